This design comes from an exercise in tuning for small area on the open sky130 flow, not from production work.
Where RTL was checked, it was by simulation tests only, not by an equivalence proof against the original.
Order is by start time. A run may have started before the one above it ended, and the first run may already hold edits.
The series may have gaps, and a smaller design here may also do less where the tests do not look.
Function not checked in runs 2 and 3: the RTL went through the layout flow alone.
Power figures rest on the tool's default switching activity, not on a simulated workload.

==> design.v <==
package perf_pkg;
  localparam int unsigned NUM_EXT_EVENTS = 2;
  localparam int unsigned NUM_INT_EVENTS = 6;
  localparam int unsigned NUM_HPM        = NUM_INT_EVENTS + NUM_EXT_EVENTS;
  localparam int unsigned NUM_COUNTERS   = 3 + NUM_HPM;
  localparam int unsigned CNT_IDX_W      = $clog2(NUM_COUNTERS);
  localparam int unsigned HPM_WIDTH  = 40;
  localparam int unsigned WIDE_WIDTH = 64;
  typedef logic [HPM_WIDTH-1:0]  hpm_cnt_t;
  typedef logic [WIDE_WIDTH-1:0] wide_cnt_t;
  localparam int unsigned SLOT_MCYCLE   = 0;
  localparam int unsigned SLOT_TIME     = 1;
  localparam int unsigned SLOT_MINSTRET = 2;
  localparam int unsigned HPM_BASE      = 3;
  localparam int unsigned EV_IMISS        = HPM_BASE;
  localparam int unsigned EV_LOAD         = HPM_BASE + 1;
  localparam int unsigned EV_STORE        = HPM_BASE + 2;
  localparam int unsigned EV_JUMP         = HPM_BASE + 3;
  localparam int unsigned EV_BRANCH       = HPM_BASE + 4;
  localparam int unsigned EV_BRANCH_TAKEN = HPM_BASE + 5;
  localparam int unsigned EV_EXT_BASE     = HPM_BASE + NUM_INT_EVENTS;
endpackage
package csr_pkg;
  localparam int unsigned CSR_ADDR_W = 12;
  typedef enum logic [1:0] {
    CSR_READ  = 2'b00,
    CSR_WRITE = 2'b01,
    CSR_SET   = 2'b10,
    CSR_CLEAR = 2'b11
  } csr_op_t;
  localparam logic [CSR_ADDR_W-1:0] CSR_MCOUNTINHIBIT = 12'h320;
  localparam logic [CSR_ADDR_W-1:0] CSR_MCYCLE = 12'hB00;
  localparam logic [CSR_ADDR_W-1:0] CSR_MCYCLEH = 12'hB80;
endpackage
`timescale 1ns/1ps
module perf_event_decode (
  input  logic                                clk_i,
  input  logic                                rst_ni,
  input  logic                                instr_ret_i,
  input  logic                                imiss_i,
  input  logic                                jump_i,
  input  logic                                branch_i,
  input  logic                                branch_taken_i,
  input  logic [perf_pkg::NUM_EXT_EVENTS-1:0] ext_event_i,
  input  logic                                data_req_i,
  input  logic                                data_gnt_i,
  input  logic                                data_we_i,
  input  logic [perf_pkg::NUM_COUNTERS-1:0]   inhibit_i,
  output logic [perf_pkg::NUM_COUNTERS-1:0]   inc_o
);
  logic [perf_pkg::NUM_COUNTERS-1:0] events;
  logic                              data_xfer;
  assign data_xfer = data_req_i & data_gnt_i;
  always_comb begin
    events = '0;
    events[perf_pkg::SLOT_MCYCLE]     = 1'b1;
    events[perf_pkg::SLOT_MINSTRET]   = instr_ret_i;
    events[perf_pkg::EV_IMISS]        = imiss_i;
    events[perf_pkg::EV_LOAD]         = data_xfer & ~data_we_i;
    events[perf_pkg::EV_STORE]        = data_xfer & data_we_i;
    events[perf_pkg::EV_JUMP]         = jump_i;
    events[perf_pkg::EV_BRANCH]       = branch_i;
    events[perf_pkg::EV_BRANCH_TAKEN] = branch_taken_i;
    events[perf_pkg::EV_EXT_BASE +: perf_pkg::NUM_EXT_EVENTS] = ext_event_i;
  end
  always_ff @(posedge clk_i or negedge rst_ni) begin
    if (!rst_ni) begin
      inc_o <= '0;
    end else begin
      inc_o <= events & ~inhibit_i;
    end
  end
endmodule
`timescale 1ns/1ps
module perf_counter #(
  parameter int unsigned W = perf_pkg::WIDE_WIDTH
) (
  input  logic        clk_i,
  input  logic        rst_ni,
  input  logic        inc_i,
  input  logic        we_lo_i,
  input  logic        we_hi_i,
  input  logic [31:0] wdata_i,
  output logic [W-1:0] count_o
);
  logic [W-1:0]                    count_q;
  logic [perf_pkg::WIDE_WIDTH-1:0] wr_ext;
  always_comb begin
    wr_ext = perf_pkg::WIDE_WIDTH'(count_q);
    if (we_lo_i) begin
      wr_ext[31:0] = wdata_i;
    end
    if (we_hi_i) begin
      wr_ext[63:32] = wdata_i;
    end
  end
  always_ff @(posedge clk_i or negedge rst_ni) begin
    if (!rst_ni) begin
      count_q <= '0;
    end else if (we_lo_i || we_hi_i) begin
      count_q <= wr_ext[W-1:0];
    end else if (inc_i) begin
      count_q <= count_q + 1'b1;
    end
  end
  assign count_o = count_q;
endmodule
`timescale 1ns/1ps
module perf_csr_file (
  input  logic                                 clk_i,
  input  logic                                 rst_ni,
  input  logic                                 csr_access_i,
  input  logic [csr_pkg::CSR_ADDR_W-1:0]       csr_addr_i,
  input  csr_pkg::csr_op_t                     csr_op_i,
  input  logic [31:0]                          csr_wdata_i,
  output logic [31:0]                          csr_rdata_o,
  output logic                                 csr_illegal_o,
  input  logic [perf_pkg::NUM_COUNTERS-1:0][perf_pkg::WIDE_WIDTH-1:0] count_i,
  output logic [perf_pkg::NUM_COUNTERS-1:0]    inhibit_o,
  output logic [perf_pkg::NUM_COUNTERS-1:0]    cnt_we_lo_o,
  output logic [perf_pkg::NUM_COUNTERS-1:0]    cnt_we_hi_o,
  output logic [31:0]                          cnt_wdata_o
);
  logic [csr_pkg::CSR_ADDR_W-1:0]    lo_offset;
  logic [csr_pkg::CSR_ADDR_W-1:0]    hi_offset;
  logic                              sel_inhibit;
  logic                              sel_lo;
  logic                              sel_hi;
  logic                              legal;
  logic [perf_pkg::CNT_IDX_W-1:0]    idx;
  logic [perf_pkg::NUM_COUNTERS-1:0] slot_sel;
  logic [31:0]                       old_val;
  logic [31:0]                       new_val;
  logic                              do_write;
  logic [perf_pkg::NUM_COUNTERS-1:0] inhibit_q;
  assign lo_offset = csr_addr_i - csr_pkg::CSR_MCYCLE;
  assign hi_offset = csr_addr_i - csr_pkg::CSR_MCYCLEH;
  assign sel_inhibit = (csr_addr_i == csr_pkg::CSR_MCOUNTINHIBIT);
  assign sel_lo      = (lo_offset < perf_pkg::NUM_COUNTERS);
  assign sel_hi      = (hi_offset < perf_pkg::NUM_COUNTERS);
  assign legal       = sel_inhibit | sel_lo | sel_hi;
  assign idx = csr_addr_i[perf_pkg::CNT_IDX_W-1:0];
  always_comb begin
    slot_sel = '0;
    for (int unsigned k = 0; k < perf_pkg::NUM_COUNTERS; k++) begin
      slot_sel[k] = (idx == k) && (k != perf_pkg::SLOT_TIME);
    end
  end
  always_comb begin
    old_val = '0;
    if (sel_inhibit) begin
      old_val = 32'(inhibit_q);
    end else if (sel_lo) begin
      old_val = count_i[idx][31:0];
    end else if (sel_hi) begin
      old_val = count_i[idx][63:32];
    end
  end
  assign csr_rdata_o   = old_val;
  assign csr_illegal_o = csr_access_i & ~legal;
  always_comb begin
    unique case (csr_op_i)
      csr_pkg::CSR_WRITE: new_val = csr_wdata_i;
      csr_pkg::CSR_SET:   new_val = old_val | csr_wdata_i;
      csr_pkg::CSR_CLEAR: new_val = old_val & ~csr_wdata_i;
      default:            new_val = old_val;
    endcase
  end
  assign do_write = csr_access_i && legal && (csr_op_i != csr_pkg::CSR_READ);
  assign cnt_we_lo_o = (do_write && sel_lo) ? slot_sel : '0;
  assign cnt_we_hi_o = (do_write && sel_hi) ? slot_sel : '0;
  assign cnt_wdata_o = new_val;
  always_ff @(posedge clk_i or negedge rst_ni) begin
    if (!rst_ni) begin
      inhibit_q <= '0;
    end else if (do_write && sel_inhibit) begin
      inhibit_q                      <= new_val[perf_pkg::NUM_COUNTERS-1:0];
      inhibit_q[perf_pkg::SLOT_TIME] <= 1'b0;
    end
  end
  assign inhibit_o = inhibit_q;
endmodule
`timescale 1ns/1ps
module perf_monitor_top (
  input  logic                                clk_i,
  input  logic                                rst_ni,
  input  logic                                instr_ret_i,
  input  logic                                imiss_i,
  input  logic                                jump_i,
  input  logic                                branch_i,
  input  logic                                branch_taken_i,
  input  logic [perf_pkg::NUM_EXT_EVENTS-1:0] ext_event_i,
  input  logic                                data_req_i,
  input  logic                                data_gnt_i,
  input  logic                                data_we_i,
  input  logic                                csr_access_i,
  input  logic [csr_pkg::CSR_ADDR_W-1:0]      csr_addr_i,
  input  csr_pkg::csr_op_t                    csr_op_i,
  input  logic [31:0]                         csr_wdata_i,
  output logic [31:0]                         csr_rdata_o,
  output logic                                csr_illegal_o
);
  logic [perf_pkg::NUM_COUNTERS-1:0]                          inc;
  logic [perf_pkg::NUM_COUNTERS-1:0]                          inhibit;
  logic [perf_pkg::NUM_COUNTERS-1:0]                          cnt_we_lo;
  logic [perf_pkg::NUM_COUNTERS-1:0]                          cnt_we_hi;
  logic [31:0]                                                cnt_wdata;
  logic [perf_pkg::NUM_COUNTERS-1:0][perf_pkg::WIDE_WIDTH-1:0] count;
  perf_event_decode u_decode (
    .clk_i          ( clk_i          ),
    .rst_ni         ( rst_ni         ),
    .instr_ret_i    ( instr_ret_i    ),
    .imiss_i        ( imiss_i        ),
    .jump_i         ( jump_i         ),
    .branch_i       ( branch_i       ),
    .branch_taken_i ( branch_taken_i ),
    .ext_event_i    ( ext_event_i    ),
    .data_req_i     ( data_req_i     ),
    .data_gnt_i     ( data_gnt_i     ),
    .data_we_i      ( data_we_i      ),
    .inhibit_i      ( inhibit        ),
    .inc_o          ( inc            )
  );
  perf_counter #(
    .W ( perf_pkg::WIDE_WIDTH )
  ) u_mcycle (
    .clk_i   ( clk_i                            ),
    .rst_ni  ( rst_ni                           ),
    .inc_i   ( inc[perf_pkg::SLOT_MCYCLE]       ),
    .we_lo_i ( cnt_we_lo[perf_pkg::SLOT_MCYCLE] ),
    .we_hi_i ( cnt_we_hi[perf_pkg::SLOT_MCYCLE] ),
    .wdata_i ( cnt_wdata                        ),
    .count_o ( count[perf_pkg::SLOT_MCYCLE]     )
  );
  assign count[perf_pkg::SLOT_TIME] = '0;
  perf_counter #(
    .W ( perf_pkg::WIDE_WIDTH )
  ) u_minstret (
    .clk_i   ( clk_i                              ),
    .rst_ni  ( rst_ni                             ),
    .inc_i   ( inc[perf_pkg::SLOT_MINSTRET]       ),
    .we_lo_i ( cnt_we_lo[perf_pkg::SLOT_MINSTRET] ),
    .we_hi_i ( cnt_we_hi[perf_pkg::SLOT_MINSTRET] ),
    .wdata_i ( cnt_wdata                          ),
    .count_o ( count[perf_pkg::SLOT_MINSTRET]     )
  );
  for (genvar k = 0; k < perf_pkg::NUM_HPM; k++) begin : g_hpm
    perf_pkg::hpm_cnt_t hpm_count;
    perf_counter #(
      .W ( perf_pkg::HPM_WIDTH )
    ) u_hpm (
      .clk_i   ( clk_i                          ),
      .rst_ni  ( rst_ni                         ),
      .inc_i   ( inc[perf_pkg::HPM_BASE + k]       ),
      .we_lo_i ( cnt_we_lo[perf_pkg::HPM_BASE + k] ),
      .we_hi_i ( cnt_we_hi[perf_pkg::HPM_BASE + k] ),
      .wdata_i ( cnt_wdata                      ),
      .count_o ( hpm_count                      )
    );
    assign count[perf_pkg::HPM_BASE + k] =
      {{(perf_pkg::WIDE_WIDTH - perf_pkg::HPM_WIDTH){1'b0}}, hpm_count};
  end
  perf_csr_file u_csr (
    .clk_i         ( clk_i         ),
    .rst_ni        ( rst_ni        ),
    .csr_access_i  ( csr_access_i  ),
    .csr_addr_i    ( csr_addr_i    ),
    .csr_op_i      ( csr_op_i      ),
    .csr_wdata_i   ( csr_wdata_i   ),
    .csr_rdata_o   ( csr_rdata_o   ),
    .csr_illegal_o ( csr_illegal_o ),
    .count_i       ( count         ),
    .inhibit_o     ( inhibit       ),
    .cnt_we_lo_o   ( cnt_we_lo     ),
    .cnt_we_hi_o   ( cnt_we_hi     ),
    .cnt_wdata_o   ( cnt_wdata     )
  );
endmodule
==> run.sh <==
#!/bin/bash
# synth_recipe.tcl (not shown) runs the flow's synth.tcl, then flattens the netlist and writes it again
# the make line also repeats each setting of config.mk as NAME=value (left out here)
make -C /OpenROAD-flow-scripts/flow DESIGN_CONFIG=/design/flow/config.mk WORK_HOME=/design/flow/orfs CLKGATE_MAP_FILE= SYNTH_SCRIPT=/design/flow/synth_recipe.tcl finish
==> config.mk <==
export PLATFORM = sky130hd
export DESIGN_NAME = perf_monitor_top
export DESIGN_NICKNAME = perf_monitor_top
export VERILOG_FILES = /design/flow/design.v
export SDC_FILE = /design/flow/constraint.sdc
export NUM_CORES = 4
export LEC_CHECK = 0
export CAP_MARGIN = 20
export CORE_MARGIN = 2
export CORE_UTILIZATION = 40
export SLEW_MARGIN = 20
==> constraint.sdc <==
create_clock -name core_clock -period 8.0 [get_ports {clk_i}]
set_input_delay 1.6000 -clock core_clock [delete_from_list [all_inputs] [get_ports {clk_i}]]
set_output_delay 1.6000 -clock core_clock [all_outputs]
set_load 0.01 [all_outputs]
==> results of run 1 <==
==> layout make-up <==
type	instances	share of cell area
Clock inverter	21	0.00615
Timing Repair Buffer	208	0.0490
Antenna cell	9	0.000605
Multi-Input combinational cell	3196	0.542
Sequential cell	468	0.315
Tap cell	1070	0.0360
Clock buffer	86	0.0451
Inverter	62	0.00625
==> flip-flops by register name, indices dropped and copies added (netlist names) <==
name and count:
g_hpm.u_hpm.count_q 320, u_csr.inhibit_q 10, u_decode.inc_o 10, u_mcycle.count_q 64
u_minstret.count_q 64
==> worst paths after layout <==
check                                           start                         end  slack, ns  cells after the start
hold reg to reg            g_hpm[3].u_hpm.count_q[12]  g_hpm[3].u_hpm.count_q[12]       0.55                      2
min in group asynchronous                      rst_ni   g_hpm[7].u_hpm.count_q[8]       1.02                      1
hold / removal             g_hpm[3].u_hpm.count_q[12]  g_hpm[3].u_hpm.count_q[12]       0.55                      2
setup / recovery                        csr_addr_i[3]             csr_rdata_o[17]       1.19                      7
max in group asynchronous                      rst_ni        u_mcycle.count_q[19]       5.50                      2
setup reg to reg                 u_mcycle.count_q[36]          u_csr.inhibit_q[4]       4.24                      8
==> Yosys cell counts (22+ instances only) <==
library cell,instances,share of area
or3_1,42,0.0079
o21ai_0,359,0.054
a21oi_1,442,0.067
buf_2,45,0.0068
nand4b_1,30,0.0079
a221oi_1,67,0.018
dfrtp_1,468,0.35
inv_1,62,0.0070
mux2i_1,55,0.017
o22ai_1,80,0.015
a21o_1,42,0.0095
o221ai_1,99,0.026
xnor2_1,23,0.0061
a31oi_1,50,0.0094
mux4_2,29,0.020
nand3_1,201,0.030
clkbuf_1,249,0.028
nor2b_1,22,0.0042
nor3_1,92,0.014
mux2_2,63,0.021
and2_1,42,0.0079
and4_1,39,0.010
and3_1,100,0.019
a211oi_1,66,0.015
nand4_1,120,0.023
a22oi_1,46,0.010
o211a_1,30,0.0091
nand2_1,353,0.040
nor2_1,226,0.026
nor4_1,80,0.015
o211ai_1,71,0.016
nand2b_1,33,0.0062
==> power breakdown <==
| part | internal [uW] | leakage, uW | switching (uW) | total, uW |
|---|---|---|---|---|
| clock network | 1570 | 0.000940 | 1150 | 2720 |
| logic | 320 | 0.00686 | 720 | 1040 |
| registers | 2510 | 0.00616 | 323 | 2830 |
| total | 4400 | 0.0140 | 2190 | 6590 |
==> worst max-delay path, delay by kind of cell <==
| kind | cells | cell delay [ns] |
|---|---|---|
| buffers and inverters | 3 | 1.72 |
| AND/OR/NAND/NOR | 3 | 1.09 |
| AO/OA/AOI/OAI | 1 | 0.78 |
==> cell usage in the layout, fill, tap and decap left out, types with 23 or more instances in the layout <==
| cell | n |
|---|---|
| dfrtp_1 | 468 |
| a21oi_1 | 427 |
| nand2_1 | 350 |
| o21ai_0 | 349 |
| nor2_1 | 220 |
| nand3_1 | 201 |
| nand4_1 | 120 |
| buf_4 | 114 |
| and3_1 | 99 |
| o221ai_1 | 99 |
| nor3_1 | 90 |
| clkdlybuf4s50_1 | 85 |
| o22ai_1 | 80 |
| nor4_1 | 79 |
| o211ai_1 | 71 |
| a221oi_1 | 66 |
| a211oi_1 | 65 |
| mux2_2 | 63 |
| inv_1 | 62 |
| clkbuf_16 | 58 |
| mux2i_1 | 55 |
| a31oi_1 | 50 |
| a22oi_1 | 45 |
| and2_1 | 43 |
| or3_1 | 42 |
| a21o_1 | 42 |
| and4_1 | 39 |
| nand2b_1 | 33 |
| o211a_1 | 30 |
| nand4b_1 | 30 |
| mux4_2 | 29 |
| xnor2_1 | 23 |
==> stage by stage <==
stage | setup slack (ns) | std cells
after CTS | 1.40 | 5111
after floorplan | 2.92 | 4039
final | 1.19 | 5120
after global placement | 1.43 | 5003
after global routing | 1.15 | 5117
after detailed placement | 1.41 | 5004
==> layer usage <==
metal	track usage	routed length, um
met2	0.579	73000
met3	0.0960	21800
met4	0.262	14000
met1	0.546	68600
met5	0	53
==> kinds of logic (layout without fill, tap and decap cells) <==
kind of cell / after synthesis / after routing / synth area share
AND/OR/NAND/NOR: 1480 / 1480 / 0.237
buffers and inverters: 375 / 377 / 0.0450
other: 0 / 9 / 0
adder cells (fa/ha/maj): 11 / 11 / 0.00416
flip-flops: 468 / 468 / 0.354
multiplexers: 147 / 147 / 0.0578
XOR/XNOR: 23 / 23 / 0.00608
AO/OA/AOI/OAI: 1535 / 1535 / 0.297
==> impl.org, run 1 <==
** Run status
- Result of the run :: timing/DRC/antenna clean

** Global route
- Global-route wire length before repair :: 252000 um
- The initial antenna violation count came to 18.
- Global-route usage over all layers :: 0.405
- Entering global routing, the biggest net connects 136 pins.
- Number of global-route vias before repair :: 33800
- Global routing finished with a remaining overflow of 0.

** Power
- The analysis attributes to cell leakage a power of 0.0140 uW.
- Worst VDD drop :: between 0.00015 and 0.0002 V
- The design draws 6590 uW.
- Power per cell area :: 177 mW/mm2

** Yosys
- Post-synthesis cell count :: 4039
- Flip-flop cell with the highest count after synthesis :: dfrtp_1
- Counting flops with a built-in enable in the synthesized netlist gives 0.
- The number of different library cells used by synthesis comes to ~90.
- In this run the mean area of a mapped cell was 8.20 um2.
- Part of the Yosys area used for sequential elements :: 0.354
- The synthesized design contains 468 register bits.
- Syn_nets :: 4109
- Netlist area before placement :: 0.0331 mm2
- Synthesis warning total :: 4
- In the synthesized netlist the async set-or-reset flop fraction comes to 1.00.

** Floorplan
- The die is 292 um tall.
- The core region is 0.0820 mm2.
- Initial core utilization :: 0.404
- The die covers about 0.085 mm2.
- Horizontal die dimension :: approximately 300 um
- In this run the core area contains 105 standard-cell rows.
- I/O Pins :: between 90 and 100

** Finish
- Measured on the finished design, the core utilization comes to 0.454.
- Summed area of non-filler cells in the final layout :: 0.0372 mm2
- Layout cell share with drive strength beyond 1 :: 0.102
- Layout fillers :: 8234
- The area growth from synthesis to layout is 12.4%.
- Summing all flip-flop and latch instances after layout gives 0.0117 mm2.
- Number of nets in the final layout :: 4064
- The multi-input combinational cells in the finished layout cover a total of 0.0202 mm2.

** Timing
- Setup repair after global routing left no endpoint under its margin.
- Worst slew margin relative to its limit :: 0.138
- Fin Clk Skew :: ~0.027 ns
- Final setup viols :: 0
- At the pin with the least slew margin, the transition time is 1.27 ns.
- For this run, the top clock speed supported by timing is 147 MHz.
- Hold timing on the final database bottoms out at a slack of ~0.55 ns.
- Count of final max-slew check failures :: 0
- Count of final hold-check violations :: 0
- After routing, the total negative slack on setup checks comes to 0 ns.
- Final worst path period need :: 6.81 ns
- Period utilization :: 0.852

** Worst setup path
- Slowest stage delay, CP :: just under 0.8 ns
- Data on the critical path arrives at its endpoint at about 5.2 ns.
- Kind of critical path :: input pin to primary output
- Most frequent cell on the critical path :: clkdlybuf4s50_1
- Endpoint kind of the worst setup timing path :: primary output
- Slowest stage cell on the critical path :: o21ai_0
- Walking the worst path, the cells encountered are clkdlybuf4s50_1 > buf_4 > nand2b_1 > nor3_1 > nand2_1 > o21ai_0 > clkdlybuf4s50_1.
- At the worst endpoint, the required time is 6.40 ns.
- Highest net fanout along the worst path :: 28
- The worst setup path is launched from an input pin.

** Clock tree
- Clock-pin slew was measured on the worst setup and hold paths at ~0.05 ns.
- The clock net in this run drives a total of 468 sinks.
- Largest buffer count on any clock path :: 3
- In this run, CTS created clock tree buffers numbering 58.
- Post-CTS Hold Fix Bufs :: 0
- Cell chosen for the clock root :: clkbuf_16
- CTS built an H-tree with a depth of 2.
- Number of setup buffers added after CTS :: 0
- Clock latency on the worst-skew pair, taken at its later pin, is roughly 0.66 ns.
- Clock tree from TritonCTS :: done
- In this run, post-CTS repair resized a total of 0 instances.

** Min path
- The min-delay analysis places its worst path in the category flip-flop to flip-flop.

** Drt
- Detailed router's first-iteration violation count :: 6032
- The first detailed-routing pass took 7 iterations.
- Summing over every cut layer, the via total after detailed routing is 37400.
- Summed over all layers, the routed wires come to 177000 um.
- Drt wl/cell :: approximately 35 um
- After detailed routing, the number of remaining DRC violations is 0.
- Post-DR vias/cell :: 7.30
- Number of antenna-violating nets in the routed design :: 0

** Place
- The count of buffers added on input and output ports is between 90 and 100.
- The HPWL after detailed placement is 125000 um.
- Summing all placed instances gives a cell area of 0.0353 mm2.
- The congestion estimate from routability-driven global placement came to 1.06.

** Flow run
- Across the run, the number of max-cap violations was 0.
==> run 2, diff against run 1 <==
--- a/design.v
+++ b/design.v
@@ -74,9 +74,11 @@
 `timescale 1ns/1ps
 module perf_counter #(
-  parameter int unsigned W = perf_pkg::WIDE_WIDTH
+  parameter int unsigned W = perf_pkg::WIDE_WIDTH,
+  parameter int unsigned S = 22
 ) (
   input  logic        clk_i,
   input  logic        rst_ni,
   input  logic        inc_i,
+  input  logic        cancel_i,
   input  logic        we_lo_i,
   input  logic        we_hi_i,
@@ -84,13 +86,35 @@
   output logic [W-1:0] count_o
 );
-  logic [W-1:0]                    count_q;
-  logic [perf_pkg::WIDE_WIDTH-1:0] wr_ext;
-  always_comb begin
-    wr_ext = perf_pkg::WIDE_WIDTH'(count_q);
-    if (we_lo_i) begin
-      wr_ext[31:0] = wdata_i;
+  localparam int unsigned NS = (W + S - 1) / S;
+  logic [W-1:0]  count_q;
+  logic [W-1:0]  count_d;
+  logic [W-1:0]  sum;
+  logic [W:0]    c;
+  logic [NS-1:0] sc;
+  logic          nwe_lo;
+  logic          nwe_hi;
+  assign nwe_lo = ~we_lo_i;
+  assign nwe_hi = ~we_hi_i;
+  assign sc[0] = inc_i & ~cancel_i;
+  for (genvar s = 0; s < NS; s++) begin : g_seg
+    localparam int unsigned LO = S * s;
+    localparam int unsigned HI = (S * (s + 1) < W) ? S * (s + 1) : W;
+    if (s > 0) begin : g_skip
+      assign sc[s] = sc[s-1] & (&count_q[LO-1:LO-S]);
+    end
+    assign c[LO] = sc[s];
+    for (genvar i = LO; i < HI; i++) begin : g_bit
+      if (i + 1 < HI) begin : g_ha
+        perf_ha u_ha (.a(count_q[i]), .b(c[i]), .s(sum[i]), .co(c[i+1]));
+      end else begin : g_x
+        perf_xor2 u_x (.a(count_q[i]), .b(c[i]), .y(sum[i]));
+      end
     end
-    if (we_hi_i) begin
-      wr_ext[63:32] = wdata_i;
+  end
+  for (genvar i = 0; i < W; i++) begin : g_d
+    if (i < 32) begin : g_lo
+      perf_ao22 u_mx (.a1(we_lo_i), .a2(wdata_i[i]), .b1(nwe_lo), .b2(sum[i]), .x(count_d[i]));
+    end else begin : g_hi
+      perf_ao22 u_mx (.a1(we_hi_i), .a2(wdata_i[i-32]), .b1(nwe_hi), .b2(sum[i]), .x(count_d[i]));
     end
   end
@@ -98,12 +122,88 @@
     if (!rst_ni) begin
       count_q <= '0;
-    end else if (we_lo_i || we_hi_i) begin
-      count_q <= wr_ext[W-1:0];
-    end else if (inc_i) begin
-      count_q <= count_q + 1'b1;
+    end else begin
+      count_q <= count_d;
     end
   end
   assign count_o = count_q;
 endmodule
+module perf_ha (
+  input  logic a,
+  input  logic b,
+  output logic s,
+  output logic co
+);
+  assign s  = a ^ b;
+  assign co = a & b;
+endmodule
+module perf_xor2 (
+  input  logic a,
+  input  logic b,
+  output logic y
+);
+  assign y = a ^ b;
+endmodule
+module perf_ao22 (
+  input  logic a1,
+  input  logic a2,
+  input  logic b1,
+  input  logic b2,
+  output logic x
+);
+  assign x = (a1 & a2) | (b1 & b2);
+endmodule
+module perf_aoi222 (
+  input  logic a1,
+  input  logic a2,
+  input  logic b1,
+  input  logic b2,
+  input  logic c1,
+  input  logic c2,
+  output logic y
+);
+  assign y = ~((a1 & a2) | (b1 & b2) | (c1 & c2));
+endmodule
+module perf_aoi22 (
+  input  logic a1,
+  input  logic a2,
+  input  logic b1,
+  input  logic b2,
+  output logic y
+);
+  assign y = ~((a1 & a2) | (b1 & b2));
+endmodule
+module perf_nand2 (
+  input  logic a,
+  input  logic b,
+  output logic y
+);
+  assign y = ~(a & b);
+endmodule
+module perf_nand4 (
+  input  logic a,
+  input  logic b,
+  input  logic c,
+  input  logic d,
+  output logic y
+);
+  assign y = ~(a & b & c & d);
+endmodule
+module perf_and4 (
+  input  logic a,
+  input  logic b,
+  input  logic c,
+  input  logic d,
+  output logic x
+);
+  assign x = a & b & c & d;
+endmodule
+module perf_a21o (
+  input  logic a1,
+  input  logic a2,
+  input  logic b1,
+  output logic x
+);
+  assign x = (a1 & a2) | b1;
+endmodule
 `timescale 1ns/1ps
 module perf_csr_file (
@@ -116,58 +216,295 @@
   output logic [31:0]                          csr_rdata_o,
   output logic                                 csr_illegal_o,
-  input  logic [perf_pkg::NUM_COUNTERS-1:0][perf_pkg::WIDE_WIDTH-1:0] count_i,
+  input  logic [63:0]                          cnt0_i,
+  input  logic [63:0]                          cnt2_i,
+  input  logic [7:0][39:0]                     hpm_i,
   output logic [perf_pkg::NUM_COUNTERS-1:0]    inhibit_o,
   output logic [perf_pkg::NUM_COUNTERS-1:0]    cnt_we_lo_o,
   output logic [perf_pkg::NUM_COUNTERS-1:0]    cnt_we_hi_o,
+  output logic [perf_pkg::NUM_COUNTERS-1:0]    cnt_cancel_o,
   output logic [31:0]                          cnt_wdata_o
 );
-  logic [csr_pkg::CSR_ADDR_W-1:0]    lo_offset;
-  logic [csr_pkg::CSR_ADDR_W-1:0]    hi_offset;
-  logic                              sel_inhibit;
-  logic                              sel_lo;
-  logic                              sel_hi;
-  logic                              legal;
-  logic [perf_pkg::CNT_IDX_W-1:0]    idx;
-  logic [perf_pkg::NUM_COUNTERS-1:0] slot_sel;
-  logic [31:0]                       old_val;
-  logic [31:0]                       new_val;
-  logic                              do_write;
-  logic [perf_pkg::NUM_COUNTERS-1:0] inhibit_q;
-  assign lo_offset = csr_addr_i - csr_pkg::CSR_MCYCLE;
-  assign hi_offset = csr_addr_i - csr_pkg::CSR_MCYCLEH;
+  localparam int unsigned N = perf_pkg::NUM_COUNTERS;
+  logic          sel_inhibit;
+  logic          base_lo;
+  logic          base_hi;
+  logic [N-1:0]  slot_sel;
+  logic [N-1:0]  sel_lo;
+  logic [N-1:0]  sel_hi;
+  logic          legal;
+  logic [31:0]   old_val;
+  logic [31:0]   new_val;
+  logic          do_write;
+  logic [N-1:0]  inhibit_q;
   assign sel_inhibit = (csr_addr_i == csr_pkg::CSR_MCOUNTINHIBIT);
-  assign sel_lo      = (lo_offset < perf_pkg::NUM_COUNTERS);
-  assign sel_hi      = (hi_offset < perf_pkg::NUM_COUNTERS);
-  assign legal       = sel_inhibit | sel_lo | sel_hi;
-  assign idx = csr_addr_i[perf_pkg::CNT_IDX_W-1:0];
+  assign base_lo     = (csr_addr_i[11:4] == 8'hB0);
+  assign base_hi     = (csr_addr_i[11:4] == 8'hB8);
   always_comb begin
     slot_sel = '0;
-    for (int unsigned k = 0; k < perf_pkg::NUM_COUNTERS; k++) begin
-      slot_sel[k] = (idx == k) && (k != perf_pkg::SLOT_TIME);
-    end
-  end
-  always_comb begin
-    old_val = '0;
-    if (sel_inhibit) begin
-      old_val = 32'(inhibit_q);
-    end else if (sel_lo) begin
-      old_val = count_i[idx][31:0];
-    end else if (sel_hi) begin
-      old_val = count_i[idx][63:32];
+    for (int unsigned k = 0; k < N; k++) begin
+      slot_sel[k] = (csr_addr_i[3:0] == 4'(k)) && (k != perf_pkg::SLOT_TIME);
     end
   end
-  assign csr_rdata_o   = old_val;
+  assign sel_lo = base_lo ? slot_sel : '0;
+  assign sel_hi = base_hi ? slot_sel : '0;
+  assign legal = sel_inhibit | ((base_lo | base_hi) & (csr_addr_i[3:0] < 4'(N)));
   assign csr_illegal_o = csr_access_i & ~legal;
+  logic g1, g2, g3, g4, g5, g6, g7;
+  logic g8, g9, g10, g11, g12, g13, g14;
+  logic g15, g16, g17, g18, g19, g20, g21;
+  logic g22, g23, g24, g25, g26, g27, g28;
+  logic g29, g30, g31, g32, g33, g34, g35;
+  logic g36, g37, g38, g39, g40, g41, g42;
+  logic g43, g44, g45, g46, g47, g48, g49;
+  logic g50, g51, g52, g53, g54, g55, g56;
+  logic g57, g58, g59, g60;
+  logic g61, g62, g63, g64;
+  logic g65, g66, g67, g68;
+  logic g69, g70, g71, g72;
+  logic g73, g74, g75, g76;
+  logic g77, g78, g79, g80;
+  logic g81, g82, g83, g84;
+  logic g85, g86, g87, g88;
+  logic g89, g90, g91, g92;
+  logic g93, g94, g95, g96;
+  logic g97, g98, g99, g100;
+  logic g101, g102, g103, g104;
+  logic g105, g106, g107, g108;
+  logic g109, g110, g111, g112;
+  logic g113, g114, g115, g116;
+  logic g117, g118, g119, g120;
+  logic g121, g122, g123, g124;
+  logic g125, g126, g127, g128;
+  logic g129, g130, g131, g132;
+  logic g133, g134, g135, g136;
+  logic g137, g138, g139, g140;
+  logic g141, g142, g143, g144;
+  logic g145, g146, g147, g148;
+  logic g149, g150, g151, g152;
+  perf_aoi222 u_g1 (.a1(sel_lo[0]), .a2(cnt0_i[0]), .b1(sel_lo[2]), .b2(cnt2_i[0]), .c1(sel_hi[0]), .c2(cnt0_i[32]), .y(g1));
+  perf_aoi222 u_g2 (.a1(sel_hi[2]), .a2(cnt2_i[32]), .b1(sel_lo[3]), .b2(hpm_i[0][0]), .c1(sel_lo[4]), .c2(hpm_i[1][0]), .y(g2));
+  perf_aoi222 u_g3 (.a1(sel_lo[5]), .a2(hpm_i[2][0]), .b1(sel_lo[6]), .b2(hpm_i[3][0]), .c1(sel_lo[7]), .c2(hpm_i[4][0]), .y(g3));
+  perf_aoi222 u_g4 (.a1(sel_lo[8]), .a2(hpm_i[5][0]), .b1(sel_lo[9]), .b2(hpm_i[6][0]), .c1(sel_lo[10]), .c2(hpm_i[7][0]), .y(g4));
+  perf_aoi222 u_g5 (.a1(sel_hi[3]), .a2(hpm_i[0][32]), .b1(sel_hi[4]), .b2(hpm_i[1][32]), .c1(sel_hi[5]), .c2(hpm_i[2][32]), .y(g5));
+  perf_aoi222 u_g6 (.a1(sel_hi[6]), .a2(hpm_i[3][32]), .b1(sel_hi[7]), .b2(hpm_i[4][32]), .c1(sel_hi[8]), .c2(hpm_i[5][32]), .y(g6));
+  perf_aoi22 u_g7 (.a1(sel_hi[9]), .a2(hpm_i[6][32]), .b1(sel_hi[10]), .b2(hpm_i[7][32]), .y(g7));
+  logic r0, t0;
+  perf_and4 u_t0 (.a(g1), .b(g2), .c(g3), .d(g4), .x(t0));
+  perf_nand4 u_r0 (.a(t0), .b(g5), .c(g6), .d(g7), .y(r0));
+  perf_a21o u_i0 (.a1(sel_inhibit), .a2(inhibit_q[0]), .b1(r0), .x(old_val[0]));
+  perf_aoi222 u_g8 (.a1(sel_lo[0]), .a2(cnt0_i[1]), .b1(sel_lo[2]), .b2(cnt2_i[1]), .c1(sel_hi[0]), .c2(cnt0_i[33]), .y(g8));
+  perf_aoi222 u_g9 (.a1(sel_hi[2]), .a2(cnt2_i[33]), .b1(sel_lo[3]), .b2(hpm_i[0][1]), .c1(sel_lo[4]), .c2(hpm_i[1][1]), .y(g9));
+  perf_aoi222 u_g10 (.a1(sel_lo[5]), .a2(hpm_i[2][1]), .b1(sel_lo[6]), .b2(hpm_i[3][1]), .c1(sel_lo[7]), .c2(hpm_i[4][1]), .y(g10));
+  perf_aoi222 u_g11 (.a1(sel_lo[8]), .a2(hpm_i[5][1]), .b1(sel_lo[9]), .b2(hpm_i[6][1]), .c1(sel_lo[10]), .c2(hpm_i[7][1]), .y(g11));
+  perf_aoi222 u_g12 (.a1(sel_hi[3]), .a2(hpm_i[0][33]), .b1(sel_hi[4]), .b2(hpm_i[1][33]), .c1(sel_hi[5]), .c2(hpm_i[2][33]), .y(g12));
+  perf_aoi222 u_g13 (.a1(sel_hi[6]), .a2(hpm_i[3][33]), .b1(sel_hi[7]), .b2(hpm_i[4][33]), .c1(sel_hi[8]), .c2(hpm_i[5][33]), .y(g13));
+  perf_aoi22 u_g14 (.a1(sel_hi[9]), .a2(hpm_i[6][33]), .b1(sel_hi[10]), .b2(hpm_i[7][33]), .y(g14));
+  logic r1, t1;
+  perf_and4 u_t1 (.a(g8), .b(g9), .c(g10), .d(g11), .x(t1));
+  perf_nand4 u_r1 (.a(t1), .b(g12), .c(g13), .d(g14), .y(old_val[1]));
+  perf_aoi222 u_g15 (.a1(sel_lo[0]), .a2(cnt0_i[2]), .b1(sel_lo[2]), .b2(cnt2_i[2]), .c1(sel_hi[0]), .c2(cnt0_i[34]), .y(g15));
+  perf_aoi222 u_g16 (.a1(sel_hi[2]), .a2(cnt2_i[34]), .b1(sel_lo[3]), .b2(hpm_i[0][2]), .c1(sel_lo[4]), .c2(hpm_i[1][2]), .y(g16));
+  perf_aoi222 u_g17 (.a1(sel_lo[5]), .a2(hpm_i[2][2]), .b1(sel_lo[6]), .b2(hpm_i[3][2]), .c1(sel_lo[7]), .c2(hpm_i[4][2]), .y(g17));
+  perf_aoi222 u_g18 (.a1(sel_lo[8]), .a2(hpm_i[5][2]), .b1(sel_lo[9]), .b2(hpm_i[6][2]), .c1(sel_lo[10]), .c2(hpm_i[7][2]), .y(g18));
+  perf_aoi222 u_g19 (.a1(sel_hi[3]), .a2(hpm_i[0][34]), .b1(sel_hi[4]), .b2(hpm_i[1][34]), .c1(sel_hi[5]), .c2(hpm_i[2][34]), .y(g19));
+  perf_aoi222 u_g20 (.a1(sel_hi[6]), .a2(hpm_i[3][34]), .b1(sel_hi[7]), .b2(hpm_i[4][34]), .c1(sel_hi[8]), .c2(hpm_i[5][34]), .y(g20));
+  perf_aoi22 u_g21 (.a1(sel_hi[9]), .a2(hpm_i[6][34]), .b1(sel_hi[10]), .b2(hpm_i[7][34]), .y(g21));
+  logic r2, t2;
+  perf_and4 u_t2 (.a(g15), .b(g16), .c(g17), .d(g18), .x(t2));
+  perf_nand4 u_r2 (.a(t2), .b(g19), .c(g20), .d(g21), .y(r2));
+  perf_a21o u_i2 (.a1(sel_inhibit), .a2(inhibit_q[2]), .b1(r2), .x(old_val[2]));
+  perf_aoi222 u_g22 (.a1(sel_lo[0]), .a2(cnt0_i[3]), .b1(sel_lo[2]), .b2(cnt2_i[3]), .c1(sel_hi[0]), .c2(cnt0_i[35]), .y(g22));
+  perf_aoi222 u_g23 (.a1(sel_hi[2]), .a2(cnt2_i[35]), .b1(sel_lo[3]), .b2(hpm_i[0][3]), .c1(sel_lo[4]), .c2(hpm_i[1][3]), .y(g23));
+  perf_aoi222 u_g24 (.a1(sel_lo[5]), .a2(hpm_i[2][3]), .b1(sel_lo[6]), .b2(hpm_i[3][3]), .c1(sel_lo[7]), .c2(hpm_i[4][3]), .y(g24));
+  perf_aoi222 u_g25 (.a1(sel_lo[8]), .a2(hpm_i[5][3]), .b1(sel_lo[9]), .b2(hpm_i[6][3]), .c1(sel_lo[10]), .c2(hpm_i[7][3]), .y(g25));
+  perf_aoi222 u_g26 (.a1(sel_hi[3]), .a2(hpm_i[0][35]), .b1(sel_hi[4]), .b2(hpm_i[1][35]), .c1(sel_hi[5]), .c2(hpm_i[2][35]), .y(g26));
+  perf_aoi222 u_g27 (.a1(sel_hi[6]), .a2(hpm_i[3][35]), .b1(sel_hi[7]), .b2(hpm_i[4][35]), .c1(sel_hi[8]), .c2(hpm_i[5][35]), .y(g27));
+  perf_aoi22 u_g28 (.a1(sel_hi[9]), .a2(hpm_i[6][35]), .b1(sel_hi[10]), .b2(hpm_i[7][35]), .y(g28));
+  logic r3, t3;
+  perf_and4 u_t3 (.a(g22), .b(g23), .c(g24), .d(g25), .x(t3));
+  perf_nand4 u_r3 (.a(t3), .b(g26), .c(g27), .d(g28), .y(r3));
+  perf_a21o u_i3 (.a1(sel_inhibit), .a2(inhibit_q[3]), .b1(r3), .x(old_val[3]));
+  perf_aoi222 u_g29 (.a1(sel_lo[0]), .a2(cnt0_i[4]), .b1(sel_lo[2]), .b2(cnt2_i[4]), .c1(sel_hi[0]), .c2(cnt0_i[36]), .y(g29));
+  perf_aoi222 u_g30 (.a1(sel_hi[2]), .a2(cnt2_i[36]), .b1(sel_lo[3]), .b2(hpm_i[0][4]), .c1(sel_lo[4]), .c2(hpm_i[1][4]), .y(g30));
+  perf_aoi222 u_g31 (.a1(sel_lo[5]), .a2(hpm_i[2][4]), .b1(sel_lo[6]), .b2(hpm_i[3][4]), .c1(sel_lo[7]), .c2(hpm_i[4][4]), .y(g31));
+  perf_aoi222 u_g32 (.a1(sel_lo[8]), .a2(hpm_i[5][4]), .b1(sel_lo[9]), .b2(hpm_i[6][4]), .c1(sel_lo[10]), .c2(hpm_i[7][4]), .y(g32));
+  perf_aoi222 u_g33 (.a1(sel_hi[3]), .a2(hpm_i[0][36]), .b1(sel_hi[4]), .b2(hpm_i[1][36]), .c1(sel_hi[5]), .c2(hpm_i[2][36]), .y(g33));
+  perf_aoi222 u_g34 (.a1(sel_hi[6]), .a2(hpm_i[3][36]), .b1(sel_hi[7]), .b2(hpm_i[4][36]), .c1(sel_hi[8]), .c2(hpm_i[5][36]), .y(g34));
+  perf_aoi22 u_g35 (.a1(sel_hi[9]), .a2(hpm_i[6][36]), .b1(sel_hi[10]), .b2(hpm_i[7][36]), .y(g35));
+  logic r4, t4;
+  perf_and4 u_t4 (.a(g29), .b(g30), .c(g31), .d(g32), .x(t4));
+  perf_nand4 u_r4 (.a(t4), .b(g33), .c(g34), .d(g35), .y(r4));
+  perf_a21o u_i4 (.a1(sel_inhibit), .a2(inhibit_q[4]), .b1(r4), .x(old_val[4]));
+  perf_aoi222 u_g36 (.a1(sel_lo[0]), .a2(cnt0_i[5]), .b1(sel_lo[2]), .b2(cnt2_i[5]), .c1(sel_hi[0]), .c2(cnt0_i[37]), .y(g36));
+  perf_aoi222 u_g37 (.a1(sel_hi[2]), .a2(cnt2_i[37]), .b1(sel_lo[3]), .b2(hpm_i[0][5]), .c1(sel_lo[4]), .c2(hpm_i[1][5]), .y(g37));
+  perf_aoi222 u_g38 (.a1(sel_lo[5]), .a2(hpm_i[2][5]), .b1(sel_lo[6]), .b2(hpm_i[3][5]), .c1(sel_lo[7]), .c2(hpm_i[4][5]), .y(g38));
+  perf_aoi222 u_g39 (.a1(sel_lo[8]), .a2(hpm_i[5][5]), .b1(sel_lo[9]), .b2(hpm_i[6][5]), .c1(sel_lo[10]), .c2(hpm_i[7][5]), .y(g39));
+  perf_aoi222 u_g40 (.a1(sel_hi[3]), .a2(hpm_i[0][37]), .b1(sel_hi[4]), .b2(hpm_i[1][37]), .c1(sel_hi[5]), .c2(hpm_i[2][37]), .y(g40));
+  perf_aoi222 u_g41 (.a1(sel_hi[6]), .a2(hpm_i[3][37]), .b1(sel_hi[7]), .b2(hpm_i[4][37]), .c1(sel_hi[8]), .c2(hpm_i[5][37]), .y(g41));
+  perf_aoi22 u_g42 (.a1(sel_hi[9]), .a2(hpm_i[6][37]), .b1(sel_hi[10]), .b2(hpm_i[7][37]), .y(g42));
+  logic r5, t5;
+  perf_and4 u_t5 (.a(g36), .b(g37), .c(g38), .d(g39), .x(t5));
+  perf_nand4 u_r5 (.a(t5), .b(g40), .c(g41), .d(g42), .y(r5));
+  perf_a21o u_i5 (.a1(sel_inhibit), .a2(inhibit_q[5]), .b1(r5), .x(old_val[5]));
+  perf_aoi222 u_g43 (.a1(sel_lo[0]), .a2(cnt0_i[6]), .b1(sel_lo[2]), .b2(cnt2_i[6]), .c1(sel_hi[0]), .c2(cnt0_i[38]), .y(g43));
+  perf_aoi222 u_g44 (.a1(sel_hi[2]), .a2(cnt2_i[38]), .b1(sel_lo[3]), .b2(hpm_i[0][6]), .c1(sel_lo[4]), .c2(hpm_i[1][6]), .y(g44));
+  perf_aoi222 u_g45 (.a1(sel_lo[5]), .a2(hpm_i[2][6]), .b1(sel_lo[6]), .b2(hpm_i[3][6]), .c1(sel_lo[7]), .c2(hpm_i[4][6]), .y(g45));
+  perf_aoi222 u_g46 (.a1(sel_lo[8]), .a2(hpm_i[5][6]), .b1(sel_lo[9]), .b2(hpm_i[6][6]), .c1(sel_lo[10]), .c2(hpm_i[7][6]), .y(g46));
+  perf_aoi222 u_g47 (.a1(sel_hi[3]), .a2(hpm_i[0][38]), .b1(sel_hi[4]), .b2(hpm_i[1][38]), .c1(sel_hi[5]), .c2(hpm_i[2][38]), .y(g47));
+  perf_aoi222 u_g48 (.a1(sel_hi[6]), .a2(hpm_i[3][38]), .b1(sel_hi[7]), .b2(hpm_i[4][38]), .c1(sel_hi[8]), .c2(hpm_i[5][38]), .y(g48));
+  perf_aoi22 u_g49 (.a1(sel_hi[9]), .a2(hpm_i[6][38]), .b1(sel_hi[10]), .b2(hpm_i[7][38]), .y(g49));
+  logic r6, t6;
+  perf_and4 u_t6 (.a(g43), .b(g44), .c(g45), .d(g46), .x(t6));
+  perf_nand4 u_r6 (.a(t6), .b(g47), .c(g48), .d(g49), .y(r6));
+  perf_a21o u_i6 (.a1(sel_inhibit), .a2(inhibit_q[6]), .b1(r6), .x(old_val[6]));
+  perf_aoi222 u_g50 (.a1(sel_lo[0]), .a2(cnt0_i[7]), .b1(sel_lo[2]), .b2(cnt2_i[7]), .c1(sel_hi[0]), .c2(cnt0_i[39]), .y(g50));
+  perf_aoi222 u_g51 (.a1(sel_hi[2]), .a2(cnt2_i[39]), .b1(sel_lo[3]), .b2(hpm_i[0][7]), .c1(sel_lo[4]), .c2(hpm_i[1][7]), .y(g51));
+  perf_aoi222 u_g52 (.a1(sel_lo[5]), .a2(hpm_i[2][7]), .b1(sel_lo[6]), .b2(hpm_i[3][7]), .c1(sel_lo[7]), .c2(hpm_i[4][7]), .y(g52));
+  perf_aoi222 u_g53 (.a1(sel_lo[8]), .a2(hpm_i[5][7]), .b1(sel_lo[9]), .b2(hpm_i[6][7]), .c1(sel_lo[10]), .c2(hpm_i[7][7]), .y(g53));
+  perf_aoi222 u_g54 (.a1(sel_hi[3]), .a2(hpm_i[0][39]), .b1(sel_hi[4]), .b2(hpm_i[1][39]), .c1(sel_hi[5]), .c2(hpm_i[2][39]), .y(g54));
+  perf_aoi222 u_g55 (.a1(sel_hi[6]), .a2(hpm_i[3][39]), .b1(sel_hi[7]), .b2(hpm_i[4][39]), .c1(sel_hi[8]), .c2(hpm_i[5][39]), .y(g55));
+  perf_aoi22 u_g56 (.a1(sel_hi[9]), .a2(hpm_i[6][39]), .b1(sel_hi[10]), .b2(hpm_i[7][39]), .y(g56));
+  logic r7, t7;
+  perf_and4 u_t7 (.a(g50), .b(g51), .c(g52), .d(g53), .x(t7));
+  perf_nand4 u_r7 (.a(t7), .b(g54), .c(g55), .d(g56), .y(r7));
+  perf_a21o u_i7 (.a1(sel_inhibit), .a2(inhibit_q[7]), .b1(r7), .x(old_val[7]));
+  perf_aoi222 u_g57 (.a1(sel_lo[0]), .a2(cnt0_i[8]), .b1(sel_lo[2]), .b2(cnt2_i[8]), .c1(sel_hi[0]), .c2(cnt0_i[40]), .y(g57));
+  perf_aoi222 u_g58 (.a1(sel_hi[2]), .a2(cnt2_i[40]), .b1(sel_lo[3]), .b2(hpm_i[0][8]), .c1(sel_lo[4]), .c2(hpm_i[1][8]), .y(g58));
+  perf_aoi222 u_g59 (.a1(sel_lo[5]), .a2(hpm_i[2][8]), .b1(sel_lo[6]), .b2(hpm_i[3][8]), .c1(sel_lo[7]), .c2(hpm_i[4][8]), .y(g59));
+  perf_aoi222 u_g60 (.a1(sel_lo[8]), .a2(hpm_i[5][8]), .b1(sel_lo[9]), .b2(hpm_i[6][8]), .c1(sel_lo[10]), .c2(hpm_i[7][8]), .y(g60));
+  logic r8;
+  perf_nand4 u_r8 (.a(g57), .b(g58), .c(g59), .d(g60), .y(r8));
+  perf_a21o u_i8 (.a1(sel_inhibit), .a2(inhibit_q[8]), .b1(r8), .x(old_val[8]));
+  perf_aoi222 u_g61 (.a1(sel_lo[0]), .a2(cnt0_i[9]), .b1(sel_lo[2]), .b2(cnt2_i[9]), .c1(sel_hi[0]), .c2(cnt0_i[41]), .y(g61));
+  perf_aoi222 u_g62 (.a1(sel_hi[2]), .a2(cnt2_i[41]), .b1(sel_lo[3]), .b2(hpm_i[0][9]), .c1(sel_lo[4]), .c2(hpm_i[1][9]), .y(g62));
+  perf_aoi222 u_g63 (.a1(sel_lo[5]), .a2(hpm_i[2][9]), .b1(sel_lo[6]), .b2(hpm_i[3][9]), .c1(sel_lo[7]), .c2(hpm_i[4][9]), .y(g63));
+  perf_aoi222 u_g64 (.a1(sel_lo[8]), .a2(hpm_i[5][9]), .b1(sel_lo[9]), .b2(hpm_i[6][9]), .c1(sel_lo[10]), .c2(hpm_i[7][9]), .y(g64));
+  logic r9;
+  perf_nand4 u_r9 (.a(g61), .b(g62), .c(g63), .d(g64), .y(r9));
+  perf_a21o u_i9 (.a1(sel_inhibit), .a2(inhibit_q[9]), .b1(r9), .x(old_val[9]));
+  perf_aoi222 u_g65 (.a1(sel_lo[0]), .a2(cnt0_i[10]), .b1(sel_lo[2]), .b2(cnt2_i[10]), .c1(sel_hi[0]), .c2(cnt0_i[42]), .y(g65));
+  perf_aoi222 u_g66 (.a1(sel_hi[2]), .a2(cnt2_i[42]), .b1(sel_lo[3]), .b2(hpm_i[0][10]), .c1(sel_lo[4]), .c2(hpm_i[1][10]), .y(g66));
+  perf_aoi222 u_g67 (.a1(sel_lo[5]), .a2(hpm_i[2][10]), .b1(sel_lo[6]), .b2(hpm_i[3][10]), .c1(sel_lo[7]), .c2(hpm_i[4][10]), .y(g67));
+  perf_aoi222 u_g68 (.a1(sel_lo[8]), .a2(hpm_i[5][10]), .b1(sel_lo[9]), .b2(hpm_i[6][10]), .c1(sel_lo[10]), .c2(hpm_i[7][10]), .y(g68));
+  logic r10;
+  perf_nand4 u_r10 (.a(g65), .b(g66), .c(g67), .d(g68), .y(r10));
+  perf_a21o u_i10 (.a1(sel_inhibit), .a2(inhibit_q[10]), .b1(r10), .x(old_val[10]));
+  perf_aoi222 u_g69 (.a1(sel_lo[0]), .a2(cnt0_i[11]), .b1(sel_lo[2]), .b2(cnt2_i[11]), .c1(sel_hi[0]), .c2(cnt0_i[43]), .y(g69));
+  perf_aoi222 u_g70 (.a1(sel_hi[2]), .a2(cnt2_i[43]), .b1(sel_lo[3]), .b2(hpm_i[0][11]), .c1(sel_lo[4]), .c2(hpm_i[1][11]), .y(g70));
+  perf_aoi222 u_g71 (.a1(sel_lo[5]), .a2(hpm_i[2][11]), .b1(sel_lo[6]), .b2(hpm_i[3][11]), .c1(sel_lo[7]), .c2(hpm_i[4][11]), .y(g71));
+  perf_aoi222 u_g72 (.a1(sel_lo[8]), .a2(hpm_i[5][11]), .b1(sel_lo[9]), .b2(hpm_i[6][11]), .c1(sel_lo[10]), .c2(hpm_i[7][11]), .y(g72));
+  perf_nand4 u_r11 (.a(g69), .b(g70), .c(g71), .d(g72), .y(old_val[11]));
+  perf_aoi222 u_g73 (.a1(sel_lo[0]), .a2(cnt0_i[12]), .b1(sel_lo[2]), .b2(cnt2_i[12]), .c1(sel_hi[0]), .c2(cnt0_i[44]), .y(g73));
+  perf_aoi222 u_g74 (.a1(sel_hi[2]), .a2(cnt2_i[44]), .b1(sel_lo[3]), .b2(hpm_i[0][12]), .c1(sel_lo[4]), .c2(hpm_i[1][12]), .y(g74));
+  perf_aoi222 u_g75 (.a1(sel_lo[5]), .a2(hpm_i[2][12]), .b1(sel_lo[6]), .b2(hpm_i[3][12]), .c1(sel_lo[7]), .c2(hpm_i[4][12]), .y(g75));
+  perf_aoi222 u_g76 (.a1(sel_lo[8]), .a2(hpm_i[5][12]), .b1(sel_lo[9]), .b2(hpm_i[6][12]), .c1(sel_lo[10]), .c2(hpm_i[7][12]), .y(g76));
+  perf_nand4 u_r12 (.a(g73), .b(g74), .c(g75), .d(g76), .y(old_val[12]));
+  perf_aoi222 u_g77 (.a1(sel_lo[0]), .a2(cnt0_i[13]), .b1(sel_lo[2]), .b2(cnt2_i[13]), .c1(sel_hi[0]), .c2(cnt0_i[45]), .y(g77));
+  perf_aoi222 u_g78 (.a1(sel_hi[2]), .a2(cnt2_i[45]), .b1(sel_lo[3]), .b2(hpm_i[0][13]), .c1(sel_lo[4]), .c2(hpm_i[1][13]), .y(g78));
+  perf_aoi222 u_g79 (.a1(sel_lo[5]), .a2(hpm_i[2][13]), .b1(sel_lo[6]), .b2(hpm_i[3][13]), .c1(sel_lo[7]), .c2(hpm_i[4][13]), .y(g79));
+  perf_aoi222 u_g80 (.a1(sel_lo[8]), .a2(hpm_i[5][13]), .b1(sel_lo[9]), .b2(hpm_i[6][13]), .c1(sel_lo[10]), .c2(hpm_i[7][13]), .y(g80));
+  perf_nand4 u_r13 (.a(g77), .b(g78), .c(g79), .d(g80), .y(old_val[13]));
+  perf_aoi222 u_g81 (.a1(sel_lo[0]), .a2(cnt0_i[14]), .b1(sel_lo[2]), .b2(cnt2_i[14]), .c1(sel_hi[0]), .c2(cnt0_i[46]), .y(g81));
+  perf_aoi222 u_g82 (.a1(sel_hi[2]), .a2(cnt2_i[46]), .b1(sel_lo[3]), .b2(hpm_i[0][14]), .c1(sel_lo[4]), .c2(hpm_i[1][14]), .y(g82));
+  perf_aoi222 u_g83 (.a1(sel_lo[5]), .a2(hpm_i[2][14]), .b1(sel_lo[6]), .b2(hpm_i[3][14]), .c1(sel_lo[7]), .c2(hpm_i[4][14]), .y(g83));
+  perf_aoi222 u_g84 (.a1(sel_lo[8]), .a2(hpm_i[5][14]), .b1(sel_lo[9]), .b2(hpm_i[6][14]), .c1(sel_lo[10]), .c2(hpm_i[7][14]), .y(g84));
+  perf_nand4 u_r14 (.a(g81), .b(g82), .c(g83), .d(g84), .y(old_val[14]));
+  perf_aoi222 u_g85 (.a1(sel_lo[0]), .a2(cnt0_i[15]), .b1(sel_lo[2]), .b2(cnt2_i[15]), .c1(sel_hi[0]), .c2(cnt0_i[47]), .y(g85));
+  perf_aoi222 u_g86 (.a1(sel_hi[2]), .a2(cnt2_i[47]), .b1(sel_lo[3]), .b2(hpm_i[0][15]), .c1(sel_lo[4]), .c2(hpm_i[1][15]), .y(g86));
+  perf_aoi222 u_g87 (.a1(sel_lo[5]), .a2(hpm_i[2][15]), .b1(sel_lo[6]), .b2(hpm_i[3][15]), .c1(sel_lo[7]), .c2(hpm_i[4][15]), .y(g87));
+  perf_aoi222 u_g88 (.a1(sel_lo[8]), .a2(hpm_i[5][15]), .b1(sel_lo[9]), .b2(hpm_i[6][15]), .c1(sel_lo[10]), .c2(hpm_i[7][15]), .y(g88));
+  perf_nand4 u_r15 (.a(g85), .b(g86), .c(g87), .d(g88), .y(old_val[15]));
+  perf_aoi222 u_g89 (.a1(sel_lo[0]), .a2(cnt0_i[16]), .b1(sel_lo[2]), .b2(cnt2_i[16]), .c1(sel_hi[0]), .c2(cnt0_i[48]), .y(g89));
+  perf_aoi222 u_g90 (.a1(sel_hi[2]), .a2(cnt2_i[48]), .b1(sel_lo[3]), .b2(hpm_i[0][16]), .c1(sel_lo[4]), .c2(hpm_i[1][16]), .y(g90));
+  perf_aoi222 u_g91 (.a1(sel_lo[5]), .a2(hpm_i[2][16]), .b1(sel_lo[6]), .b2(hpm_i[3][16]), .c1(sel_lo[7]), .c2(hpm_i[4][16]), .y(g91));
+  perf_aoi222 u_g92 (.a1(sel_lo[8]), .a2(hpm_i[5][16]), .b1(sel_lo[9]), .b2(hpm_i[6][16]), .c1(sel_lo[10]), .c2(hpm_i[7][16]), .y(g92));
+  perf_nand4 u_r16 (.a(g89), .b(g90), .c(g91), .d(g92), .y(old_val[16]));
+  perf_aoi222 u_g93 (.a1(sel_lo[0]), .a2(cnt0_i[17]), .b1(sel_lo[2]), .b2(cnt2_i[17]), .c1(sel_hi[0]), .c2(cnt0_i[49]), .y(g93));
+  perf_aoi222 u_g94 (.a1(sel_hi[2]), .a2(cnt2_i[49]), .b1(sel_lo[3]), .b2(hpm_i[0][17]), .c1(sel_lo[4]), .c2(hpm_i[1][17]), .y(g94));
+  perf_aoi222 u_g95 (.a1(sel_lo[5]), .a2(hpm_i[2][17]), .b1(sel_lo[6]), .b2(hpm_i[3][17]), .c1(sel_lo[7]), .c2(hpm_i[4][17]), .y(g95));
+  perf_aoi222 u_g96 (.a1(sel_lo[8]), .a2(hpm_i[5][17]), .b1(sel_lo[9]), .b2(hpm_i[6][17]), .c1(sel_lo[10]), .c2(hpm_i[7][17]), .y(g96));
+  perf_nand4 u_r17 (.a(g93), .b(g94), .c(g95), .d(g96), .y(old_val[17]));
+  perf_aoi222 u_g97 (.a1(sel_lo[0]), .a2(cnt0_i[18]), .b1(sel_lo[2]), .b2(cnt2_i[18]), .c1(sel_hi[0]), .c2(cnt0_i[50]), .y(g97));
+  perf_aoi222 u_g98 (.a1(sel_hi[2]), .a2(cnt2_i[50]), .b1(sel_lo[3]), .b2(hpm_i[0][18]), .c1(sel_lo[4]), .c2(hpm_i[1][18]), .y(g98));
+  perf_aoi222 u_g99 (.a1(sel_lo[5]), .a2(hpm_i[2][18]), .b1(sel_lo[6]), .b2(hpm_i[3][18]), .c1(sel_lo[7]), .c2(hpm_i[4][18]), .y(g99));
+  perf_aoi222 u_g100 (.a1(sel_lo[8]), .a2(hpm_i[5][18]), .b1(sel_lo[9]), .b2(hpm_i[6][18]), .c1(sel_lo[10]), .c2(hpm_i[7][18]), .y(g100));
+  perf_nand4 u_r18 (.a(g97), .b(g98), .c(g99), .d(g100), .y(old_val[18]));
+  perf_aoi222 u_g101 (.a1(sel_lo[0]), .a2(cnt0_i[19]), .b1(sel_lo[2]), .b2(cnt2_i[19]), .c1(sel_hi[0]), .c2(cnt0_i[51]), .y(g101));
+  perf_aoi222 u_g102 (.a1(sel_hi[2]), .a2(cnt2_i[51]), .b1(sel_lo[3]), .b2(hpm_i[0][19]), .c1(sel_lo[4]), .c2(hpm_i[1][19]), .y(g102));
+  perf_aoi222 u_g103 (.a1(sel_lo[5]), .a2(hpm_i[2][19]), .b1(sel_lo[6]), .b2(hpm_i[3][19]), .c1(sel_lo[7]), .c2(hpm_i[4][19]), .y(g103));
+  perf_aoi222 u_g104 (.a1(sel_lo[8]), .a2(hpm_i[5][19]), .b1(sel_lo[9]), .b2(hpm_i[6][19]), .c1(sel_lo[10]), .c2(hpm_i[7][19]), .y(g104));
+  perf_nand4 u_r19 (.a(g101), .b(g102), .c(g103), .d(g104), .y(old_val[19]));
+  perf_aoi222 u_g105 (.a1(sel_lo[0]), .a2(cnt0_i[20]), .b1(sel_lo[2]), .b2(cnt2_i[20]), .c1(sel_hi[0]), .c2(cnt0_i[52]), .y(g105));
+  perf_aoi222 u_g106 (.a1(sel_hi[2]), .a2(cnt2_i[52]), .b1(sel_lo[3]), .b2(hpm_i[0][20]), .c1(sel_lo[4]), .c2(hpm_i[1][20]), .y(g106));
+  perf_aoi222 u_g107 (.a1(sel_lo[5]), .a2(hpm_i[2][20]), .b1(sel_lo[6]), .b2(hpm_i[3][20]), .c1(sel_lo[7]), .c2(hpm_i[4][20]), .y(g107));
+  perf_aoi222 u_g108 (.a1(sel_lo[8]), .a2(hpm_i[5][20]), .b1(sel_lo[9]), .b2(hpm_i[6][20]), .c1(sel_lo[10]), .c2(hpm_i[7][20]), .y(g108));
+  perf_nand4 u_r20 (.a(g105), .b(g106), .c(g107), .d(g108), .y(old_val[20]));
+  perf_aoi222 u_g109 (.a1(sel_lo[0]), .a2(cnt0_i[21]), .b1(sel_lo[2]), .b2(cnt2_i[21]), .c1(sel_hi[0]), .c2(cnt0_i[53]), .y(g109));
+  perf_aoi222 u_g110 (.a1(sel_hi[2]), .a2(cnt2_i[53]), .b1(sel_lo[3]), .b2(hpm_i[0][21]), .c1(sel_lo[4]), .c2(hpm_i[1][21]), .y(g110));
+  perf_aoi222 u_g111 (.a1(sel_lo[5]), .a2(hpm_i[2][21]), .b1(sel_lo[6]), .b2(hpm_i[3][21]), .c1(sel_lo[7]), .c2(hpm_i[4][21]), .y(g111));
+  perf_aoi222 u_g112 (.a1(sel_lo[8]), .a2(hpm_i[5][21]), .b1(sel_lo[9]), .b2(hpm_i[6][21]), .c1(sel_lo[10]), .c2(hpm_i[7][21]), .y(g112));
+  perf_nand4 u_r21 (.a(g109), .b(g110), .c(g111), .d(g112), .y(old_val[21]));
+  perf_aoi222 u_g113 (.a1(sel_lo[0]), .a2(cnt0_i[22]), .b1(sel_lo[2]), .b2(cnt2_i[22]), .c1(sel_hi[0]), .c2(cnt0_i[54]), .y(g113));
+  perf_aoi222 u_g114 (.a1(sel_hi[2]), .a2(cnt2_i[54]), .b1(sel_lo[3]), .b2(hpm_i[0][22]), .c1(sel_lo[4]), .c2(hpm_i[1][22]), .y(g114));
+  perf_aoi222 u_g115 (.a1(sel_lo[5]), .a2(hpm_i[2][22]), .b1(sel_lo[6]), .b2(hpm_i[3][22]), .c1(sel_lo[7]), .c2(hpm_i[4][22]), .y(g115));
+  perf_aoi222 u_g116 (.a1(sel_lo[8]), .a2(hpm_i[5][22]), .b1(sel_lo[9]), .b2(hpm_i[6][22]), .c1(sel_lo[10]), .c2(hpm_i[7][22]), .y(g116));
+  perf_nand4 u_r22 (.a(g113), .b(g114), .c(g115), .d(g116), .y(old_val[22]));
+  perf_aoi222 u_g117 (.a1(sel_lo[0]), .a2(cnt0_i[23]), .b1(sel_lo[2]), .b2(cnt2_i[23]), .c1(sel_hi[0]), .c2(cnt0_i[55]), .y(g117));
+  perf_aoi222 u_g118 (.a1(sel_hi[2]), .a2(cnt2_i[55]), .b1(sel_lo[3]), .b2(hpm_i[0][23]), .c1(sel_lo[4]), .c2(hpm_i[1][23]), .y(g118));
+  perf_aoi222 u_g119 (.a1(sel_lo[5]), .a2(hpm_i[2][23]), .b1(sel_lo[6]), .b2(hpm_i[3][23]), .c1(sel_lo[7]), .c2(hpm_i[4][23]), .y(g119));
+  perf_aoi222 u_g120 (.a1(sel_lo[8]), .a2(hpm_i[5][23]), .b1(sel_lo[9]), .b2(hpm_i[6][23]), .c1(sel_lo[10]), .c2(hpm_i[7][23]), .y(g120));
+  perf_nand4 u_r23 (.a(g117), .b(g118), .c(g119), .d(g120), .y(old_val[23]));
+  perf_aoi222 u_g121 (.a1(sel_lo[0]), .a2(cnt0_i[24]), .b1(sel_lo[2]), .b2(cnt2_i[24]), .c1(sel_hi[0]), .c2(cnt0_i[56]), .y(g121));
+  perf_aoi222 u_g122 (.a1(sel_hi[2]), .a2(cnt2_i[56]), .b1(sel_lo[3]), .b2(hpm_i[0][24]), .c1(sel_lo[4]), .c2(hpm_i[1][24]), .y(g122));
+  perf_aoi222 u_g123 (.a1(sel_lo[5]), .a2(hpm_i[2][24]), .b1(sel_lo[6]), .b2(hpm_i[3][24]), .c1(sel_lo[7]), .c2(hpm_i[4][24]), .y(g123));
+  perf_aoi222 u_g124 (.a1(sel_lo[8]), .a2(hpm_i[5][24]), .b1(sel_lo[9]), .b2(hpm_i[6][24]), .c1(sel_lo[10]), .c2(hpm_i[7][24]), .y(g124));
+  perf_nand4 u_r24 (.a(g121), .b(g122), .c(g123), .d(g124), .y(old_val[24]));
+  perf_aoi222 u_g125 (.a1(sel_lo[0]), .a2(cnt0_i[25]), .b1(sel_lo[2]), .b2(cnt2_i[25]), .c1(sel_hi[0]), .c2(cnt0_i[57]), .y(g125));
+  perf_aoi222 u_g126 (.a1(sel_hi[2]), .a2(cnt2_i[57]), .b1(sel_lo[3]), .b2(hpm_i[0][25]), .c1(sel_lo[4]), .c2(hpm_i[1][25]), .y(g126));
+  perf_aoi222 u_g127 (.a1(sel_lo[5]), .a2(hpm_i[2][25]), .b1(sel_lo[6]), .b2(hpm_i[3][25]), .c1(sel_lo[7]), .c2(hpm_i[4][25]), .y(g127));
+  perf_aoi222 u_g128 (.a1(sel_lo[8]), .a2(hpm_i[5][25]), .b1(sel_lo[9]), .b2(hpm_i[6][25]), .c1(sel_lo[10]), .c2(hpm_i[7][25]), .y(g128));
+  perf_nand4 u_r25 (.a(g125), .b(g126), .c(g127), .d(g128), .y(old_val[25]));
+  perf_aoi222 u_g129 (.a1(sel_lo[0]), .a2(cnt0_i[26]), .b1(sel_lo[2]), .b2(cnt2_i[26]), .c1(sel_hi[0]), .c2(cnt0_i[58]), .y(g129));
+  perf_aoi222 u_g130 (.a1(sel_hi[2]), .a2(cnt2_i[58]), .b1(sel_lo[3]), .b2(hpm_i[0][26]), .c1(sel_lo[4]), .c2(hpm_i[1][26]), .y(g130));
+  perf_aoi222 u_g131 (.a1(sel_lo[5]), .a2(hpm_i[2][26]), .b1(sel_lo[6]), .b2(hpm_i[3][26]), .c1(sel_lo[7]), .c2(hpm_i[4][26]), .y(g131));
+  perf_aoi222 u_g132 (.a1(sel_lo[8]), .a2(hpm_i[5][26]), .b1(sel_lo[9]), .b2(hpm_i[6][26]), .c1(sel_lo[10]), .c2(hpm_i[7][26]), .y(g132));
+  perf_nand4 u_r26 (.a(g129), .b(g130), .c(g131), .d(g132), .y(old_val[26]));
+  perf_aoi222 u_g133 (.a1(sel_lo[0]), .a2(cnt0_i[27]), .b1(sel_lo[2]), .b2(cnt2_i[27]), .c1(sel_hi[0]), .c2(cnt0_i[59]), .y(g133));
+  perf_aoi222 u_g134 (.a1(sel_hi[2]), .a2(cnt2_i[59]), .b1(sel_lo[3]), .b2(hpm_i[0][27]), .c1(sel_lo[4]), .c2(hpm_i[1][27]), .y(g134));
+  perf_aoi222 u_g135 (.a1(sel_lo[5]), .a2(hpm_i[2][27]), .b1(sel_lo[6]), .b2(hpm_i[3][27]), .c1(sel_lo[7]), .c2(hpm_i[4][27]), .y(g135));
+  perf_aoi222 u_g136 (.a1(sel_lo[8]), .a2(hpm_i[5][27]), .b1(sel_lo[9]), .b2(hpm_i[6][27]), .c1(sel_lo[10]), .c2(hpm_i[7][27]), .y(g136));
+  perf_nand4 u_r27 (.a(g133), .b(g134), .c(g135), .d(g136), .y(old_val[27]));
+  perf_aoi222 u_g137 (.a1(sel_lo[0]), .a2(cnt0_i[28]), .b1(sel_lo[2]), .b2(cnt2_i[28]), .c1(sel_hi[0]), .c2(cnt0_i[60]), .y(g137));
+  perf_aoi222 u_g138 (.a1(sel_hi[2]), .a2(cnt2_i[60]), .b1(sel_lo[3]), .b2(hpm_i[0][28]), .c1(sel_lo[4]), .c2(hpm_i[1][28]), .y(g138));
+  perf_aoi222 u_g139 (.a1(sel_lo[5]), .a2(hpm_i[2][28]), .b1(sel_lo[6]), .b2(hpm_i[3][28]), .c1(sel_lo[7]), .c2(hpm_i[4][28]), .y(g139));
+  perf_aoi222 u_g140 (.a1(sel_lo[8]), .a2(hpm_i[5][28]), .b1(sel_lo[9]), .b2(hpm_i[6][28]), .c1(sel_lo[10]), .c2(hpm_i[7][28]), .y(g140));
+  perf_nand4 u_r28 (.a(g137), .b(g138), .c(g139), .d(g140), .y(old_val[28]));
+  perf_aoi222 u_g141 (.a1(sel_lo[0]), .a2(cnt0_i[29]), .b1(sel_lo[2]), .b2(cnt2_i[29]), .c1(sel_hi[0]), .c2(cnt0_i[61]), .y(g141));
+  perf_aoi222 u_g142 (.a1(sel_hi[2]), .a2(cnt2_i[61]), .b1(sel_lo[3]), .b2(hpm_i[0][29]), .c1(sel_lo[4]), .c2(hpm_i[1][29]), .y(g142));
+  perf_aoi222 u_g143 (.a1(sel_lo[5]), .a2(hpm_i[2][29]), .b1(sel_lo[6]), .b2(hpm_i[3][29]), .c1(sel_lo[7]), .c2(hpm_i[4][29]), .y(g143));
+  perf_aoi222 u_g144 (.a1(sel_lo[8]), .a2(hpm_i[5][29]), .b1(sel_lo[9]), .b2(hpm_i[6][29]), .c1(sel_lo[10]), .c2(hpm_i[7][29]), .y(g144));
+  perf_nand4 u_r29 (.a(g141), .b(g142), .c(g143), .d(g144), .y(old_val[29]));
+  perf_aoi222 u_g145 (.a1(sel_lo[0]), .a2(cnt0_i[30]), .b1(sel_lo[2]), .b2(cnt2_i[30]), .c1(sel_hi[0]), .c2(cnt0_i[62]), .y(g145));
+  perf_aoi222 u_g146 (.a1(sel_hi[2]), .a2(cnt2_i[62]), .b1(sel_lo[3]), .b2(hpm_i[0][30]), .c1(sel_lo[4]), .c2(hpm_i[1][30]), .y(g146));
+  perf_aoi222 u_g147 (.a1(sel_lo[5]), .a2(hpm_i[2][30]), .b1(sel_lo[6]), .b2(hpm_i[3][30]), .c1(sel_lo[7]), .c2(hpm_i[4][30]), .y(g147));
+  perf_aoi222 u_g148 (.a1(sel_lo[8]), .a2(hpm_i[5][30]), .b1(sel_lo[9]), .b2(hpm_i[6][30]), .c1(sel_lo[10]), .c2(hpm_i[7][30]), .y(g148));
+  perf_nand4 u_r30 (.a(g145), .b(g146), .c(g147), .d(g148), .y(old_val[30]));
+  perf_aoi222 u_g149 (.a1(sel_lo[0]), .a2(cnt0_i[31]), .b1(sel_lo[2]), .b2(cnt2_i[31]), .c1(sel_hi[0]), .c2(cnt0_i[63]), .y(g149));
+  perf_aoi222 u_g150 (.a1(sel_hi[2]), .a2(cnt2_i[63]), .b1(sel_lo[3]), .b2(hpm_i[0][31]), .c1(sel_lo[4]), .c2(hpm_i[1][31]), .y(g150));
+  perf_aoi222 u_g151 (.a1(sel_lo[5]), .a2(hpm_i[2][31]), .b1(sel_lo[6]), .b2(hpm_i[3][31]), .c1(sel_lo[7]), .c2(hpm_i[4][31]), .y(g151));
+  perf_aoi222 u_g152 (.a1(sel_lo[8]), .a2(hpm_i[5][31]), .b1(sel_lo[9]), .b2(hpm_i[6][31]), .c1(sel_lo[10]), .c2(hpm_i[7][31]), .y(g152));
+  perf_nand4 u_r31 (.a(g149), .b(g150), .c(g151), .d(g152), .y(old_val[31]));
+  assign csr_rdata_o = old_val;
   always_comb begin
     unique case (csr_op_i)
-      csr_pkg::CSR_WRITE: new_val = csr_wdata_i;
       csr_pkg::CSR_SET:   new_val = old_val | csr_wdata_i;
       csr_pkg::CSR_CLEAR: new_val = old_val & ~csr_wdata_i;
-      default:            new_val = old_val;
+      default:            new_val = csr_wdata_i;
     endcase
   end
-  assign do_write = csr_access_i && legal && (csr_op_i != csr_pkg::CSR_READ);
-  assign cnt_we_lo_o = (do_write && sel_lo) ? slot_sel : '0;
-  assign cnt_we_hi_o = (do_write && sel_hi) ? slot_sel : '0;
+  assign do_write = csr_access_i && (csr_op_i != csr_pkg::CSR_READ);
+  assign cnt_we_lo_o = (do_write && base_lo) ? slot_sel : '0;
+  assign cnt_we_hi_o = (do_write && base_hi) ? slot_sel : '0;
+  assign cnt_cancel_o = (do_write && (base_lo || base_hi)) ? slot_sel : '0;
   assign cnt_wdata_o = new_val;
   always_ff @(posedge clk_i or negedge rst_ni) begin
@@ -175,5 +512,5 @@
       inhibit_q <= '0;
     end else if (do_write && sel_inhibit) begin
-      inhibit_q                      <= new_val[perf_pkg::NUM_COUNTERS-1:0];
+      inhibit_q                      <= new_val[N-1:0];
       inhibit_q[perf_pkg::SLOT_TIME] <= 1'b0;
     end
@@ -201,10 +538,13 @@
   output logic                                csr_illegal_o
 );
-  logic [perf_pkg::NUM_COUNTERS-1:0]                          inc;
-  logic [perf_pkg::NUM_COUNTERS-1:0]                          inhibit;
-  logic [perf_pkg::NUM_COUNTERS-1:0]                          cnt_we_lo;
-  logic [perf_pkg::NUM_COUNTERS-1:0]                          cnt_we_hi;
-  logic [31:0]                                                cnt_wdata;
-  logic [perf_pkg::NUM_COUNTERS-1:0][perf_pkg::WIDE_WIDTH-1:0] count;
+  logic [perf_pkg::NUM_COUNTERS-1:0] inc;
+  logic [perf_pkg::NUM_COUNTERS-1:0] inhibit;
+  logic [perf_pkg::NUM_COUNTERS-1:0] cnt_we_lo;
+  logic [perf_pkg::NUM_COUNTERS-1:0] cnt_we_hi;
+  logic [perf_pkg::NUM_COUNTERS-1:0] cnt_cancel;
+  logic [31:0]                       cnt_wdata;
+  logic [63:0]                       mcycle;
+  logic [63:0]                       minstret;
+  logic [7:0][39:0]                  hpm;
   perf_event_decode u_decode (
     .clk_i          ( clk_i          ),
@@ -223,41 +563,43 @@
   );
   perf_counter #(
-    .W ( perf_pkg::WIDE_WIDTH )
+    .W ( perf_pkg::WIDE_WIDTH ),
+    .S ( 22 )
   ) u_mcycle (
     .clk_i   ( clk_i                            ),
     .rst_ni  ( rst_ni                           ),
     .inc_i   ( inc[perf_pkg::SLOT_MCYCLE]       ),
+    .cancel_i ( cnt_cancel[perf_pkg::SLOT_MCYCLE] ),
     .we_lo_i ( cnt_we_lo[perf_pkg::SLOT_MCYCLE] ),
     .we_hi_i ( cnt_we_hi[perf_pkg::SLOT_MCYCLE] ),
     .wdata_i ( cnt_wdata                        ),
-    .count_o ( count[perf_pkg::SLOT_MCYCLE]     )
+    .count_o ( mcycle                           )
   );
-  assign count[perf_pkg::SLOT_TIME] = '0;
   perf_counter #(
-    .W ( perf_pkg::WIDE_WIDTH )
+    .W ( perf_pkg::WIDE_WIDTH ),
+    .S ( 22 )
   ) u_minstret (
     .clk_i   ( clk_i                              ),
     .rst_ni  ( rst_ni                             ),
     .inc_i   ( inc[perf_pkg::SLOT_MINSTRET]       ),
+    .cancel_i ( cnt_cancel[perf_pkg::SLOT_MINSTRET] ),
     .we_lo_i ( cnt_we_lo[perf_pkg::SLOT_MINSTRET] ),
     .we_hi_i ( cnt_we_hi[perf_pkg::SLOT_MINSTRET] ),
     .wdata_i ( cnt_wdata                          ),
-    .count_o ( count[perf_pkg::SLOT_MINSTRET]     )
+    .count_o ( minstret                           )
   );
   for (genvar k = 0; k < perf_pkg::NUM_HPM; k++) begin : g_hpm
-    perf_pkg::hpm_cnt_t hpm_count;
     perf_counter #(
-      .W ( perf_pkg::HPM_WIDTH )
+      .W ( perf_pkg::HPM_WIDTH ),
+      .S ( 20 )
     ) u_hpm (
-      .clk_i   ( clk_i                          ),
-      .rst_ni  ( rst_ni                         ),
+      .clk_i   ( clk_i                             ),
+      .rst_ni  ( rst_ni                            ),
       .inc_i   ( inc[perf_pkg::HPM_BASE + k]       ),
+      .cancel_i ( cnt_cancel[perf_pkg::HPM_BASE + k] ),
       .we_lo_i ( cnt_we_lo[perf_pkg::HPM_BASE + k] ),
       .we_hi_i ( cnt_we_hi[perf_pkg::HPM_BASE + k] ),
-      .wdata_i ( cnt_wdata                      ),
-      .count_o ( hpm_count                      )
+      .wdata_i ( cnt_wdata                         ),
+      .count_o ( hpm[k]                            )
     );
-    assign count[perf_pkg::HPM_BASE + k] =
-      {{(perf_pkg::WIDE_WIDTH - perf_pkg::HPM_WIDTH){1'b0}}, hpm_count};
   end
   perf_csr_file u_csr (
@@ -270,8 +612,11 @@
     .csr_rdata_o   ( csr_rdata_o   ),
     .csr_illegal_o ( csr_illegal_o ),
-    .count_i       ( count         ),
+    .cnt0_i        ( mcycle        ),
+    .cnt2_i        ( minstret      ),
+    .hpm_i         ( hpm           ),
     .inhibit_o     ( inhibit       ),
     .cnt_we_lo_o   ( cnt_we_lo     ),
     .cnt_we_hi_o   ( cnt_we_hi     ),
+    .cnt_cancel_o  ( cnt_cancel    ),
     .cnt_wdata_o   ( cnt_wdata     )
   );
--- a/config.mk
+++ b/config.mk
@@ -8,4 +8,5 @@
 export CAP_MARGIN = 20
 export CORE_MARGIN = 2
-export CORE_UTILIZATION = 40
+export CORE_UTILIZATION = 55
 export SLEW_MARGIN = 20
+export SYNTH_HIERARCHICAL = 1
==> impl.org, run 2 <==
** Power
- Cell-internal power :: 4090 uW (-7.1%)
- The relative contribution of the clock network to total power is 0.414 (about the same).
- Power per cell area :: 192 mW/mm2 (+8.6%)
- Worst VDD drop :: 0.000189 V (+15%)
- The sequential cell fraction of total power came to 0.492 (+0.062).
- Sw Share :: 0.260 (-0.0727)
- Switch Pwr :: 1440 uW (-35%)
- The reported leakage power is 0.0153 uW (+9.7%).
- The logic gate share of total power was 0.094 (-0.064).

** Min path
- The depth of the worst hold-timing path was 1 (-1).
- Hold Path Sink :: u_decode.inc_o[9]
- Class of the tightest hold or removal check :: flip-flop to flip-flop
- Worst min-delay path startpoint :: u_csr.inhibit_q[9]

** Yosys
- The net count after synthesis was 2347 (-43%).
- Netlist area before placement :: 0.0248 mm2 (-25%)
- Synthesis warning total :: 10 (+6)
- The synthesized netlist cell count came to 1862 (-54%).
- The per-instance average area after synthesis came to 13.3 um2 (+62%).

** Finish
- Number of cells in the finished layout apart from fillers :: 2689 (-47%)
- Registers with the most flip-flops :: g_hpm.u_hpm.count_q (320), u_mcycle.count_q (64), u_minstret.count_q (64)
- The number of nets in the layout came to 2549 (-37%).
- Relative to the synthesized area, the layout overhead comes to 15.9%.
- The library cells used most frequently in the layout, excluding fill and tap cells, are dfrtp_1 (468), a22o_1 (448), ha_1 (426), a222oi_1 (144), clkdlybuf4s50_1 (89).
- Register containing the most flip-flops in the final layout :: g_hpm.u_hpm.count_q
- Max reg flops :: 320 (unchanged)
- Layout cell share with drive strength beyond 1 :: 0.0992 (-0.00247)
- Commonest non-fill, non-tap cell in the layout :: dfrtp_1

** Worst setup path
- Slowest stage delay, CP :: 0.92 ns (+0.14 ns)
- STA classifies the critical path startpoint as an input pin.
- The count of cells along the worst register-to-register path came to 24 (+16).
- Number of buffers and inverters on the critical path :: 3 (unchanged)
- Endpoint kind of the worst setup timing path :: primary output
- Slowest stage cell on the critical path :: nor2_2
- The endpoint identified for the worst register-to-register timing path is g_hpm[2].u_hpm.count_q[39].
- Critical path data arrival time :: 5.64 ns (+0.43 ns)
- Grouping stages by cell kind, the critical path spends the most delay in simple AND/OR/NAND/NOR gates.
- Crit-path cells :: clkdlybuf4s50_1 > nor4bb_2 > buf_4 > nand3_2 > nor2_2 > a222oi_1 > and4_1 > nand4_1 > a21o_1 > clkdlybuf4s50_1
- The data required time at the worst endpoint is 6.40 ns (about the same).
- The setup slack on the worst flop-to-flop path came to 2.55 ns (-1.69 ns).
- Highest net fanout along the worst path :: 15 (-46%)
- Most frequent cell on the critical path :: clkdlybuf4s50_1
- FF-to-FF Start :: g_hpm[2].u_hpm.count_q[15]
- The worst setup path is of the input pin to primary output kind.

** Clock tree
- CTS placed an instance of clkbuf_16 at the clock tree root.
- The count of instances resized after the clock tree is built came to 0 (unchanged).
- The hold-fix buffer count after cts is 0 (unchanged).
- TritonCTS built the clock tree.
- Total CTS buffers :: 50 (-14%)
- The insertion delay of the later-clocked pin in the worst-skew pair was 0.62 ns (-0.04 ns).
- The clock transition at the register clock pins on the worst setup and hold paths after CTS came to 0.06 ns (about the same).
- Largest buffer count on any clock path :: 3 (unchanged)
- The maximum level of the CTS H-tree is 2 (unchanged).
- Number of sinks on the clock net :: 468 (unchanged)
- The setup fix buffers added after clock tree synthesis came to 0 (unchanged).

** Drt
- Detailed router's first-iteration violation count :: 2488 (-59%)
- The average wire per cell in the routed design is 31.3 um (-9.8%).
- The residual DRC count came to 0 (unchanged).
- The total wire length came to 84100 um (-53%).
- Detailed-route via count :: 19400 (-48%)
- The total iterations of the first detailed-routing run was 7 (unchanged).
- The via count normalized by instance count came to 7.22 (-1.1%).
- Number of antenna-violating nets in the routed design :: 0 (unchanged)

** Place
- Half-perimeter wire length after placement :: 58100 um (-54%)
- The number of I/O port buffers is 91 (unchanged).
- The placed cell count was 2602 (-48%).
- Final RePlAce weighted congestion :: 0.935 (-12%)

** Flow run
- The number of max-capacitance violations reported is 0 (unchanged).

** Global route
- Grt total ovfl :: 0 (unchanged)
- The initial antenna violation count was 1 (-17).
- Number of global-route vias before repair :: 20000 (-41%)
- The maximum number of pins on one net before global-route repair came to 161 (+18%).
- The global-route wire length before repair is 128000 um (-49%).
- The global router's overall resource usage came to 0.364 (-0.0406).

** Timing
- Fin Clk Skew :: 0.0270 ns (-0.0000529 ns)
- The final-layout worst hold slack was 0.453 ns (-0.0966 ns).
- Count of final max-slew check failures :: 0 (unchanged)
- The final setup TNS came to 0 ns (unchanged).
- Actual slew at the worst max-slew pin :: 1.11 ns (-0.167 ns)
- Period utilization :: 0.906 (+0.0541)
- Setup repair after global routing missed its margin :: no
- Final worst path period need :: 7.24 ns (+0.432 ns)
- Final setup viols :: 0 (unchanged)
- Achievable frequency :: 138 MHz (-6.0%)
- The headroom to the max-slew limit is 0.261 (+0.122).
- Count of final hold-check violations :: 0 (unchanged)

** Run status
- Result of the run :: timing/DRC/antenna clean

** Floorplan
- Floorplan die area :: 0.0468 mm2 (-45%)
- The boundary pin count is 92 (unchanged).
- The core area was 0.0443 mm2 (-46%).
- The width of the die was 216 um (-26%).
- The starting density of the core is 0.559 (+0.155).
- Height of the die :: 216 um (-26%)
- Site row count :: 77 (-27%)
run 2: worst max-delay path by stage:
stage / start / end / slack, ns / cells past startpoint
5_1_grt: csr_addr_i[9] / u_mcycle.count_q[43] / 0.70 / 30
3_5_place_dp: csr_addr_i[9] / u_minstret.count_q[43] / 0.48 / 30
2_1_floorplan: csr_addr_i[5] / u_mcycle.count_q[43] / 1.35 / 29
6_report: csr_addr_i[9] / csr_rdata_o[0] / 0.76 / 10
3_3_place_gp: csr_addr_i[9] / u_mcycle.count_q[43] / 0.55 / 30
4_1_cts: csr_addr_i[9] / csr_rdata_o[3] / 0.88 / 10
run 2: area by class of cell:
cell class / instances / area, um2
multi-input combinational: 1364 / 13200
fill: 3488 / 15600
clock buffer: 75 / 1450
antenna: 1 / 2.50
inverter: 23 / 86.3
clock inverter: 9 / 119
tap: 592 / 741
timing repair buffer: 157 / 1450
sequential: 468 / 11700
run 2: worst reg2reg max path, delay by kind of cell (launching register included):
family                   cells  cell delay (ns)
AO/OA/AOI/OAI                1             0.18
XOR/XNOR                     1             0.07
adder cells (fa/ha/maj)     19             3.02
flip-flops                   1             0.40
AND/OR/NAND/NOR              3             1.67
run 2: per-stage QoR:
step / utilization / power, uW / cell area [um2] / worst slack, ns
2_1_floorplan: - / 2990 / 24800 / 1.35
3_3_place_gp: 0.612 / 3230 / 27100 / 0.548
3_5_place_dp: 0.612 / 3270 / 27100 / 0.477
6_report: 0.648 / 5520 / 28700 / 0.755
5_1_grt: 0.648 / 5720 / 28700 / 0.700
4_1_cts: 0.647 / 5540 / 28700 / 0.879
run 2: routing by layer:
metal | global-route usage | routed length, um | vias up
met5 | 0 | 5 | -
met4 | 0.166 | 4490 | 2
met3 | 0.0612 | 6680 | 209
met2 | 0.587 | 38800 | 887
met1 | 0.484 | 34100 | 9970
li1 | - | - | 8341
run 2: power groups by stage:
stage	registers [uW]	clock network [uW]	logic [uW]
2_1_floorplan	2670	0	311
3_3_place_gp	2740	0	488
3_5_place_dp	2750	0	516
4_1_cts	2710	2320	519
5_1_grt	2730	2410	578
6_report	2720	2290	522
==> run 3, diff against run 2 <==
==> flow/run.sh (new file) <==
#!/bin/bash
# The standard layout, with plain minimum-size port buffers and a clock
# tree built from smaller buffers without dummy loads.
set -euo pipefail
export BUFFER_PORTS_ARGS="-buffer_cell sky130_fd_sc_hd__buf_1"
export CTS_ARGS="-sink_clustering_enable -repair_clock_nets -dont_use_dummy_load -buf_list {sky130_fd_sc_hd__clkbuf_4 sky130_fd_sc_hd__clkbuf_8}"
bash standard.sh > standard_make.log 2>&1
==> standard.sh (new file) <==
#!/bin/bash
# synth_recipe.tcl (not shown) runs the flow's synth.tcl, then flattens the netlist and writes it again
# the make line also repeats each setting of config.mk as NAME=value (left out here)
make -C /OpenROAD-flow-scripts/flow DESIGN_CONFIG=/design/flow/config.mk WORK_HOME=/design/flow/orfs CLKGATE_MAP_FILE= SYNTH_SCRIPT=/design/flow/synth_recipe.tcl "${@:-finish}"
removed: run.sh
==> impl.org, run 3 <==
** Run status
- Result of the run :: timing/DRC/antenna clean

** Power
- Cell-internal power :: 3660 uW (-10%)
- The switching power of the nets came to 1370 uW (-4.7%).
- Sequential cell fraction of total power :: 0.541 (+0.049)
- The power density over the cells came to 182 mW/mm2 (-5.5%).
- The switching fraction of total power is 0.272 (+0.0122).
- Worst VDD drop :: 0.000128 V (-32%)
- Share of power burned in the clock network :: 0.357 (-0.057)
- The logic gate share of total power was 0.102 (+0.008).
- The reported leakage power came to 0.0148 uW (-3.0%).

** Finish
- The number of nets in the layout is 2571 (+0.86%).
- Commonest non-fill, non-tap cell in the layout :: dfrtp_1
- Compared with the post-synthesis result, the final layout area differs by 11.6%.
- Max reg flops :: 320 (unchanged)
- Leaving out fill and tap cells, the most frequent cells in the layout are dfrtp_1 (468), a22o_1 (448), ha_1 (426), a222oi_1 (144), buf_1 (89).
- Registers with the most flip-flops :: g_hpm.u_hpm.count_q (320), u_mcycle.count_q (64), u_minstret.count_q (64)
- The fraction of final layout cells sized beyond drive strength 1 is 0.104 (+0.00441).
- Register containing the most flip-flops in the final layout :: g_hpm.u_hpm.count_q
- The final cell area excluding filler cells is 0.0277 mm2 (-3.7%).
- The count of filler cells inserted in the layout was 3607 (+3.4%).
- Number of cells in the finished layout apart from fillers :: 2677 (-0.45%)

** Timing
- The setup violation total in the final timing report is 0 (unchanged).
- Actual slew at the worst max-slew pin :: 1.13 ns (+0.0212 ns)
- Total negative setup slack :: 0 ns (unchanged)
- The final hold violation count was 0 (unchanged).
- Fin Clk Skew :: 0.0490 ns (+0.0220 ns)
- Period utilization :: 0.871 (-0.0348)
- Count of final max-slew check failures :: 0 (unchanged)
- The headroom to the max-slew limit was 0.247 (-0.0133).
- Final worst path period need :: 6.97 ns (-0.278 ns)
- Achievable frequency :: 144 MHz (+4.0%)
- Setup repair after global routing left no endpoint under its margin.

** Global route
- Number of global-route vias before repair :: 20200 (+1.1%)
- Global-route usage over all layers :: 0.366 (+0.00230)
- met2 is the most crowded layer.
- Grt total ovfl :: 0 (unchanged)
- The maximum number of pins on one net before global-route repair is 158 (-1.9%).
- The global-route wire length before repair came to 128000 um (+0.61%).
- The met3 track utilization from global routing is 0.0625 (+0.00126).
- GR Util met1 :: 0.493 (+0.00869)
- Met2 GRT Util :: 0.582 (-0.00491)
- Initial antenna violation count :: 0 (-1)

** Worst setup path
- The arrival time of data at the critical path endpoint is 7.51 ns (+1.87 ns).
- Slowest stage delay, CP :: 0.51 ns (-0.41 ns)
- The largest fanout of any net on the critical path is 10 (-5).
- The data required time at the worst endpoint was 8.54 ns (+2.14 ns).
- The critical path is of the input pin to flip-flop type.
- STA classifies the critical path endpoint as a flip-flop.
- The worst setup path is launched from an input pin.
- The number of buffer and inverter instances along the worst setup path was 1 (-2).
- Slowest stage cell on the critical path :: nor3b_2
- Family with the most delay on the worst path :: adder cells
- Counting stages on the worst path, the most repeated cell is ha_1.

** Place
- Placed insts :: 2595 (-0.27%)
- Number of buffers inserted by port buffering :: 91 (unchanged)
- Half-perimeter wire length after placement :: 59100 um (+1.9%)
- The final weighted congestion in routability-driven placement is 0.967 (+3.4%).
- Post-placement cell area :: 0.0265 mm2 (-2.2%)

** Drt
- Detailed-route via count :: 19700 (+1.2%)
- Number of antenna-violating nets in the routed design :: 0 (unchanged)
- The total wire length came to 84600 um (+0.62%).
- Post-DR vias/cell :: 7.34 (+1.7%)
- The total iterations of the first detailed-routing run was 9 (+2).
- The residual DRC count came to 0 (unchanged).
- Drt wl/cell :: 31.6 um (+1.1%)
- Detailed router's first-iteration violation count :: 2355 (-5.3%)

** Floorplan
- The boundary pin count came to 92 (unchanged).
- The die area came to 0.0468 mm2 (unchanged).
- Core Box Area :: 0.0443 mm2 (unchanged)
- The chip height is 216 um (unchanged).
- The starting density of the core was 0.559 (unchanged).
- Horizontal die dimension :: 216 um (unchanged)
- The number of placement rows was 77 (unchanged).

** Yosys
- The summed instance area of the synthesized netlist is 0.0248 mm2 (unchanged).
- The warning count from the yosys run is 10 (unchanged).
- The net count after synthesis came to 2347 (unchanged).
- The synthesized netlist cell count is 1862 (unchanged).
- The per-instance average area after synthesis was 13.3 um2 (unchanged).

** Clock tree
- The buffer levels on the longest clock path came to 3 (unchanged).
- The number of CTS-inserted buffers was 81 (+62%).
- Number of setup buffers added after CTS :: 0 (unchanged)
- Post-CTS Hold Fix Bufs :: 0 (unchanged)
- The number of clock sinks seen by CTS was 468 (unchanged).
- Clock tree from TritonCTS :: done
- The clock transition at the register clock pins on the worst setup and hold paths after CTS was 0.06 ns (about the same).
- The maximum level of the CTS H-tree is 3 (+1).
- Cell chosen for the clock root :: clkbuf_8
- The count of instances resized after the clock tree is built is 0 (unchanged).
- The insertion delay of the later-clocked pin in the worst-skew pair is 0.67 ns (+0.05 ns).

** Min path
- In this run the worst hold path is classified as flip-flop to flip-flop.

** Flow run
- MaxCap Viol Count :: 0 (unchanged)
## run 3: power by group through the flow
stage / sequential [uW] / clock, uW / combinational (uW)
global route: 2730 / 1930 / 575
global placement: 2750 / 0 / 484
CTS: 2710 / 1830 / 507
finish: 2720 / 1790 / 514
floorplan: 2670 / 0 / 311
detailed placement: 2750 / 0 / 503
## run 3: final timing paths
path,startpoint,to,slack [ns],depth (start not counted)
max,csr_addr_i[11],u_mcycle.count_q[43],1.03,30
min,u_csr.inhibit_q[0],u_decode.inc_o[0],0.44,1
max reg2reg,u_mcycle.count_q[12],u_mcycle.count_q[43],2.63,26
min reg2reg,u_csr.inhibit_q[0],u_decode.inc_o[0],0.44,1
max in group asynchronous,rst_ni,u_mcycle.count_q[13],5.22,3
min in group asynchronous,rst_ni,g_hpm[7].u_hpm.count_q[38],0.81,1
## run 3: per-stage QoR
| step | util | setup WS (ns) | power, uW | hold WS [ns] |
|---|---|---|---|---|
| finish | 0.624 | 1.03 | 5030 | 0.438 |
| global route | 0.624 | 0.769 | 5240 | 0.470 |
| CTS | 0.623 | 1.14 | 5040 | 0.439 |
| floorplan | - | 1.35 | 2990 | 0.411 |
| global placement | 0.598 | 0.609 | 3230 | 0.426 |
| detailed placement | 0.598 | 0.483 | 3250 | 0.432 |
## run 3: final cells by class
type	count	area (um2)	share of cell area
Inverter	23	86.3	0.00312
Timing Repair Buffer	148	791	0.0286
Multi-Input combinational cell	1364	13200	0.478
Sequential cell	468	11700	0.424
Antenna cell	1	2.50	0.0000905
Clock buffer	81	1110	0.0403
Tap cell	592	741	0.0268
## run 3: metal layers
layer	part of all wire	wire length, um	vias up
li1	-	-	8333
met1	0.42	35200	10100
met2	0.46	38800	982
met3	0.075	6320	219
met4	0.051	4300	0
met5	0	0	-
==> run 4, diff against run 3 <==
--- a/design.v
+++ b/design.v
@@ -288,9 +288,8 @@
   perf_aoi222 u_g5 (.a1(sel_hi[3]), .a2(hpm_i[0][32]), .b1(sel_hi[4]), .b2(hpm_i[1][32]), .c1(sel_hi[5]), .c2(hpm_i[2][32]), .y(g5));
   perf_aoi222 u_g6 (.a1(sel_hi[6]), .a2(hpm_i[3][32]), .b1(sel_hi[7]), .b2(hpm_i[4][32]), .c1(sel_hi[8]), .c2(hpm_i[5][32]), .y(g6));
-  perf_aoi22 u_g7 (.a1(sel_hi[9]), .a2(hpm_i[6][32]), .b1(sel_hi[10]), .b2(hpm_i[7][32]), .y(g7));
+  perf_aoi222 u_g7 (.a1(sel_hi[9]), .a2(hpm_i[6][32]), .b1(sel_hi[10]), .b2(hpm_i[7][32]), .c1(sel_inhibit), .c2(inhibit_q[0]), .y(g7));
   logic r0, t0;
   perf_and4 u_t0 (.a(g1), .b(g2), .c(g3), .d(g4), .x(t0));
-  perf_nand4 u_r0 (.a(t0), .b(g5), .c(g6), .d(g7), .y(r0));
-  perf_a21o u_i0 (.a1(sel_inhibit), .a2(inhibit_q[0]), .b1(r0), .x(old_val[0]));
+  perf_nand4 u_r0 (.a(t0), .b(g5), .c(g6), .d(g7), .y(old_val[0]));
   perf_aoi222 u_g8 (.a1(sel_lo[0]), .a2(cnt0_i[1]), .b1(sel_lo[2]), .b2(cnt2_i[1]), .c1(sel_hi[0]), .c2(cnt0_i[33]), .y(g8));
   perf_aoi222 u_g9 (.a1(sel_hi[2]), .a2(cnt2_i[33]), .b1(sel_lo[3]), .b2(hpm_i[0][1]), .c1(sel_lo[4]), .c2(hpm_i[1][1]), .y(g9));
@@ -309,9 +308,8 @@
   perf_aoi222 u_g19 (.a1(sel_hi[3]), .a2(hpm_i[0][34]), .b1(sel_hi[4]), .b2(hpm_i[1][34]), .c1(sel_hi[5]), .c2(hpm_i[2][34]), .y(g19));
   perf_aoi222 u_g20 (.a1(sel_hi[6]), .a2(hpm_i[3][34]), .b1(sel_hi[7]), .b2(hpm_i[4][34]), .c1(sel_hi[8]), .c2(hpm_i[5][34]), .y(g20));
-  perf_aoi22 u_g21 (.a1(sel_hi[9]), .a2(hpm_i[6][34]), .b1(sel_hi[10]), .b2(hpm_i[7][34]), .y(g21));
+  perf_aoi222 u_g21 (.a1(sel_hi[9]), .a2(hpm_i[6][34]), .b1(sel_hi[10]), .b2(hpm_i[7][34]), .c1(sel_inhibit), .c2(inhibit_q[2]), .y(g21));
   logic r2, t2;
   perf_and4 u_t2 (.a(g15), .b(g16), .c(g17), .d(g18), .x(t2));
-  perf_nand4 u_r2 (.a(t2), .b(g19), .c(g20), .d(g21), .y(r2));
-  perf_a21o u_i2 (.a1(sel_inhibit), .a2(inhibit_q[2]), .b1(r2), .x(old_val[2]));
+  perf_nand4 u_r2 (.a(t2), .b(g19), .c(g20), .d(g21), .y(old_val[2]));
   perf_aoi222 u_g22 (.a1(sel_lo[0]), .a2(cnt0_i[3]), .b1(sel_lo[2]), .b2(cnt2_i[3]), .c1(sel_hi[0]), .c2(cnt0_i[35]), .y(g22));
   perf_aoi222 u_g23 (.a1(sel_hi[2]), .a2(cnt2_i[35]), .b1(sel_lo[3]), .b2(hpm_i[0][3]), .c1(sel_lo[4]), .c2(hpm_i[1][3]), .y(g23));
@@ -320,9 +318,8 @@
   perf_aoi222 u_g26 (.a1(sel_hi[3]), .a2(hpm_i[0][35]), .b1(sel_hi[4]), .b2(hpm_i[1][35]), .c1(sel_hi[5]), .c2(hpm_i[2][35]), .y(g26));
   perf_aoi222 u_g27 (.a1(sel_hi[6]), .a2(hpm_i[3][35]), .b1(sel_hi[7]), .b2(hpm_i[4][35]), .c1(sel_hi[8]), .c2(hpm_i[5][35]), .y(g27));
-  perf_aoi22 u_g28 (.a1(sel_hi[9]), .a2(hpm_i[6][35]), .b1(sel_hi[10]), .b2(hpm_i[7][35]), .y(g28));
+  perf_aoi222 u_g28 (.a1(sel_hi[9]), .a2(hpm_i[6][35]), .b1(sel_hi[10]), .b2(hpm_i[7][35]), .c1(sel_inhibit), .c2(inhibit_q[3]), .y(g28));
   logic r3, t3;
   perf_and4 u_t3 (.a(g22), .b(g23), .c(g24), .d(g25), .x(t3));
-  perf_nand4 u_r3 (.a(t3), .b(g26), .c(g27), .d(g28), .y(r3));
-  perf_a21o u_i3 (.a1(sel_inhibit), .a2(inhibit_q[3]), .b1(r3), .x(old_val[3]));
+  perf_nand4 u_r3 (.a(t3), .b(g26), .c(g27), .d(g28), .y(old_val[3]));
   perf_aoi222 u_g29 (.a1(sel_lo[0]), .a2(cnt0_i[4]), .b1(sel_lo[2]), .b2(cnt2_i[4]), .c1(sel_hi[0]), .c2(cnt0_i[36]), .y(g29));
   perf_aoi222 u_g30 (.a1(sel_hi[2]), .a2(cnt2_i[36]), .b1(sel_lo[3]), .b2(hpm_i[0][4]), .c1(sel_lo[4]), .c2(hpm_i[1][4]), .y(g30));
@@ -331,9 +328,8 @@
   perf_aoi222 u_g33 (.a1(sel_hi[3]), .a2(hpm_i[0][36]), .b1(sel_hi[4]), .b2(hpm_i[1][36]), .c1(sel_hi[5]), .c2(hpm_i[2][36]), .y(g33));
   perf_aoi222 u_g34 (.a1(sel_hi[6]), .a2(hpm_i[3][36]), .b1(sel_hi[7]), .b2(hpm_i[4][36]), .c1(sel_hi[8]), .c2(hpm_i[5][36]), .y(g34));
-  perf_aoi22 u_g35 (.a1(sel_hi[9]), .a2(hpm_i[6][36]), .b1(sel_hi[10]), .b2(hpm_i[7][36]), .y(g35));
+  perf_aoi222 u_g35 (.a1(sel_hi[9]), .a2(hpm_i[6][36]), .b1(sel_hi[10]), .b2(hpm_i[7][36]), .c1(sel_inhibit), .c2(inhibit_q[4]), .y(g35));
   logic r4, t4;
   perf_and4 u_t4 (.a(g29), .b(g30), .c(g31), .d(g32), .x(t4));
-  perf_nand4 u_r4 (.a(t4), .b(g33), .c(g34), .d(g35), .y(r4));
-  perf_a21o u_i4 (.a1(sel_inhibit), .a2(inhibit_q[4]), .b1(r4), .x(old_val[4]));
+  perf_nand4 u_r4 (.a(t4), .b(g33), .c(g34), .d(g35), .y(old_val[4]));
   perf_aoi222 u_g36 (.a1(sel_lo[0]), .a2(cnt0_i[5]), .b1(sel_lo[2]), .b2(cnt2_i[5]), .c1(sel_hi[0]), .c2(cnt0_i[37]), .y(g36));
   perf_aoi222 u_g37 (.a1(sel_hi[2]), .a2(cnt2_i[37]), .b1(sel_lo[3]), .b2(hpm_i[0][5]), .c1(sel_lo[4]), .c2(hpm_i[1][5]), .y(g37));
@@ -342,9 +338,8 @@
   perf_aoi222 u_g40 (.a1(sel_hi[3]), .a2(hpm_i[0][37]), .b1(sel_hi[4]), .b2(hpm_i[1][37]), .c1(sel_hi[5]), .c2(hpm_i[2][37]), .y(g40));
   perf_aoi222 u_g41 (.a1(sel_hi[6]), .a2(hpm_i[3][37]), .b1(sel_hi[7]), .b2(hpm_i[4][37]), .c1(sel_hi[8]), .c2(hpm_i[5][37]), .y(g41));
-  perf_aoi22 u_g42 (.a1(sel_hi[9]), .a2(hpm_i[6][37]), .b1(sel_hi[10]), .b2(hpm_i[7][37]), .y(g42));
+  perf_aoi222 u_g42 (.a1(sel_hi[9]), .a2(hpm_i[6][37]), .b1(sel_hi[10]), .b2(hpm_i[7][37]), .c1(sel_inhibit), .c2(inhibit_q[5]), .y(g42));
   logic r5, t5;
   perf_and4 u_t5 (.a(g36), .b(g37), .c(g38), .d(g39), .x(t5));
-  perf_nand4 u_r5 (.a(t5), .b(g40), .c(g41), .d(g42), .y(r5));
-  perf_a21o u_i5 (.a1(sel_inhibit), .a2(inhibit_q[5]), .b1(r5), .x(old_val[5]));
+  perf_nand4 u_r5 (.a(t5), .b(g40), .c(g41), .d(g42), .y(old_val[5]));
   perf_aoi222 u_g43 (.a1(sel_lo[0]), .a2(cnt0_i[6]), .b1(sel_lo[2]), .b2(cnt2_i[6]), .c1(sel_hi[0]), .c2(cnt0_i[38]), .y(g43));
   perf_aoi222 u_g44 (.a1(sel_hi[2]), .a2(cnt2_i[38]), .b1(sel_lo[3]), .b2(hpm_i[0][6]), .c1(sel_lo[4]), .c2(hpm_i[1][6]), .y(g44));
@@ -353,9 +348,8 @@
   perf_aoi222 u_g47 (.a1(sel_hi[3]), .a2(hpm_i[0][38]), .b1(sel_hi[4]), .b2(hpm_i[1][38]), .c1(sel_hi[5]), .c2(hpm_i[2][38]), .y(g47));
   perf_aoi222 u_g48 (.a1(sel_hi[6]), .a2(hpm_i[3][38]), .b1(sel_hi[7]), .b2(hpm_i[4][38]), .c1(sel_hi[8]), .c2(hpm_i[5][38]), .y(g48));
-  perf_aoi22 u_g49 (.a1(sel_hi[9]), .a2(hpm_i[6][38]), .b1(sel_hi[10]), .b2(hpm_i[7][38]), .y(g49));
+  perf_aoi222 u_g49 (.a1(sel_hi[9]), .a2(hpm_i[6][38]), .b1(sel_hi[10]), .b2(hpm_i[7][38]), .c1(sel_inhibit), .c2(inhibit_q[6]), .y(g49));
   logic r6, t6;
   perf_and4 u_t6 (.a(g43), .b(g44), .c(g45), .d(g46), .x(t6));
-  perf_nand4 u_r6 (.a(t6), .b(g47), .c(g48), .d(g49), .y(r6));
-  perf_a21o u_i6 (.a1(sel_inhibit), .a2(inhibit_q[6]), .b1(r6), .x(old_val[6]));
+  perf_nand4 u_r6 (.a(t6), .b(g47), .c(g48), .d(g49), .y(old_val[6]));
   perf_aoi222 u_g50 (.a1(sel_lo[0]), .a2(cnt0_i[7]), .b1(sel_lo[2]), .b2(cnt2_i[7]), .c1(sel_hi[0]), .c2(cnt0_i[39]), .y(g50));
   perf_aoi222 u_g51 (.a1(sel_hi[2]), .a2(cnt2_i[39]), .b1(sel_lo[3]), .b2(hpm_i[0][7]), .c1(sel_lo[4]), .c2(hpm_i[1][7]), .y(g51));
@@ -364,9 +358,8 @@
   perf_aoi222 u_g54 (.a1(sel_hi[3]), .a2(hpm_i[0][39]), .b1(sel_hi[4]), .b2(hpm_i[1][39]), .c1(sel_hi[5]), .c2(hpm_i[2][39]), .y(g54));
   perf_aoi222 u_g55 (.a1(sel_hi[6]), .a2(hpm_i[3][39]), .b1(sel_hi[7]), .b2(hpm_i[4][39]), .c1(sel_hi[8]), .c2(hpm_i[5][39]), .y(g55));
-  perf_aoi22 u_g56 (.a1(sel_hi[9]), .a2(hpm_i[6][39]), .b1(sel_hi[10]), .b2(hpm_i[7][39]), .y(g56));
+  perf_aoi222 u_g56 (.a1(sel_hi[9]), .a2(hpm_i[6][39]), .b1(sel_hi[10]), .b2(hpm_i[7][39]), .c1(sel_inhibit), .c2(inhibit_q[7]), .y(g56));
   logic r7, t7;
   perf_and4 u_t7 (.a(g50), .b(g51), .c(g52), .d(g53), .x(t7));
-  perf_nand4 u_r7 (.a(t7), .b(g54), .c(g55), .d(g56), .y(r7));
-  perf_a21o u_i7 (.a1(sel_inhibit), .a2(inhibit_q[7]), .b1(r7), .x(old_val[7]));
+  perf_nand4 u_r7 (.a(t7), .b(g54), .c(g55), .d(g56), .y(old_val[7]));
   perf_aoi222 u_g57 (.a1(sel_lo[0]), .a2(cnt0_i[8]), .b1(sel_lo[2]), .b2(cnt2_i[8]), .c1(sel_hi[0]), .c2(cnt0_i[40]), .y(g57));
   perf_aoi222 u_g58 (.a1(sel_hi[2]), .a2(cnt2_i[40]), .b1(sel_lo[3]), .b2(hpm_i[0][8]), .c1(sel_lo[4]), .c2(hpm_i[1][8]), .y(g58));
==> run.sh (new file) <==
#!/bin/bash
# synth_recipe.tcl (not shown) runs the flow's synth.tcl, then flattens the netlist and writes it again
# the make line also repeats each setting of config.mk as NAME=value (left out here)
make -C /OpenROAD-flow-scripts/flow DESIGN_CONFIG=/design/flow/config.mk WORK_HOME=/design/flow/orfs CLKGATE_MAP_FILE= SYNTH_SCRIPT=/design/flow/synth_recipe.tcl finish
removed: flow/run.sh
removed: standard.sh
==> impl.org, run 4 <==
** Timing
- Worst slew margin relative to its limit :: 0.288 (+0.0406)
- Final-layout worst hold slack :: 0.469 ns (+0.0315 ns)
- Count of final max-slew check failures :: 0 (unchanged)
- Actual slew at the worst max-slew pin :: 1.07 ns (-0.0608 ns)
- Period utilization :: 0.898 (+0.0273)
- The final setup TNS is 0 ns (unchanged).
- Final worst path period need :: 7.18 ns (+0.218 ns)
- Achievable frequency :: 139 MHz (-3.0%)
- The largest clock skew in the final design is 0.0119 ns (-0.0370 ns).
- Count of final hold-check violations :: 0 (unchanged)
- Final setup viols :: 0 (unchanged)
- Setup repair after global routing missed its margin :: no

** Worst setup path
- Kind of critical path :: input pin to flip-flop
- Count of cells along the worst register-to-register path :: 24 (-7.7%)
- STA classifies the critical path endpoint as a flip-flop.
- FF-to-FF Start :: g_hpm[7].u_hpm.count_q[9]
- The endpoint identified for the worst register-to-register timing path is g_hpm[7].u_hpm.count_q[39].
- STA classifies the critical path startpoint as an input pin.
- Tracing the worst setup path back leads to its startpoint at csr_addr_i[9].
- Worst path required time :: 8.48 ns (-0.06 ns)
- Highest net fanout along the worst path :: 10 (unchanged)
- Critical path data arrival time :: 7.67 ns (+0.16 ns)
- In this run the worst setup path terminates at g_hpm[4].u_hpm.count_q[39].
- The setup slack on the worst flop-to-flop path is 2.78 ns (+0.15 ns).

** Clock tree
- TritonCTS built the clock tree.
- The count of instances resized after the clock tree is built was 0 (unchanged).
- Number of setup buffers added after CTS :: 0 (unchanged)
- The number of clock sinks seen by CTS is 468 (unchanged).
- Clock-pin slew on the worst setup and hold paths :: 0.06 ns (about the same)
- The hold-fix buffer count after cts came to 0 (unchanged).
- Clock Latency Late Sink :: 0.60 ns (-0.07 ns)
- # H-tree levels :: 2 (-1)
- Largest buffer count on any clock path :: 3 (unchanged)
- Total CTS buffers :: 52 (-36%)
- Cell chosen for the clock root :: clkbuf_16

** Power
- Power per cell area :: 199 mW/mm2 (+9.6%)
- Worst VDD drop :: 0.000254 V (+98%)
- The final total power was 5760 uW (+15%).
- Logic pwr share :: 0.089 (-0.013)
- The relative contribution of the clock network to total power is 0.442 (+0.085).
- The internal power contribution came to 4340 uW (+19%).
- The switching power of the nets came to 1420 uW (+4.0%).
- Sequential cell fraction of total power :: 0.468 (-0.073)
- The reported leakage power is 0.0154 uW (+3.5%).
- Sw Share :: 0.247 (-0.0251)

** Drt
- Number of antenna-violating nets in the routed design :: 0 (unchanged)
- The average wire per cell in the routed design is 30.2 um (-4.6%).
- Post-DR vias/cell :: 7.15 (-2.6%)
- Drt total wl :: 81200 um (-4.0%)
- First drt pass iteration count :: 6 (-3)
- The starting DRC count in detailed routing is 2281 (-3.1%).
- The residual DRC count came to 0 (unchanged).
- Detailed-route via count :: 19300 (-2.0%)

** Global route
- Grt total ovfl :: 0 (unchanged)
- Initial antenna violation count :: 2 (+2)
- Global-route usage over all layers :: 0.354 (-0.0121)
- Largest net degree at the start of global routing :: 165 (+4.4%)
- The global-route wire length before repair was 124000 um (-3.2%).
- Number of global-route vias before repair :: 19800 (-2.1%)

** Run status
- Result of the run :: timing/DRC/antenna clean

** Finish
- Compared with the post-synthesis result, the final layout area differs by 17.0%.
- Number of nets in the final layout :: 2546 (-0.97%)
- The register area is 0.0117 mm2 (unchanged).
- Layout fillers :: 3404 (-5.6%)
- The final cell area excluding filler cells was 0.0289 mm2 (+4.5%).
- Number of cells in the finished layout apart from fillers :: 2693 (+0.60%)
- Counting flops per register, the top entry is g_hpm.u_hpm.count_q.
- The flip-flop count of the largest register, all copies and words added came to 320 (unchanged).
- The multi-input gate area in the final layout came to 0.0131 mm2 (-0.83%).
- Leaving out fill and tap cells, the most frequent cell in the layout is dfrtp_1.
- Most frequent cells in the layout :: dfrtp_1 (468), a22o_1 (448), ha_1 (426), a222oi_1 (151), clkdlybuf4s50_1 (89)
- In the final layout, the registers with the most flip-flops are g_hpm.u_hpm.count_q (320), u_mcycle.count_q (64), u_minstret.count_q (64).
- Layout cell share with drive strength beyond 1 :: 0.104 (+0.000163)

** Floorplan
- The number of placement rows is 77 (unchanged).
- I/O Pins :: 92 (unchanged)
- Core Box Area :: 0.0443 mm2 (unchanged)
- The width of the die came to 216 um (-0.14%).
- Initial core utilization :: 0.557 (-0.00158)
- The chip height was 216 um (-0.14%).
- The die area was 0.0466 mm2 (-0.28%).

** Place
- The final weighted congestion in routability-driven placement is 0.948 (-1.9%).
- Half-perimeter wire length after placement :: 58000 um (-2.0%)
- Number of buffers inserted by port buffering :: 91 (unchanged)
- The placed cell count was 2597 (+0.077%).
- Post-placement cell area :: 0.0270 mm2 (+2.0%)

** Yosys
- Post-synthesis cell count :: 1855 (-0.38%)
- Synthesis warning total :: 10 (unchanged)
- Avg Synthesized Cell Area :: 13.3 um2 (about the same)
- Syn_nets :: 2340 (-0.30%)
- Netlist area before placement :: 0.0247 mm2 (-0.28%)

** Min path
- In this run the worst hold path is classified as flip-flop to flip-flop.

** Flow run
- MaxCap Viol Count :: 0 (unchanged)
[run 4: metal layers]
layer  global-route usage  vias up  routed length, um
met2                0.586      835              39100
met5                    0        -                 13
met4                0.133        2               3080
li1                     -     8332                  -
met1                0.476     9933              33100
met3               0.0502      162               5900
[run 4: final cells by class]
type | instances | area share
Timing Repair Buffer | 159 | 0.0506
Tap cell | 592 | 0.0256
Multi-Input combinational cell | 1357 | 0.453
Antenna cell | 1 | 0.0000866
Inverter | 23 | 0.00299
Sequential cell | 468 | 0.405
Clock inverter | 17 | 0.00909
Clock buffer | 76 | 0.0534
[run 4: worst min path at each step]
stage,startpoint,end,cells past startpoint
after global routing,u_csr.inhibit_q[10],u_decode.inc_o[10],1
after detailed placement,u_csr.inhibit_q[10],u_decode.inc_o[10],1
final,u_csr.inhibit_q[10],u_decode.inc_o[10],1
after global placement,u_csr.inhibit_q[10],u_decode.inc_o[10],1
after CTS,u_csr.inhibit_q[10],u_decode.inc_o[10],1
after floorplan,u_csr.inhibit_q[0],u_decode.inc_o[0],1
[run 4: power groups by stage]
stage / sequential [uW] / clock, uW / combinational (uW)
CTS: 2690 / 2580 / 514
floorplan: 2670 / 0 / 311
global route: 2720 / 2680 / 584
finish: 2700 / 2550 / 515
global placement: 2730 / 0 / 496
detailed placement: 2740 / 0 / 514
[run 4: stage by stage]
stage | setup WS [ns] | util
floorplan | 1.35 | -
global placement | 0.343 | 0.610
detailed placement | 0.307 | 0.610
CTS | 0.907 | 0.651
global route | 0.671 | 0.652
finish | 0.815 | 0.652
[run 4: worst max-delay path, stage by stage]
cell and delay (ns):
clkdlybuf4s50_1 0.45, nor4bb_2 0.39, nand3_2 0.35, nor2_1 0.34
nor2b_1 0.19, and3_1 0.28, ha_1 0.23, ha_1 0.19
ha_1 0.18, ha_1 0.19, ha_1 0.20, ha_1 0.20
ha_1 0.20, ha_1 0.20, ha_1 0.22, ha_1 0.19
ha_1 0.19, ha_1 0.22, ha_1 0.20, ha_1 0.19
ha_1 0.19, ha_1 0.18, ha_1 0.18, ha_1 0.18
ha_1 0.18, xor2_1 0.16, a22o_1 0.18
==> run 5, diff against run 4 <==
==> flow/run.sh (new file) <==
#!/bin/bash
# The standard layout (standard.sh), with two changes: the port
# buffers are the minimum-size buffer, and the clock tree is built from
# clkbuf_8 cells over clusters of at most 16 flip-flops, without dummy loads.
set -euo pipefail
export BUFFER_PORTS_ARGS="-buffer_cell sky130_fd_sc_hd__buf_1"
export CTS_ARGS="-sink_clustering_enable -repair_clock_nets -dont_use_dummy_load -buf_list {sky130_fd_sc_hd__clkbuf_8} -sink_clustering_size 16 -sink_clustering_max_diameter 60"
bash standard.sh > standard_make.log 2>&1
==> standard.sh (new file) <==
#!/bin/bash
# synth_recipe.tcl (not shown) runs the flow's synth.tcl, then flattens the netlist and writes it again
# the make line also repeats each setting of config.mk as NAME=value (left out here)
make -C /OpenROAD-flow-scripts/flow DESIGN_CONFIG=/design/flow/config.mk WORK_HOME=/design/flow/orfs CLKGATE_MAP_FILE= SYNTH_SCRIPT=/design/flow/synth_recipe.tcl "${@:-finish}"
--- a/config.mk
+++ b/config.mk
@@ -8,5 +8,5 @@
 export CAP_MARGIN = 20
 export CORE_MARGIN = 2
-export CORE_UTILIZATION = 55
+export CORE_UTILIZATION = 70
 export SLEW_MARGIN = 20
 export SYNTH_HIERARCHICAL = 1
removed: run.sh
==> impl.org, run 5 <==
** Yosys
- Syn_nets :: 2340 (unchanged)
- Post-synthesis cell count :: 1855 (unchanged)
- The warning count from the yosys run came to 10 (unchanged).
- Avg Synthesized Cell Area :: 13.3 um2 (unchanged)
- The summed instance area of the synthesized netlist is 0.0247 mm2 (unchanged).

** Clock tree
- Cell chosen for the clock root :: clkbuf_8
- Largest buffer count on any clock path :: 3 (unchanged)
- The count of instances resized after the clock tree is built is 0 (unchanged).
- Post-CTS Hold Fix Bufs :: 0 (unchanged)
- The clock transition at the register clock pins on the worst setup and hold paths after CTS came to 0.10 ns (+0.04 ns).
- Number of setup buffers added after CTS :: 0 (unchanged)
- Total CTS buffers :: 37 (-29%)
- Clock Latency Late Sink :: 0.60 ns (about the same)
- TritonCTS built the clock tree.
- Number of sinks on the clock net :: 468 (unchanged)
- The maximum level of the CTS H-tree is 2 (unchanged).

** Worst setup path
- Critical path data arrival time :: 7.30 ns (-0.37 ns)
- The largest fanout of any net on the critical path was 10 (unchanged).
- In this run the worst setup path begins at csr_addr_i[6].
- The count of cells along the worst register-to-register path is 26 (+8.3%).
- The worst setup path is launched from an input pin.
- Endpoint kind of the worst setup timing path :: flip-flop
- Following the worst setup path forward leads to its endpoint at u_mcycle.count_q[43].
- Worst reg2reg setup slack :: 2.72 ns (-0.06 ns)
- Worst path required time :: 8.48 ns (about the same)
- The stage delay of the slowest cell on the critical path is 0.49 ns (+0.04 ns).
- The worst setup path is of the input pin to flip-flop kind.
- Reg2Reg Capture Point :: u_minstret.count_q[43]
- Most frequent cell on the critical path :: ha_1
- The slowest stage of the critical path is the nor4bb_2 cell.
- The startpoint identified for the worst register-to-register timing path is u_decode.inc_o[2].

** Drt
- Drt wl/cell :: 30.4 um (+0.92%)
- The number of antenna-violating nets in the routed design is 0 (unchanged).
- The residual DRC count is 0 (unchanged).
- Detailed router's first-iteration violation count :: 2610 (+14%)
- Post-DR vias/cell :: 7.78 (+8.7%)
- Detailed-route via count :: 19400 (+0.52%)
- The total iterations of the first detailed-routing run came to 8 (+2).
- The total wire length came to 75800 um (-6.7%).

** Floorplan
- Core Box Area :: 0.0346 mm2 (-22%)
- Height of the die :: 192 um (-11%)
- The die area is 0.0368 mm2 (-21%).
- Horizontal die dimension :: 192 um (-11%)
- The starting density of the core came to 0.713 (+0.156).
- The boundary pin count is 92 (unchanged).
- The number of placement rows was 68 (-12%).

** Timing
- Setup repair after global routing missed its margin :: no
- Actual slew at the worst max-slew pin :: 1.26 ns (+0.195 ns)
- The final-layout worst hold slack was 0.460 ns (-0.00933 ns).
- The achievable frequency came to 147 MHz (+5.5%).
- Count of final max-slew check failures :: 0 (unchanged)
- The largest clock skew in the final design came to 0.0689 ns (+0.0570 ns).
- The clock period minus final worst setup slack was 6.81 ns (-0.373 ns).
- Period utilization :: 0.851 (-0.0466)
- Final setup viols :: 0 (unchanged)
- Total negative setup slack :: 0 ns (unchanged)
- Count of final hold-check violations :: 0 (unchanged)
- Worst slew margin relative to its limit :: 0.157 (-0.131)

** Power
- The power density over the cells was 163 mW/mm2 (-18%).
- Logic pwr share :: 0.115 (+0.026)
- The switching power of the nets was 1190 uW (-17%).
- Cell-internal power :: 3180 uW (-27%)
- Cell leakage power :: 0.0145 uW (-5.9%)
- The relative contribution of the clock network to total power was 0.268 (-0.174).
- Sw Share :: 0.271 (+0.0244)
- The highest ir drop seen on vdd came to 0.000209 V (-18%).
- The sequential cell fraction of total power is 0.616 (+0.148).

** Finish
- Max reg flops :: 320 (unchanged)
- Registers with the most flip-flops :: g_hpm.u_hpm.count_q (320), u_mcycle.count_q (64), u_minstret.count_q (64)
- Layout cell share with drive strength beyond 1 :: 0.0792 (-0.0247)
- Commonest non-fill, non-tap cell in the layout :: dfrtp_1
- Area delta synth->final :: 8.22%
- Register containing the most flip-flops in the final layout :: g_hpm.u_hpm.count_q
- Most frequent cells in the layout :: dfrtp_1 (468), a22o_1 (448), ha_1 (426), a222oi_1 (151), buf_1 (89)
- The number of nets in the layout came to 2521 (-0.98%).

** Global route
- Grt total ovfl :: 0 (unchanged)
- Global-route usage over all layers :: 0.420 (+0.0659)
- The maximum number of pins on one net before global-route repair is 163 (-1.2%).
- The global-route wire length before repair was 115000 um (-7.4%).
- Number of global-route vias before repair :: 19400 (-1.8%)
- Initial antenna violation count :: 2 (unchanged)

** Flow run
- MaxCap Viol Count :: 0 (unchanged)

** Place
- Final RePlAce weighted congestion :: 0.952 (+0.39%)
- Half-perimeter wire length after placement :: 54200 um (-6.4%)
- The number of I/O port buffers was 91 (unchanged).

** Run status
- The flow ran to the end and the layout has no timing, DRC or antenna violations.

** Min path
- Class of the tightest hold or removal check :: flip-flop to flip-flop
[run 5: power groups by stage]
| stage | sequential (uW) | clock (uW) | combinational [uW] |
|---|---|---|---|
| floorplan | 2670 | 0 | 311 |
| global placement | 2720 | 0 | 465 |
| detailed placement | 2730 | 0 | 492 |
| CTS | 2680 | 1180 | 494 |
| global route | 2710 | 1260 | 564 |
| finish | 2690 | 1170 | 503 |
[run 5: cell type report]
type	instances	area, um2
multi-input combinational	1357	13000
sequential	468	11700
fill	2307	7890
timing repair buffer	149	831
tap	455	569
clock buffer	37	509
inverter	23	86.3
antenna	1	2.50
[run 5: metal layers]
layer | wire [um] | vias up | GRT usage
met5 | 14 | - | 0
met4 | 4180 | 2 | 0.220
met3 | 7660 | 260 | 0.0961
met2 | 35200 | 1091 | 0.666
met1 | 28700 | 9785 | 0.542
li1 | - | 8227 | -
[run 5: worst min-delay path by stage]
stage,start,end,slack [ns],cells after the start
finish,u_csr.inhibit_q[6],u_decode.inc_o[6],0.46,1
floorplan,u_csr.inhibit_q[0],u_decode.inc_o[0],0.41,1
detailed placement,u_csr.inhibit_q[8],u_decode.inc_o[8],0.44,1
CTS,u_csr.inhibit_q[8],u_decode.inc_o[8],0.46,1
global route,u_csr.inhibit_q[8],u_decode.inc_o[8],0.47,1
global placement,u_csr.inhibit_q[8],u_decode.inc_o[8],0.44,1
[run 5: through the flow]
step,total power (uW),instances,worst slack [ns],utilization,area [um2]
2_1_floorplan,2990,1855,1.35,-,24700
3_3_place_gp,3190,2451,0.826,0.756,26200
3_5_place_dp,3220,2451,0.703,0.756,26200
4_1_cts,4360,2488,1.29,0.771,26700
5_1_grt,4530,2489,0.884,0.772,26700
6_report,4370,2490,1.19,0.772,26700
[run 5: critical path: cells and delay by family]
family / cells / cell delay (ns)
simple gates: 6 / 1.31
compound gates: 1 / 0.18
fa+ha+maj: 21 / 3.91
xor+xnor: 1 / 0.17
buf+inv: 1 / 0.09
==> run 6, diff against run 5 <==
==> flow/run.sh (replaced) <==
#!/bin/bash
# The standard layout (standard.sh), with three changes: the port
# buffers are the minimum-size buffer, the clock tree is built from clkbuf_8
# cells over clusters of at most 16 flip-flops without dummy loads, and after
# global routing gates off the critical paths are sized down (ORFS's
# RECOVER_POWER step).
set -euo pipefail
export BUFFER_PORTS_ARGS="-buffer_cell sky130_fd_sc_hd__buf_1"
export CTS_ARGS="-sink_clustering_enable -repair_clock_nets -dont_use_dummy_load -buf_list {sky130_fd_sc_hd__clkbuf_8} -sink_clustering_size 16 -sink_clustering_max_diameter 60"
export RECOVER_POWER=100
bash standard.sh > standard_make.log 2>&1
--- a/config.mk
+++ b/config.mk
@@ -8,5 +8,5 @@
 export CAP_MARGIN = 20
 export CORE_MARGIN = 2
-export CORE_UTILIZATION = 70
+export CORE_UTILIZATION = 75
 export SLEW_MARGIN = 20
 export SYNTH_HIERARCHICAL = 1
==> impl.org, run 6 <==
** Drt
- The overall via count from detail_route was 20000 (+3.1%).
- The number of antenna-violating nets in the routed design was 0 (unchanged).
- The total iterations of the first detailed-routing run was 9 (+1).
- The residual DRC count was 0 (unchanged).
- The total wire length was 76900 um (+1.5%).
- Post-DR vias/cell :: 8.04 (+3.4%)
- Drt wl/cell :: 31.0 um (+1.8%)
- The starting DRC count in detailed routing is 3073 (+18%).

** Worst setup path
- The arrival time of data at the critical path endpoint was 5.92 ns (-1.38 ns).
- Worst reg2reg setup slack :: 2.71 ns (about the same)
- In this run the worst setup path begins at csr_addr_i[6].
- The worst setup path is of the input pin to primary output kind.
- Count of cells along the worst register-to-register path :: 24 (-7.7%)
- Worst path required time :: 6.40 ns (-2.08 ns)
- The startpoint identified for the worst register-to-register timing path is g_hpm[7].u_hpm.count_q[9].
- The worst setup path is launched from an input pin.
- Endpoint kind of the worst setup timing path :: primary output
- The critical path ends at csr_rdata_o[4].
- The largest fanout of any net on the critical path is 24 (+14).
- Reg2Reg Capture Point :: g_hpm[7].u_hpm.count_q[39]

** Timing
- Actual slew at the worst max-slew pin :: 3.47 ns (+2.20 ns)
- Setup repair after global routing left no endpoint under its margin.
- The final worst-path cycle share was 0.940 (+0.0887).
- The largest clock skew in the final design is 0.0613 ns (-0.00762 ns).
- Worst slew margin relative to its limit :: -1.31 (-1.47)
- Achievable frequency :: 133 MHz (-9.4%)
- The setup violation total in the final timing report came to 0 (unchanged).
- The final hold violation count came to 0 (unchanged).
- The final setup TNS is 0 ns (unchanged).
- Count of final max-slew check failures :: 481 (+481)
- Final worst path period need :: 7.52 ns (+0.710 ns)

** Power
- Cell leakage power :: 0.0144 uW (-0.51%)
- The highest ir drop seen on vdd was 0.000179 V (-14%).
- The internal power contribution came to 3180 uW (+0.12%).
- The power density over the cells is 164 mW/mm2 (+0.71%).
- Sequential cell fraction of total power :: 0.615 (about the same)
- Logic pwr share :: 0.114 (about the same)
- Switch Pwr :: 1180 uW (about the same)
- The switching fraction of total power came to 0.271 (about the same).
- Share of power burned in the clock network :: 0.272 (+0.004)

** Clock tree
- The buffer levels on the longest clock path was 3 (unchanged).
- Post-CTS Hold Fix Bufs :: 0 (unchanged)
- Clock tree from TritonCTS :: done
- Post-cts sizing count :: 0 (unchanged)
- The number of CTS-inserted buffers came to 38 (+2.7%).
- # H-tree levels :: 2 (unchanged)
- The number of clock sinks seen by CTS is 468 (unchanged).
- Clock-pin slew on the worst setup and hold paths :: 0.09 ns (about the same)
- The setup fix buffers added after clock tree synthesis was 0 (unchanged).
- The tree is rooted in a clkbuf_8.
- The insertion delay of the later-clocked pin in the worst-skew pair is 0.60 ns (about the same).

** Yosys
- Syn_nets :: 2340 (unchanged)
- The warning count from the yosys run was 10 (unchanged).
- Avg Synthesized Cell Area :: 13.3 um2 (unchanged)
- The synthesized netlist cell count was 1855 (unchanged).
- Netlist area before placement :: 0.0247 mm2 (unchanged)

** Finish
- The fraction of final layout cells sized beyond drive strength 1 is 0.0653 (-0.0139).
- Area taken by multi-input logic gates :: 0.0130 mm2 (-0.59%)
- Commonest non-fill, non-tap cell in the layout :: dfrtp_1
- Area delta synth->final :: 7.55%
- Sequential cell area in the final layout :: 0.0117 mm2 (unchanged)
- The count of filler cells inserted in the layout was 1954 (-15%).
- Summed area of non-filler cells in the final layout :: 0.0266 mm2 (-0.62%)
- Registers with the most flip-flops :: g_hpm.u_hpm.count_q (320), u_mcycle.count_q (64), u_minstret.count_q (64)
- More flip-flops sit in one register than any other, and that register is g_hpm.u_hpm.count_q.
- Max reg flops :: 320 (unchanged)
- Number of nets in the final layout :: 2525 (+0.16%)
- Most frequent cells in the layout :: dfrtp_1 (468), a22o_1 (448), ha_1 (426), a222oi_1 (151), buf_1 (89)

** Run status
- Violated layout checks :: capacitance limit, slew limit
- Result of the run :: failed layout checks

** Place
- The number of I/O port buffers came to 91 (unchanged).
- Final RePlAce weighted congestion :: 0.991 (+4.1%)
- The cell area after placement came to 0.0262 mm2 (about the same).
- The half-perimeter wire length of the detailed placement result was 54200 um (about the same).

** Floorplan
- The width of the die is 185 um (-3.3%).
- The die area was 0.0344 mm2 (-6.5%).
- Core Box Area :: 0.0325 mm2 (-6.3%)
- Site row count :: 66 (-2.9%)
- The starting density of the core came to 0.761 (+0.0478).
- Height of the die :: 185 um (-3.3%)
- I/O Pins :: 92 (unchanged)

** Global route
- Grt total ovfl :: 0 (unchanged)
- The initial antenna violation count was 1 (-1).
- Global-route usage over all layers :: 0.463 (+0.0430)
- The maximum number of pins on one net before global-route repair is 131 (-20%).
- The number of global-route vias before repair is 19900 (+2.7%).
- Global-route wire length before repair :: 118000 um (+2.8%)

** Min path
- Worst hold stages :: 1 (unchanged)
- Class of the tightest hold or removal check :: flip-flop to flip-flop

** Flow run
- The number of max-capacitance violations reported was 11 (+11).
## run 6: layer usage
layer | vias to the layer above | share of wire | global-route usage
li1 | 8237 | - | -
met1 | 9938 | 0.36 | 0.599
met2 | 1457 | 0.45 | 0.711
met3 | 335 | 0.12 | 0.124
met4 | 0 | 0.064 | 0.262
met5 | - | 0 | 0
## run 6: power by group through the flow
| stage | registers [uW] | clock network (uW) | logic, uW |
|---|---|---|---|
| 2_1_floorplan | 2670 | 0 | 311 |
| 3_3_place_gp | 2720 | 0 | 461 |
| 3_5_place_dp | 2730 | 0 | 495 |
| 4_1_cts | 2680 | 1190 | 497 |
| 5_1_grt | 2700 | 1280 | 561 |
| 6_report | 2690 | 1190 | 497 |
## run 6: critical path, cell delays in order
cell and delay (ns):
buf_1 0.07, nor4bb_1 0.59, clkbuf_1 0.46, nand3_2 0.40
nor2_1 1.62, a222oi_1 0.43, and4_1 0.39, nand4_1 0.15
buf_1 0.18
## run 6: worst min path at each step
stage | startpoint | endpoint | slack (ns)
3_3_place_gp | u_csr.inhibit_q[10] | u_decode.inc_o[10] | 0.43
6_report | u_csr.inhibit_q[3] | u_decode.inc_o[3] | 0.45
5_1_grt | u_csr.inhibit_q[2] | u_decode.inc_o[2] | 0.48
4_1_cts | u_csr.inhibit_q[3] | u_decode.inc_o[3] | 0.46
3_5_place_dp | u_csr.inhibit_q[2] | u_decode.inc_o[2] | 0.44
2_1_floorplan | u_csr.inhibit_q[0] | u_decode.inc_o[0] | 0.41
## run 6: layout make-up
type,instances,area share
Clock buffer,38,0.0197
Sequential cell,468,0.441
Inverter,23,0.00325
Tap cell,442,0.0208
Antenna cell,2,0.000188
Timing Repair Buffer,152,0.0279
Multi-Input combinational cell,1357,0.487
## run 6: through the flow
step | setup WS [ns] | total power (uW) | util | hold WS, ns | std cells
after floorplan | 1.35 | 2990 | - | 0.410 | 1855
after global placement | 0.816 | 3180 | 0.805 | 0.433 | 2440
after detailed placement | 0.618 | 3220 | 0.806 | 0.436 | 2441
after CTS | 1.22 | 4370 | 0.822 | 0.456 | 2479
after global routing | 0.505 | 4540 | 0.819 | 0.485 | 2480
final | 0.479 | 4370 | 0.819 | 0.448 | 2482
==> run 7, diff against run 6 <==
==> flow/run.sh (replaced) <==
#!/bin/bash
# The standard layout (standard.sh), with two changes: the port
# buffers are the minimum-size buffer, and the clock tree is built from
# clkbuf_8 cells over clusters of at most 16 flip-flops, without dummy loads.
set -euo pipefail
export BUFFER_PORTS_ARGS="-buffer_cell sky130_fd_sc_hd__buf_1"
export CTS_ARGS="-sink_clustering_enable -repair_clock_nets -dont_use_dummy_load -buf_list {sky130_fd_sc_hd__clkbuf_8} -sink_clustering_size 16 -sink_clustering_max_diameter 60"
bash standard.sh > standard_make.log 2>&1
==> impl.org, run 7 <==
** Run status
- Result of the run :: timing/DRC/antenna clean

** Timing
- Count of final hold-check violations :: 0 (unchanged)
- The largest clock skew in the final design came to 0.0627 ns (+0.00140 ns).
- The final-layout worst hold slack came to 0.450 ns (+0.00158 ns).
- The number of pins with negative max-slew slack in the final report was 0 (-100%).
- Achievable frequency :: 144 MHz (+8.5%)
- Worst slew margin relative to its limit :: 0.205 (+1.52)
- Setup repair after global routing missed its margin :: no
- The final worst-path cycle share is 0.866 (-0.0739).
- The final setup TNS is 0 ns (unchanged).
- The actual transition at the worst max-transition pin is 1.19 ns (-2.27 ns).
- Final worst path period need :: 6.93 ns (-0.592 ns)
- Final setup viols :: 0 (unchanged)

** Floorplan
- The core area is 0.0325 mm2 (unchanged).
- The number of placement rows came to 66 (unchanged).
- Floorplan die area :: 0.0344 mm2 (unchanged)
- Horizontal die dimension :: 185 um (unchanged)
- I/O Pins :: 92 (unchanged)
- Height of the die :: 185 um (unchanged)
- The starting density of the core is 0.761 (unchanged).

** Clock tree
- The count of instances resized after the clock tree is built came to 0 (unchanged).
- The setup fix buffers added after clock tree synthesis came to 0 (unchanged).
- The maximum level of the CTS H-tree came to 2 (unchanged).
- TritonCTS built the clock tree.
- The insertion delay of the later-clocked pin in the worst-skew pair is 0.60 ns (about the same).
- The number of CTS-inserted buffers is 38 (unchanged).
- The root buffer cell chosen for the clock tree is clkbuf_8.
- The number of clock sinks seen by CTS is 468 (unchanged).
- The clock transition at the register clock pins on the worst setup and hold paths after CTS is 0.10 ns (about the same).
- The buffer levels on the longest clock path was 3 (unchanged).
- Post-CTS Hold Fix Bufs :: 0 (unchanged)

** Worst setup path
- The critical path is of the input pin to flip-flop type.
- Endpoint kind of the worst setup timing path :: flip-flop
- Slowest stage cell on the critical path :: nor4bb_2
- Highest net fanout along the worst path :: 10 (-58%)
- The stage delay of the slowest cell on the critical path was 0.50 ns (-1.12 ns).
- Counting stages on the worst path, the most repeated cell is ha_1.
- The data required time at the worst endpoint is 8.50 ns (+2.10 ns).
- Critical path data arrival time :: 7.43 ns (+1.51 ns)
- The worst setup path is launched from an input pin.
- The cell family contributing the most delay on the critical path is adder cells.
- Number of buffers and inverters on the critical path :: 1 (-2)

** Global route
- Number of global-route vias before repair :: 19900 (unchanged)
- Global-route wire length before repair :: 118000 um (unchanged)
- The initial antenna violation count is 1 (unchanged).
- The maximum number of pins on one net before global-route repair is 131 (unchanged).
- The global router's overall resource usage was 0.463 (unchanged).
- Grt total ovfl :: 0 (unchanged)

** Drt
- The number of antenna-violating nets in the routed design was 0 (unchanged).
- Detailed router's first-iteration violation count :: 2964 (-3.5%)
- Detailed-route via count :: 19900 (-0.37%)
- The average wire per cell in the routed design is 31.0 um (about the same).
- DRC :: 0 (unchanged)
- Drt total wl :: 76900 um (about the same)
- First drt pass iteration count :: 9 (unchanged)
- The via count normalized by instance count is 8.01 (-0.37%).

** Finish
- Area delta synth->final :: 8.15%
- Max reg flops :: 320 (unchanged)
- Leaving out fill and tap cells, the most frequent cells in the layout are dfrtp_1 (468), a22o_1 (448), ha_1 (426), a222oi_1 (151), buf_1 (89).
- Registers with the most flip-flops :: g_hpm.u_hpm.count_q (320), u_mcycle.count_q (64), u_minstret.count_q (64)
- The fraction of final layout cells sized beyond drive strength 1 is 0.0815 (+0.0162).
- The final cell area excluding filler cells is 0.0267 mm2 (+0.56%).
- Commonest non-fill, non-tap cell in the layout :: dfrtp_1
- Register containing the most flip-flops in the final layout :: g_hpm.u_hpm.count_q
- Number of nets in the final layout :: 2525 (unchanged)

** Place
- The cell area after placement is 0.0262 mm2 (unchanged).
- The final weighted congestion in routability-driven placement was 0.991 (unchanged).
- The number of I/O port buffers came to 91 (unchanged).
- Half-perimeter wire length after placement :: 54200 um (unchanged)

** Yosys
- Post-synthesis cell count :: 1855 (unchanged)
- Synthesis warning total :: 10 (unchanged)
- The net count after synthesis was 2340 (unchanged).
- Netlist area before placement :: 0.0247 mm2 (unchanged)
- The per-instance average area after synthesis was 13.3 um2 (unchanged).

** Power
- The highest ir drop seen on vdd is 0.000182 V (+1.4%).
- Power per cell area :: 164 mW/mm2 (-0.35%)
- The reported leakage power came to 0.0145 uW (+0.60%).
- The final total power is 4380 uW (+0.20%).

** Min path
- Class of the tightest hold or removal check :: flip-flop to flip-flop

** Flow run
- MaxCap Viol Count :: 0 (-11)
[run 7: metal layers]
layer | GRT usage | share of wire | up-vias
li1 | - | - | 8227
met1 | 0.599 | 0.37 | 9979
met2 | 0.711 | 0.45 | 1374
met3 | 0.124 | 0.12 | 313
met4 | 0.262 | 0.063 | 0
met5 | 0 | 0 | -
[run 7: final timing paths]
check,start,to,slack [ns],depth (start not counted)
setup / recovery,csr_addr_i[6],u_mcycle.count_q[43],1.07,30
hold / removal,u_csr.inhibit_q[3],u_decode.inc_o[3],0.45,1
setup reg to reg,u_mcycle.count_q[12],u_mcycle.count_q[43],2.68,26
hold reg to reg,u_csr.inhibit_q[3],u_decode.inc_o[3],0.45,1
max in group asynchronous,rst_ni,u_minstret.count_q[55],5.51,2
min in group asynchronous,rst_ni,u_mcycle.count_q[60],1.15,1
[run 7: worst register-to-register path: cells and delay by family, from the launching register on]
kind / cells / cell delay, ns
adders and majority gates: 21 / 4.01
AOI/OAI and AO/OA: 1 / 0.20
xor gates and xnor gates: 1 / 0.19
and+or+nand+nor: 3 / 0.40
DFF: 1 / 0.42
[run 7: cell type report]
class / instances / area [um2]
clock buffers: 38 / 523
flip-flops and latches: 468 / 11700
repair buffers: 152 / 837
diodes: 2 / 5.00
fillers: 1917 / 5730
multi-input cells: 1357 / 13000
inverters: 23 / 86.3
well taps: 442 / 553
[run 7: where the power goes]
group | internal [uW] | total, uW | switching (uW) | leakage [uW]
registers | 2530 | 2690 | 154 | 0.00641
logic | 233 | 506 | 272 | 0.00780
clock network | 428 | 1190 | 760 | 0.000273
total | 3190 | 4380 | 1190 | 0.0145
[run 7: per-stage QoR]
step                      utilization  setup WS (ns)  instances
final                           0.823           1.07       2482
after global routing            0.823          0.836       2480
after CTS                       0.822           1.22       2479
after detailed placement        0.806          0.618       2441
after global placement          0.805          0.816       2440
after floorplan                     -           1.35       1855

static timing again, ports no longer ideal:
How much do the figures lean on ideal ports? The routed layouts below were timed once more, with nothing changed but the port constraints.
Step 1 assumes that a clkbuf_16 drives the clock port and a buf_2 every other input.
Step 2 adds t to the input delays and takes it off the output delays; t is the mean of the earliest and latest rising clock arrival at the registers after step 1. Input paths then give back, and output paths get back, about the clock's delay inside the block.
Slacks: ideal ports / drivers / drivers and shift; pairs: ideal ports / drivers.
run	t, ns	setup slack, ns	slew at the worst register clock pin (ns)	worst slew at a driven data input, ns
run 1	0.712	1.188 / 1.136 / 1.136	0.07 / 0.07	0.16
run 2	0.659	0.755 / 0.733 / 0.403	0.06 / 0.06	0.05
run 3	0.696	1.034 / 1.062 / 0.367	0.07 / 0.07	0.06
run 4	0.653	0.815 / 0.853 / 0.200	0.06 / 0.06	0.05
run 5	0.615	1.189 / 1.223 / 0.608	0.11 / 0.11	0.04
run 6	0.621	0.479 / 0.456 / 0.173	0.10 / 0.10	0.04
run 7	0.623	1.070 / 1.101 / 0.478	0.10 / 0.10	0.04
The setup slack of run 3, which loses most, moves by +0.028 ns with the drivers and by -0.667 ns with both steps.
